Context: an optimization exercise on an open-source flow, tuned for a short achievable clock period and few clock cycles. The choices shown serve that exercise and are no tape-out recipe. At most, simulation tests tie the RTL to the original design; equivalence was not proved. Order is by start time. A run may have started before the one above it ended, and the first run may already hold edits. The series may have gaps, and a smaller design here may also do less where the tests do not look. Function not checked in runs 2 and 3: the RTL went through the layout flow alone.

`flow/run.sh`:
```
#!/bin/bash
# synth_recipe.tcl (not shown) runs the flow's synth.tcl, then flattens the netlist and writes it again
# the make line also repeats each setting of config.mk as NAME=value (left out here)
make -C /OpenROAD-flow-scripts/flow DESIGN_CONFIG=/design/flow/config.mk WORK_HOME=/design/flow/orfs CLKGATE_MAP_FILE= SYNTH_SCRIPT=/design/flow/synth_recipe.tcl finish
```
`flow/config.mk`:
```
export PLATFORM = sky130hd
export DESIGN_NAME = processor
export DESIGN_NICKNAME = processor
export VERILOG_FILES = /design/flow/design.v
export SDC_FILE = /design/flow/constraint.sdc
export NUM_CORES = 4
export LEC_CHECK = 0
export CAP_MARGIN = 20
export CORE_MARGIN = 2
export CORE_UTILIZATION = 40
export SLEW_MARGIN = 20
```
`flow/constraint.sdc`:
```
create_clock -name core_clock -period 5.0 [get_ports {clk}]
set_input_delay 1.0000 -clock core_clock [delete_from_list [all_inputs] [get_ports {clk}]]
set_output_delay 1.0000 -clock core_clock [all_outputs]
set_load 0.01 [all_outputs]
```
`flow/design.v`:
```
`default_nettype none
package procPkg;
    localparam int dataW = 16;
    localparam int regAddrW = 3;
    localparam int immW = 6;
    localparam int opcodeW = 4;
    localparam int opcodeLsb = 12;
    localparam int rdLsb = 9;
    localparam int rsLsb = 6;
    localparam int rtLsb = 3;
    localparam int immLsb = 0;
    localparam logic [opcodeW-1:0] opNop   = 4'd0;
    localparam logic [opcodeW-1:0] opAdd   = 4'd1;
    localparam logic [opcodeW-1:0] opSub   = 4'd2;
    localparam logic [opcodeW-1:0] opAnd   = 4'd3;
    localparam logic [opcodeW-1:0] opOr    = 4'd4;
    localparam logic [opcodeW-1:0] opXor   = 4'd5;
    localparam logic [opcodeW-1:0] opAddi  = 4'd6;
    localparam logic [opcodeW-1:0] opLd    = 4'd7;
    localparam logic [opcodeW-1:0] opSt    = 4'd8;
    localparam logic [opcodeW-1:0] opIn    = 4'd9;
    localparam logic [opcodeW-1:0] opOut   = 4'd10;
    localparam logic [opcodeW-1:0] opBeqz  = 4'd11;
    localparam logic [opcodeW-1:0] opJmp   = 4'd12;
    localparam logic idle = 1'b0;
    localparam logic running = 1'b1;
    localparam logic [dataW-1:0] nopInstr = '0;
endpackage
`default_nettype wire
`timescale 1ns/1ps
`default_nettype none
import procPkg::*;
module fetchStage #(
    parameter int imemAddrW = 6
) (
    input  logic                 clk,
    input  logic                 rstN,
    input  logic                 start,
    input  logic                 imemWe,
    input  logic [imemAddrW-1:0] imemAddr,
    input  logic [dataW-1:0]     imemData,
    input  logic                 stall,
    input  logic                 branchTaken,
    input  logic [imemAddrW-1:0] branchTarget,
    input  logic                 flushFd,
    output logic [dataW-1:0]     fdInstr,
    output logic [imemAddrW-1:0] fdPc
);
    logic [dataW-1:0] imem [0:2**imemAddrW-1];
    logic [imemAddrW-1:0] pc;
    logic runState;
    always_ff @(posedge clk) begin
        if (imemWe && runState == idle) begin
            imem[imemAddr] <= imemData;
        end
    end
    always_ff @(posedge clk) begin
        if (!rstN) begin
            runState <= idle;
            pc <= '0;
        end else if (runState == idle) begin
            if (start) begin
                runState <= running;
                pc <= '0;
            end
        end else if (branchTaken) begin
            pc <= branchTarget;
        end else if (!stall) begin
            pc <= pc + 1'b1;
        end
    end
    always_ff @(posedge clk) begin
        if (!rstN) begin
            fdInstr <= nopInstr;
        end else if (runState == idle || flushFd) begin
            fdInstr <= nopInstr;
        end else if (!stall) begin
            fdInstr <= imem[pc];
        end
    end
    always_ff @(posedge clk) begin
        if (!stall) begin
            fdPc <= pc;
        end
    end
endmodule
`default_nettype wire
`timescale 1ns/1ps
`default_nettype none
import procPkg::*;
module decodeStage #(
    parameter int imemAddrW = 6
) (
    input  logic                 clk,
    input  logic                 rstN,
    input  logic [dataW-1:0]     fdInstr,
    input  logic [imemAddrW-1:0] fdPc,
    input  logic                 stall,
    input  logic                 flushDe,
    input  logic [regAddrW-1:0]  mwRd,
    input  logic                 mwRegWrite,
    input  logic [dataW-1:0]     mwData,
    output logic [opcodeW-1:0]              deOpcode,
    output logic [regAddrW-1:0]  deRd,
    output logic [regAddrW-1:0]  deRs,
    output logic [regAddrW-1:0]  deRt,
    output logic [immW-1:0]      deImm,
    output logic [dataW-1:0]     deRsData,
    output logic [dataW-1:0]     deRtData,
    output logic [imemAddrW-1:0] dePc,
    output logic                 deIsLoad
);
    logic [dataW-1:0] regFile [0:2**regAddrW-1];
    logic [opcodeW-1:0] opcode;
    logic [regAddrW-1:0] rd;
    logic [regAddrW-1:0] rs;
    logic [regAddrW-1:0] rt;
    logic [immW-1:0] imm;
    logic [dataW-1:0] rsData;
    logic [dataW-1:0] rtData;
    logic isLoad;
    assign opcode = (fdInstr[opcodeLsb +: opcodeW]);
    assign rd = fdInstr[rdLsb +: regAddrW];
    assign rs = fdInstr[rsLsb +: regAddrW];
    assign rt = (fdInstr[opcodeLsb +: opcodeW] == opSt) ?
        fdInstr[rdLsb +: regAddrW] : fdInstr[rtLsb +: regAddrW];
    assign imm = fdInstr[immLsb +: immW];
    always_comb begin
        case (opcode)
            opLd:    isLoad = 1'b1;
            default: isLoad = 1'b0;
        endcase
    end
    always_ff @(posedge clk) begin
        if (mwRegWrite) begin
            regFile[mwRd] <= mwData;
        end
    end
    assign rsData = (mwRegWrite && mwRd == rs) ? mwData : regFile[rs];
    assign rtData = (mwRegWrite && mwRd == rt) ? mwData : regFile[rt];
    always_ff @(posedge clk) begin
        if (!rstN) begin
            deOpcode <= opNop;
            deIsLoad <= 1'b0;
        end else if (flushDe || stall) begin
            deOpcode <= opNop;
            deIsLoad <= 1'b0;
        end else begin
            deOpcode <= opcode;
            deIsLoad <= isLoad;
        end
    end
    always_ff @(posedge clk) begin
        deRd <= rd;
        deRs <= rs;
        deRt <= rt;
        deImm <= imm;
        deRsData <= rsData;
        deRtData <= rtData;
        dePc <= fdPc;
    end
endmodule
`default_nettype wire
`timescale 1ns/1ps
`default_nettype none
import procPkg::*;
module hazardUnit (
    input  logic [dataW-1:0]    fdInstr,
    input  logic                deIsLoad,
    input  logic [regAddrW-1:0] deRd,
    input  logic                branchTaken,
    output logic                stall,
    output logic                flushFd,
    output logic                flushDe
);
    logic [opcodeW-1:0] fdOp;
    logic [regAddrW-1:0] fdRs;
    logic [regAddrW-1:0] fdSrcB;
    logic readsRs;
    logic readsB;
    logic loadUse;
    assign fdOp = (fdInstr[opcodeLsb +: opcodeW]);
    assign fdRs = fdInstr[rsLsb +: regAddrW];
    assign fdSrcB = (fdInstr[opcodeLsb +: opcodeW] == opSt) ?
        fdInstr[rdLsb +: regAddrW] : fdInstr[rtLsb +: regAddrW];
    always_comb begin
        readsRs = 1'b0;
        readsB = 1'b0;
        case (fdOp)
            opAdd, opSub, opAnd, opOr, opXor, opSt: begin
                readsRs = 1'b1;
                readsB = 1'b1;
            end
            opAddi, opLd, opOut, opBeqz: begin
                readsRs = 1'b1;
            end
            default: begin
                readsRs = 1'b0;
            end
        endcase
    end
    assign loadUse = deIsLoad && ((readsRs && deRd == fdRs) || (readsB && deRd == fdSrcB));
    assign flushFd = branchTaken;
    assign flushDe = branchTaken;
    assign stall = loadUse && !branchTaken;
endmodule
`default_nettype wire
`timescale 1ns/1ps
`default_nettype none
import procPkg::*;
module executeStage #(
    parameter int imemAddrW = 6
) (
    input  logic                 clk,
    input  logic                 rstN,
    input  logic [opcodeW-1:0]              deOpcode,
    input  logic [regAddrW-1:0]  deRd,
    input  logic [regAddrW-1:0]  deRs,
    input  logic [regAddrW-1:0]  deRt,
    input  logic [immW-1:0]      deImm,
    input  logic [dataW-1:0]     deRsData,
    input  logic [dataW-1:0]     deRtData,
    input  logic [imemAddrW-1:0] dePc,
    input  logic [dataW-1:0]     inputPort,
    input  logic [regAddrW-1:0]  mwRd,
    input  logic                 mwRegWrite,
    input  logic [dataW-1:0]     mwData,
    output logic                 branchTaken,
    output logic [imemAddrW-1:0] branchTarget,
    output logic [dataW-1:0]     emAluResult,
    output logic [dataW-1:0]     emStoreData,
    output logic [regAddrW-1:0]  emRd,
    output logic                 emRegWrite,
    output logic                 emMemRead,
    output logic                 emMemWrite,
    output logic                 emIsOut
);
    logic [dataW-1:0] opA;
    logic [dataW-1:0] opB;
    logic [dataW-1:0] immExt;
    logic [dataW-1:0] aluResult;
    logic regWrite;
    logic memRead;
    logic memWrite;
    logic isOut;
    function automatic logic [dataW-1:0] forward(
        input logic [regAddrW-1:0] idx,
        input logic [dataW-1:0]    regVal
    );
        if (emRegWrite && emRd == idx) begin
            forward = emAluResult;
        end else if (mwRegWrite && mwRd == idx) begin
            forward = mwData;
        end else begin
            forward = regVal;
        end
    endfunction
    always_comb begin
        opA = forward(deRs, deRsData);
        opB = forward(deRt, deRtData);
    end
    assign immExt = {{(dataW-immW){deImm[immW-1]}}, deImm};
    always_comb begin
        aluResult = '0;
        regWrite = 1'b0;
        memRead = 1'b0;
        memWrite = 1'b0;
        isOut = 1'b0;
        branchTaken = 1'b0;
        case (deOpcode)
            opAdd: begin
                aluResult = opA + opB;
                regWrite = 1'b1;
            end
            opSub: begin
                aluResult = opA - opB;
                regWrite = 1'b1;
            end
            opAnd: begin
                aluResult = opA & opB;
                regWrite = 1'b1;
            end
            opOr: begin
                aluResult = opA | opB;
                regWrite = 1'b1;
            end
            opXor: begin
                aluResult = opA ^ opB;
                regWrite = 1'b1;
            end
            opAddi: begin
                aluResult = opA + immExt;
                regWrite = 1'b1;
            end
            opLd: begin
                aluResult = opA + immExt;
                regWrite = 1'b1;
                memRead = 1'b1;
            end
            opSt: begin
                aluResult = opA + immExt;
                memWrite = 1'b1;
            end
            opIn: begin
                aluResult = inputPort;
                regWrite = 1'b1;
            end
            opOut: begin
                aluResult = opA;
                isOut = 1'b1;
            end
            opBeqz: begin
                branchTaken = (opA == '0);
            end
            opJmp: begin
                branchTaken = 1'b1;
            end
            default: begin
                aluResult = '0;
            end
        endcase
    end
    assign branchTarget = dePc + imemAddrW'(1) + immExt[imemAddrW-1:0];
    always_ff @(posedge clk) begin
        if (!rstN) begin
            emRegWrite <= 1'b0;
            emMemRead <= 1'b0;
            emMemWrite <= 1'b0;
            emIsOut <= 1'b0;
        end else begin
            emRegWrite <= regWrite;
            emMemRead <= memRead;
            emMemWrite <= memWrite;
            emIsOut <= isOut;
        end
    end
    always_ff @(posedge clk) begin
        emAluResult <= aluResult;
        emStoreData <= opB;
        emRd <= deRd;
    end
endmodule
`default_nettype wire
`timescale 1ns/1ps
`default_nettype none
import procPkg::*;
module memoryStage #(
    parameter int dmemAddrW = 6
) (
    input  logic                clk,
    input  logic                rstN,
    input  logic [dataW-1:0]    emAluResult,
    input  logic [dataW-1:0]    emStoreData,
    input  logic [regAddrW-1:0] emRd,
    input  logic                emRegWrite,
    input  logic                emMemRead,
    input  logic                emMemWrite,
    input  logic                emIsOut,
    output logic [regAddrW-1:0] mwRd,
    output logic                mwRegWrite,
    output logic [dataW-1:0]    mwData,
    output logic [dataW-1:0]    outputPort,
    output logic                outValid
);
    logic [dataW-1:0] dmem [0:2**dmemAddrW-1];
    logic [dmemAddrW-1:0] addr;
    logic [dataW-1:0] result;
    assign addr = emAluResult[dmemAddrW-1:0];
    always_ff @(posedge clk) begin
        if (emMemWrite) begin
            dmem[addr] <= emStoreData;
        end
    end
    assign result = emMemRead ? dmem[addr] : emAluResult;
    always_ff @(posedge clk) begin
        if (!rstN) begin
            mwRegWrite <= 1'b0;
            outValid <= 1'b0;
        end else begin
            mwRegWrite <= emRegWrite;
            outValid <= emIsOut;
        end
    end
    always_ff @(posedge clk) begin
        mwRd <= emRd;
        mwData <= result;
        if (emIsOut) begin
            outputPort <= emAluResult;
        end
    end
endmodule
`default_nettype wire
`timescale 1ns/1ps
`default_nettype none
import procPkg::*;
module processor #(
    parameter int imemAddrW = 6,
    parameter int dmemAddrW = 6
) (
    input  logic                 clk,
    input  logic                 rstN,
    input  logic                 start,
    input  logic                 imemWe,
    input  logic [imemAddrW-1:0] imemAddr,
    input  logic [dataW-1:0]     imemData,
    input  logic [dataW-1:0]     inputPort,
    output logic [dataW-1:0]     outputPort,
    output logic                 outValid
);
    logic stall;
    logic flushFd;
    logic flushDe;
    logic branchTaken;
    logic [imemAddrW-1:0] branchTarget;
    logic [dataW-1:0] fdInstr;
    logic [imemAddrW-1:0] fdPc;
    logic [opcodeW-1:0] deOpcode;
    logic [regAddrW-1:0] deRd;
    logic [regAddrW-1:0] deRs;
    logic [regAddrW-1:0] deRt;
    logic [immW-1:0] deImm;
    logic [dataW-1:0] deRsData;
    logic [dataW-1:0] deRtData;
    logic [imemAddrW-1:0] dePc;
    logic deIsLoad;
    logic [dataW-1:0] emAluResult;
    logic [dataW-1:0] emStoreData;
    logic [regAddrW-1:0] emRd;
    logic emRegWrite;
    logic emMemRead;
    logic emMemWrite;
    logic emIsOut;
    logic [regAddrW-1:0] mwRd;
    logic mwRegWrite;
    logic [dataW-1:0] mwData;
    fetchStage #(
        .imemAddrW(imemAddrW)
    ) fetchStageInst (
        .clk(clk),
        .rstN(rstN),
        .start(start),
        .imemWe(imemWe),
        .imemAddr(imemAddr),
        .imemData(imemData),
        .stall(stall),
        .branchTaken(branchTaken),
        .branchTarget(branchTarget),
        .flushFd(flushFd),
        .fdInstr(fdInstr),
        .fdPc(fdPc)
    );
    decodeStage #(
        .imemAddrW(imemAddrW)
    ) decodeStageInst (
        .clk(clk),
        .rstN(rstN),
        .fdInstr(fdInstr),
        .fdPc(fdPc),
        .stall(stall),
        .flushDe(flushDe),
        .mwRd(mwRd),
        .mwRegWrite(mwRegWrite),
        .mwData(mwData),
        .deOpcode(deOpcode),
        .deRd(deRd),
        .deRs(deRs),
        .deRt(deRt),
        .deImm(deImm),
        .deRsData(deRsData),
        .deRtData(deRtData),
        .dePc(dePc),
        .deIsLoad(deIsLoad)
    );
    hazardUnit hazardUnitInst (
        .fdInstr(fdInstr),
        .deIsLoad(deIsLoad),
        .deRd(deRd),
        .branchTaken(branchTaken),
        .stall(stall),
        .flushFd(flushFd),
        .flushDe(flushDe)
    );
    executeStage #(
        .imemAddrW(imemAddrW)
    ) executeStageInst (
        .clk(clk),
        .rstN(rstN),
        .deOpcode(deOpcode),
        .deRd(deRd),
        .deRs(deRs),
        .deRt(deRt),
        .deImm(deImm),
        .deRsData(deRsData),
        .deRtData(deRtData),
        .dePc(dePc),
        .inputPort(inputPort),
        .mwRd(mwRd),
        .mwRegWrite(mwRegWrite),
        .mwData(mwData),
        .branchTaken(branchTaken),
        .branchTarget(branchTarget),
        .emAluResult(emAluResult),
        .emStoreData(emStoreData),
        .emRd(emRd),
        .emRegWrite(emRegWrite),
        .emMemRead(emMemRead),
        .emMemWrite(emMemWrite),
        .emIsOut(emIsOut)
    );
    memoryStage #(
        .dmemAddrW(dmemAddrW)
    ) memoryStageInst (
        .clk(clk),
        .rstN(rstN),
        .emAluResult(emAluResult),
        .emStoreData(emStoreData),
        .emRd(emRd),
        .emRegWrite(emRegWrite),
        .emMemRead(emMemRead),
        .emMemWrite(emMemWrite),
        .emIsOut(emIsOut),
        .mwRd(mwRd),
        .mwRegWrite(mwRegWrite),
        .mwData(mwData),
        .outputPort(outputPort),
        .outValid(outValid)
    );
endmodule
`default_nettype wire
```
==> qor.txt, run 1 <==
Outcome - complete, no violations
Critical path arrival - 5.46 ns
Average wire per standard cell - 29.0 um
Final GP Congestion - 0.870
Final ANT Viol Nets - 0
YS warnings - 5
Fillers - 18500
Share of cells above drive strength 1 - 23.0%
Worst R2R Setup Slack - 0.25 ns
Crit Path Category - reg -> reg
Clk_skew - 0.0904 ns
Simple-Gate Fraction of Synth Area - 2.83%
Post-DR vias/cell - 5.81
Clock sink count - 2307
Asr flop ratio synth - 0%
Multiplexer share of the synthesized area - 11.0%
Mapped Area - 89200 sq um
Flops & latches, synth - 2307
Iter 0 DRT Violations - 5883
Congestion Overflow GR - 0
Hold Crit Depth - 0
Fmax - 0.211 GHz
Clk buf depth - 3
Synthesis-to-layout area growth - 15.1%
Post-synthesis adder-cell area fraction - 0.831%
Slowest CP cell - mux4_2
Largest delay share family, worst path - compound AO/OA/AOI/OAI gates
Crit path largest cell delay - 0.49 ns
Slew margin rel. - 22.0%
Final nets - 5028
Hold Crit Class - reg -> reg
Via count - 47000
R2R Path End - executeStageInst.emAluResult[15]
Final period util - 94.9%
Post-Syn Nets - 4678
Worst r2r src - decodeStageInst.deRt[0]
Site row count - 173
Post-synthesis cell count - 4578
Final hold violations - 0
CP required - 5.72 ns
Die X - 476 um
Critical path startpoint category - flop
H-tree lvl count - 4
Slew Viols, Final - 0
First-pass GRT wire length - 336000 um
Clock Pin Slew Worst Setup and Hold Paths - 0.06 ns
Worst path cell trace - buf_4 -> mux4_2 -> mux2_2 -> mux2i_1 -> o21a_1 -> inv_1 -> nor4_2 -> buf_4 -> nand2_1 -> nor2_2 -> nand2_1 -> xnor2_1 -> o221ai_1 -> ha_1 -> nand3_2 -> o31ai_4 -> nor4_2 -> o41a_1 -> o21ai_2 -> nand3_1 -> a31oi_1 -> o221ai_1
Setup violations, final - 0
Distinct cells, synth - 67
Complex-gate fraction of the synthesized area - 6.96%
Seq/Total Area, Yosys - 76.5%
Cell count of the worst reg-to-reg path - 22
Hold-fix buffers, CTS - 0
Drt drc - 0
Crit path time final - 4.75 ns
Min-delay src - executeStageInst.emRd[2]
Initial antenna violation count - 8
Finished Layout Cells - 8094
CP endpoint kind - flop
Starting Density - 40.2%
Port Buffers - 58
Core box area - 222000 sq um
Root Driver - clkbuf_16
Mean Syn Cell Area - 19.5 sq um
CTS Buf Count - 228
TritonRoute pass-1 iters - 5
Ports - 59
Xor/xnor cell area share of the yosys netlist - 0.472%
Worst-path fanout max - 4
Total die area - 227000 sq um
CTS tree - built
Endpoint, Worst Hold - memoryStageInst.mwRd[2]
Critical path buffer and inverter count - 3
Final wirelength - 234000 um
Slew @ Worst Pin - 1.16 ns
Post-synth EDFFs - 2198
Die height - 476 um
Worst-Skew Late Latency - 0.87 ns
Vias in the first global route - 46400
Dpl cells - 7670
Post-DP HPWL - 139000 um
Main combinational cell family by area after synthesis - multiplexers
Max-cap violations - 0
Primary FF master, synth - edfxtp_1
GRT Overall Usage - 20.5%
Largest net degree at the start of global routing - 65
==> cells by family (layout without fill, tap and decap cells) <==
kind of cell,after synthesis,after routing
xor gates and xnor gates,48,48
AOI/OAI and AO/OA,833,833
and+or+nand+nor,530,530
muxes,473,473
other,0,2
DFF,2307,2307
buffers and inverters,329,868
adders and majority gates,58,58
==> through the flow <==
stage | utilization [%] | area (sq um) | hold WS (ns) | setup slack [ns] | TNS (ns)
final | 46.3 | 103000 | 0.338 | 0.255 | 0
after detailed placement | 42.9 | 95300 | 0.328 | -0.0943 | -0.177
after global placement | 42.9 | 95300 | 0.326 | -0.103 | -0.165
after floorplan | - | 89200 | 0.323 | 0.0357 | 0
after global routing | 46.3 | 103000 | 0.348 | -0.0207 | -0.0207
after CTS | 46.2 | 103000 | 0.332 | 0.0481 | 0
==> cells in the mapped netlist (8+ instances only) <==
master	instances	share of area, %
a211oi_1	12	0.10
a21o_1	10	0.084
a21oi_1	62	0.35
a221oi_1	79	0.78
a22o_1	66	0.65
a22oi_1	375	3.2
a31oi_1	66	0.46
a41oi_1	45	0.44
and2_1	17	0.12
buf_1	64	0.27
buf_2	10	0.056
clkbuf_1	202	0.85
dfxtp_1	109	2.4
edfxtp_1	2198	74
ha_1	56	0.79
inv_1	45	0.19
mux2_2	25	0.32
mux2i_1	48	0.54
mux4_2	400	10
nand2_1	90	0.38
nand2b_1	13	0.091
nand3_1	22	0.12
nand4_1	32	0.22
nor2_1	234	0.99
nor2b_1	12	0.084
nor3_1	25	0.14
nor3b_1	8	0.067
nor4_1	27	0.19
o211ai_1	8	0.067
o21ai_0	50	0.28
o221ai_1	30	0.29
or4_1	10	0.084
xnor2_1	33	0.32
xor2_1	15	0.15
==> layout make-up <==
class / instances / area (sq um) / share of cell area [%]
sequential: 2307 / 68200 / 66.5
multi-input combinational: 1942 / 19900 / 19.3
clock buffer: 278 / 5950 / 5.80
tap: 2975 / 3720 / 3.63
timing repair buffer: 404 / 3430 / 3.35
clock inverter: 141 / 1280 / 1.25
inverter: 45 / 169 / 0.165
antenna: 2 / 5.00 / 0.00488
==> what timing repair did <==
| item | CTS | global route |
|---|---|---|
| setup buffers | 0 | 3 |
| endpoints found under the hold margin | 0 | 0 |
| setup endpoints to repair | 2 | 4 |
| pin swaps | 0 | 4 |
| gates resized for setup | 2 | 17 |
==> cells in the final DEF (no fill, tap or decap), types with 10 or more instances in the layout <==
cell type / count
a22o_1: 66
nand3_1: 21
nand2_1: 90
mux4_2: 400
a221oi_1: 79
mux2i_1: 48
buf_4: 329
o21ai_0: 47
xnor2_1: 33
nor3_1: 20
buf_12: 24
nor2_2: 24
xor2_1: 15
nand2b_1: 13
a31oi_1: 66
inv_1: 45
nor2b_1: 10
edfxtp_1: 2198
ha_1: 56
a22oi_1: 375
clkinv_1: 64
bufinv_16: 16
or4_1: 10
a41oi_1: 45
mux2_2: 25
and2_1: 14
clkbuf_16: 229
clkbuf_1: 45
dfxtp_2: 17
nor2_1: 209
nand4_1: 32
a21o_1: 10
dfxtp_1: 86
clkinv_2: 42
a211oi_1: 11
nor4_1: 23
a21oi_1: 59
clkdlybuf4s50_1: 42
o221ai_1: 30
==> sequential cells by signal (all words and copies together) (netlist names), 16 cells and up <==
name,count
memoryStageInst.outputPort,16
memoryStageInst.mwData,16
decodeStageInst.regFile,128
executeStageInst.emAluResult,16
executeStageInst.emStoreData,16
fetchStageInst.imem,1024
fetchStageInst.fdInstr,16
memoryStageInst.dmem,1024
==> per-layer routing <==
metal	share of wire [%]	track usage, %	vias to the layer above
met2	47	32.3	1996
met4	2.9	6.19	2
li1	-	-	19900
met5	0.0055	0	-
met3	7.6	3.44	326
met1	42	29.3	24800
==> worst max-delay path by stage <==
stage,to,startpoint,cells after the start,slack [ns]
after floorplan,executeStageInst.emAluResult[14],decodeStageInst.deRt[0],21,0.04
after global placement,executeStageInst.emAluResult[15],decodeStageInst.deRt[0],22,-0.10
after detailed placement,executeStageInst.emAluResult[15],decodeStageInst.deRt[0],22,-0.09
after CTS,executeStageInst.emAluResult[14],decodeStageInst.deRt[0],21,0.05
after global routing,executeStageInst.emAluResult[15],decodeStageInst.deRt[0],22,-0.02
final,executeStageInst.emAluResult[15],decodeStageInst.deRt[0],22,0.25
Testbench counts, summed over its fixed seeds: cycles 744,870.
Power of run 1 is not shown: the default activity estimate is doubtful for this run.
==> run 2, diff against run 1 <==
==> flow/design.v (replaced) <==
`default_nettype none
package procPkg;
    localparam int dataW = 16;
    localparam int regAddrW = 3;
    localparam int immW = 6;
    localparam int opcodeW = 4;
    localparam int opcodeLsb = 12;
    localparam int rdLsb = 9;
    localparam int rsLsb = 6;
    localparam int rtLsb = 3;
    localparam int immLsb = 0;
    localparam logic [opcodeW-1:0] opNop   = 4'd0;
    localparam logic [opcodeW-1:0] opAdd   = 4'd1;
    localparam logic [opcodeW-1:0] opSub   = 4'd2;
    localparam logic [opcodeW-1:0] opAnd   = 4'd3;
    localparam logic [opcodeW-1:0] opOr    = 4'd4;
    localparam logic [opcodeW-1:0] opXor   = 4'd5;
    localparam logic [opcodeW-1:0] opAddi  = 4'd6;
    localparam logic [opcodeW-1:0] opLd    = 4'd7;
    localparam logic [opcodeW-1:0] opSt    = 4'd8;
    localparam logic [opcodeW-1:0] opIn    = 4'd9;
    localparam logic [opcodeW-1:0] opOut   = 4'd10;
    localparam logic [opcodeW-1:0] opBeqz  = 4'd11;
    localparam logic [opcodeW-1:0] opJmp   = 4'd12;
    localparam logic idle = 1'b0;
    localparam logic running = 1'b1;
    localparam logic [dataW-1:0] nopInstr = '0;
endpackage
`default_nettype wire
`timescale 1ns/1ps
`default_nettype none
import procPkg::*;
module prefixAdder (
    input  logic [dataW-1:0] a,
    input  logic [dataW-1:0] b,
    input  logic             cin,
    output logic [dataW-1:0] sum
);
    logic [dataW-1:0] p;
    logic [dataW-1:0] g [0:4];
    logic [dataW-1:0] q [0:4];
    always_comb begin
        p = a ^ b;
        g[0] = a & b;
        g[0][0] = (a[0] & b[0]) | (p[0] & cin);
        q[0] = p;
        for (int l = 0; l < 4; l++) begin
            for (int i = 0; i < dataW; i++) begin
                if (i >= (1 << l)) begin
                    g[l+1][i] = g[l][i] | (q[l][i] & g[l][i - (1 << l)]);
                    q[l+1][i] = q[l][i] & q[l][i - (1 << l)];
                end else begin
                    g[l+1][i] = g[l][i];
                    q[l+1][i] = q[l][i];
                end
            end
        end
        sum[0] = p[0] ^ cin;
        for (int i = 1; i < dataW; i++) begin
            sum[i] = p[i] ^ g[4][i-1];
        end
    end
endmodule
module sumDecode #(
    parameter int w = 6
) (
    input  logic [w-1:0]    a,
    input  logic [w-1:0]    b,
    output logic [2**w-1:0] hit
);
    always_comb begin
        for (int k = 0; k < 2**w; k++) begin
            logic [w-1:0] kk;
            logic [w-1:0] need;
            logic [w-1:0] carry;
            kk = w'(k);
            need = a ^ b ^ kk;
            carry[0] = 1'b0;
            for (int i = 1; i < w; i++) begin
                carry[i] = kk[i-1] ? (a[i-1] & b[i-1]) : (a[i-1] | b[i-1]);
            end
            hit[k] = need == carry;
        end
    end
endmodule
`default_nettype wire
`timescale 1ns/1ps
`default_nettype none
import procPkg::*;
module processor #(
    parameter int imemAddrW = 6,
    parameter int dmemAddrW = 6
) (
    input  logic                 clk,
    input  logic                 rstN,
    input  logic                 start,
    input  logic                 imemWe,
    input  logic [imemAddrW-1:0] imemAddr,
    input  logic [dataW-1:0]     imemData,
    input  logic [dataW-1:0]     inputPort,
    output logic [dataW-1:0]     outputPort,
    output logic                 outValid
);
    localparam int nI = 2**imemAddrW;
    localparam int nD = 2**dmemAddrW;
    logic [dataW-1:0]     imem [0:nI-1];
    logic [imemAddrW-1:0] tgtMem [0:nI-1];    
    logic                 skipMem [0:nI-1];   
    logic [regAddrW-1:0]  bIdxMem [0:nI-1];   
    logic                 sSkipMem [0:nI-1];  
    logic [imemAddrW-1:0] sTgtMem [0:nI-1];   
    logic running;
    logic [opcodeW-1:0] ldOp;
    logic ldNop, ldSkip;
    logic [imemAddrW-1:0] ldTgt;
    logic [regAddrW-1:0] ldBIdx;
    assign ldOp = imemData[opcodeLsb +: opcodeW];
    assign ldNop = ldOp == opNop || ldOp > opJmp;
    assign ldSkip = ldOp == opJmp || ldNop;
    assign ldTgt = imemAddr + imemAddrW'(1) + (ldNop ? imemAddrW'(0) : imemData[imemAddrW-1:0]);
    assign ldBIdx = (ldOp == opSt) ? imemData[rdLsb +: regAddrW] : imemData[rtLsb +: regAddrW];
    always_ff @(posedge clk) begin
        if (imemWe && !running) begin
            imem[imemAddr] <= imemData;
            tgtMem[imemAddr] <= ldTgt;
            skipMem[imemAddr] <= ldSkip;
            bIdxMem[imemAddr] <= ldBIdx;
            sSkipMem[imemAddr - imemAddrW'(1)] <= ldSkip;
            sTgtMem[imemAddr - imemAddrW'(1)] <= ldTgt;
        end
    end
    logic [imemAddrW-1:0] nxtOf [0:nI-1];
    logic                 sameOf [0:nI-1];
    always_comb begin
        for (int k = 0; k < nI; k++) begin
            logic [imemAddrW-1:0] seq;
            seq = sSkipMem[k] ? sTgtMem[k] : imemAddrW'(k + 1);
            nxtOf[k] = skipMem[k] ? tgtMem[k] : seq;
            sameOf[k] = tgtMem[k] == seq;
        end
    end
    logic [dataW-1:0] regFile [0:7];
    logic [dataW-1:0] dmem [0:nD-1];
    logic [imemAddrW-1:0] pc;
    logic [nI-1:0] pcOh;
    logic dValid;
    logic [dataW-1:0] dWord;
    logic [regAddrW-1:0] dBIdx;
    logic [imemAddrW-1:0] dTgt;
    logic dSame;
    logic eValid;
    logic eWr, eSelSum, eSub, eAnd, eOr, eXor, eLd, eSt, eIn, eOut, eBeqz;
    logic [regAddrW-1:0] eRd;
    logic [dataW-1:0] eRegA, eRegB, eRegBx;
    logic eFwdA, eFwdB;
    logic [nD-1:0] eAddrOh;
    logic [imemAddrW-1:0] eTgt;
    logic eSame;
    logic [dataW-1:0] lastResult;
    logic [dataW-1:0] inReg;
    logic mispredict;
    logic stall;
    logic [dataW-1:0] fWord;
    logic [regAddrW-1:0] fBIdx;
    logic [imemAddrW-1:0] fTgt, fNxt;
    logic fSkip, fSame;
    always_comb begin
        for (int k = 0; k < nI; k++) begin
            pcOh[k] = pc == imemAddrW'(k);
        end
        fWord = '0;
        fBIdx = '0;
        fTgt = '0;
        fNxt = '0;
        fSkip = 1'b0;
        fSame = 1'b0;
        for (int k = 0; k < nI; k++) begin
            fWord = fWord | ({dataW{pcOh[k]}} & imem[k]);
            fBIdx = fBIdx | ({regAddrW{pcOh[k]}} & bIdxMem[k]);
            fTgt = fTgt | ({imemAddrW{pcOh[k]}} & tgtMem[k]);
            fNxt = fNxt | ({imemAddrW{pcOh[k]}} & nxtOf[k]);
            fSkip = fSkip | (pcOh[k] & skipMem[k]);
            fSame = fSame | (pcOh[k] & sameOf[k]);
        end
    end
    logic active;
    assign active = running || start;
    always_ff @(posedge clk) begin
        if (!rstN) begin
            running <= 1'b0;
            pc <= '0;
            dValid <= 1'b0;
        end else if (!active) begin
            dValid <= 1'b0;
        end else begin
            running <= 1'b1;
            if (mispredict) begin
                pc <= eTgt;
                dValid <= 1'b0;
            end else if (!stall) begin
                pc <= fNxt;
                dValid <= !fSkip;
            end
        end
    end
    always_ff @(posedge clk) begin
        if (!stall) begin
            dWord <= fWord;
            dBIdx <= fBIdx;
            dTgt <= fTgt;
            dSame <= fSame;
        end
    end
    logic [opcodeW-1:0] op;
    logic [regAddrW-1:0] rd, rs;
    logic [dataW-1:0] immExt;
    logic [dataW-1:0] regA, regB;
    logic iAdd, iSub, iAnd, iOr, iXor, iAddi, iLd, iSt, iIn, iOut, iBeqz, iWr, iUsesB;
    logic [nD-1:0] addrOh;
    assign op = dWord[opcodeLsb +: opcodeW];
    assign rd = dWord[rdLsb +: regAddrW];
    assign rs = dWord[rsLsb +: regAddrW];
    assign immExt = {{(dataW-immW){dWord[immW-1]}}, dWord[immW-1:0]};
    always_comb begin
        iAdd = op == opAdd;
        iSub = op == opSub;
        iAnd = op == opAnd;
        iOr = op == opOr;
        iXor = op == opXor;
        iAddi = op == opAddi;
        iLd = op == opLd;
        iSt = op == opSt;
        iIn = op == opIn;
        iOut = op == opOut;
        iBeqz = op == opBeqz;
        iWr = iAdd | iSub | iAnd | iOr | iXor | iAddi | iLd | iIn;
        iUsesB = iAdd | iSub | iAnd | iOr | iXor | iSt;
    end
    assign regA = regFile[rs];
    assign regB = regFile[dBIdx];
    sumDecode #(.w(dmemAddrW)) addrDecode (
        .a(regA[dmemAddrW-1:0]),
        .b(dWord[dmemAddrW-1:0]),
        .hit(addrOh)
    );
    assign stall = dValid && (iLd || iSt) && eValid && eWr && (eRd == rs) && !mispredict;
    always_ff @(posedge clk) begin
        if (!rstN) begin
            eValid <= 1'b0;
        end else begin
            eValid <= dValid && !stall && !mispredict;
        end
    end
    always_ff @(posedge clk) begin
        eWr <= iWr;
        eSelSum <= iAdd | iSub | iAddi;
        eSub <= iSub;
        eAnd <= iAnd;
        eOr <= iOr;
        eXor <= iXor;
        eLd <= iLd;
        eSt <= iSt;
        eIn <= iIn;
        eOut <= iOut;
        eBeqz <= iBeqz;
        eRd <= rd;
        eRegA <= regA;
        eRegB <= regB;
        eRegBx <= iAddi ? immExt : (iSub ? ~regB : regB);
        eFwdA <= eValid && eWr && (eRd == rs);
        eFwdB <= eValid && eWr && (eRd == dBIdx) && iUsesB;
        eAddrOh <= addrOh;
        eTgt <= dTgt;
        eSame <= dSame;
        inReg <= inputPort;
    end
    logic [dataW-1:0] opA, opB, addB, sum, ldData, result;
    logic zero;
    assign opA = eFwdA ? lastResult : eRegA;
    assign opB = eFwdB ? lastResult : eRegB;
    assign addB = eFwdB ? (lastResult ^ {dataW{eSub}}) : eRegBx;
    prefixAdder alu (
        .a(opA),
        .b(addB),
        .cin(eSub),
        .sum(sum)
    );
    always_comb begin
        ldData = '0;
        for (int k = 0; k < nD; k++) begin
            ldData = ldData | ({dataW{eAddrOh[k]}} & dmem[k]);
        end
    end
    assign result = ({dataW{eSelSum}} & sum)
                  | ({dataW{eAnd}} & (opA & opB))
                  | ({dataW{eOr}} & (opA | opB))
                  | ({dataW{eXor}} & (opA ^ opB))
                  | ({dataW{eLd}} & ldData)
                  | ({dataW{eIn}} & inReg);
    assign zero = opA == '0;
    assign mispredict = eValid && eBeqz && zero && !eSame;
    always_ff @(posedge clk) begin
        lastResult <= result;
        if (eValid && eWr) begin
            regFile[eRd] <= result;
        end
        for (int k = 0; k < nD; k++) begin
            if (eValid && eSt && eAddrOh[k]) begin
                dmem[k] <= opB;
            end
        end
        if (eValid && eOut) begin
            outputPort <= opA;
        end
    end
    always_ff @(posedge clk) begin
        if (!rstN) begin
            outValid <= 1'b0;
        end else begin
            outValid <= eValid && eOut;
        end
    end
endmodule
`default_nettype wire
--- a/flow/config.mk
+++ b/flow/config.mk
@@ -7,5 +7,8 @@
 export LEC_CHECK = 0
+export ABC_CLOCK_PERIOD_IN_PS = 2500
 export CAP_MARGIN = 20
 export CORE_MARGIN = 2
-export CORE_UTILIZATION = 40
+export CORE_UTILIZATION = 50
+export SETUP_SLACK_MARGIN = 2.0
 export SLEW_MARGIN = 20
+export TNS_END_PERCENT = 5
==> run 2 against run 1 <==
Critical path depth fell by 14; synthesized area grew 58%; cell area up 63%; worst setup slack improved by 1.3 ns; register-to-register slack gained 1.3 ns; utilization increased by 14 points; die area grew 26%; worst hold slack better by 0.0087 ns; global-route usage is 28 points higher; critical path type unchanged.
==> qor.txt, run 2 <==
Outcome - complete, no violations
Slew Viols, Final - 0
Final wirelength - 713000 um
Flops & latches, synth - 3489
Critical path arrival - 4.25 ns
Setup violations, final - 0
Mean Syn Cell Area - 15.2 sq um
Crit Path Category - reg -> reg
Seq/Total Area, Yosys - 73.1%
Asr flop ratio synth - 0%
Clock sink count - 3489
Hold Crit Class - reg -> reg
Average wire per standard cell - 50.1 um
Yosys top cell by area - edfxtp_1
Largest registers - dmem: 1024 flops, imem: 1024 flops
Site row count - 194
Ports - 59
Slew @ Worst Pin - 1.25 ns
Fin Setup TNS - 0 ns
Final hold violations - 0
Post-Syn Nets - 9341
Worst setup margin - 1.58 ns
Critical path buffer and inverter count - 1
Post-synthesis cell count - 9234
Mapped Area - 141000 sq um
Main area contributors after synthesis - edfxtp_1 (71%), a22oi_1 (5.6%), dfxtp_1 (2.6%)
Slew margin rel. - 16.9%
Final nets - 10300
CTS tree - built
Slowest CP cell - o22ai_1
YS warnings - 8
Max-cap violations - 0
Final period util - 68.5%
Total die area - 286000 sq um
Root Driver - clkbuf_16
Drt drc - 0
Initial antenna violation count - 83
First-pass GRT wire length - 918000 um
Post-synth EDFFs - 3306
Final GP Congestion - 1.13
Post-DR vias/cell - 7.51
H-tree lvl count - 5
Congestion Overflow GR - 0
TritonRoute pass-1 iters - 10
CP endpoint kind - flop
Crit path top cell by count - o22ai_1
Crit path largest cell delay - 0.76 ns
Worst-path fanout max - 7
Post-synth top cells - edfxtp_1 (3306), a22oi_1 (1052), nand2_1 (583)
Clock Pin Slew Worst Setup and Hold Paths - 0.06 ns
Share of cells above drive strength 1 - 20.8%
CTS Buf Count - 357
Final ANT Viol Nets - 0
Starting Density - 50.3%
Share of the synthesized area in the top cell type - 70.5%
Die X - 535 um
Primary FF master, synth - edfxtp_1
Worst-Skew Late Latency - 1.00 ns
Core box area - 280000 sq um
GRT Overall Usage - 49.0%
Pre-CTS WS - 0.740 ns
Fmax - 0.292 GHz
Placement Cell Area - 151000 sq um
RSZ-0062 raised after global routing - true
Synthesis-to-layout area growth - 19.1%
Largest net degree at the start of global routing - 125
Distinct cells, synth - 83
Port Buffers - 58
Post-DP HPWL - 494000 um
Commonest non-fill, non-tap cells in the layout - edfxtp_1 (3306), a22oi_1 (1020), buf_4 (733)
Via count - 107000
Clk buf depth - 4
Critical path startpoint category - flop
CP required - 5.83 ns
Vias in the first global route - 96700
Count leader, synth - edfxtp_1
Clk_skew - 0.0721 ns
Die height - 535 um
Crit path time final - 3.42 ns
Commonest non-fill, non-tap cell in the layout - edfxtp_1
Largest delay share family, worst path - simple AND/OR/NAND/NOR gates
Final Cell Area - 168000 sq um
Iter 0 DRT Violations - 21900
Worst path cell trace - nand2b_1 -> o22ai_1 -> o22ai_1 -> nor4_1 -> nand4_1 -> nor3_1 -> buf_4 -> o2bb2ai_1
-- run 2: cell count changes after synthesis, moves of 129 or more --
cell and delta:
a22oi_1 +677, a221oi_1 +193, inv_1 +277, o21ai_0 +242, nand2_1 +493, nor4_1 +167
xor2_1 +129, mux4_2 -336, o22ai_1 +362, a22o_1 +186, nand4_1 +184, edfxtp_1 +1108
-- run 2: layout make-up --
cell class                 count  area [sq um]
antenna                       52           130
clock buffer                 460          9630
clock inverter               202          2000
fill                       20800        112000
inverter                     322          1220
multi-input combinational   5046         38200
sequential                  3489        103000
tap                         3724          4660
timing repair buffer         939          8780
-- run 2: worst register-to-register path, stage by stage (launching register included) --
cell       delay [ns]
edfxtp_1         0.50
nand2b_1         0.23
o22ai_1          0.76
o22ai_1          0.41
nor4_1           0.55
nand4_1          0.31
nor3_1           0.24
buf_4            0.19
o2bb2ai_1        0.08
-- run 2: cell families after synthesis --
family / count (synthesis) / synth area share, %
AOI/OAI and AO/OA: 2606 / 13.7
xor gates and xnor gates: 265 / 1.65
adders and majority gates: 65 / 0.594
buffers and inverters: 703 / 2.05
DFF: 3489 / 73.1
muxes: 141 / 1.60
and+or+nand+nor: 1965 / 7.25
-- run 2: stage by stage --
step | hold WS (ns) | instances | utilization [%]
floorplan | 0.323 | 9234 | -
global placement | 0.329 | 13300 | 54.1
detailed placement | 0.338 | 13300 | 54.2
CTS | 0.345 | 14200 | 59.7
global route | 0.355 | 14200 | 59.9
finish | 0.347 | 14200 | 60.0
-- run 2: what timing repair did --
item                                    CTS  global route
setup buffers                           200            26
cloned                                    8             1
pin swaps                                87            18
endpoints found under the setup margin  690          1201
resized for setup                       371           100
hold endpoints to repair                  0             0
hold buffers                              0             0
-- run 2: worst paths after layout --
check                            startpoint       to  slack [ns]  depth (start not counted)
worst max-delay path            skipMem[10]    pc[1]        1.58                          8
worst min-delay path                dTgt[1]  eTgt[1]        0.35                          0
worst max register to register  skipMem[10]    pc[1]        1.58                          8
worst min register to register      dTgt[1]  eTgt[1]        0.35                          0
-- run 2: metal layers --
layer	share of wire (%)	global-route usage, %	wire length [um]	up-vias
met1	33	59.3	233000	53400
met2	41	69.5	295000	10800
met5	0.066	0.217	469	-
li1	-	-	-	39800
met3	15	19.3	110000	2878
met4	10	39.4	74700	58
Power of run 2 is not shown: the default activity estimate is doubtful for this run.
==> run 3, diff against run 2 <==
--- a/flow/design.v
+++ b/flow/design.v
@@ -105,18 +105,4 @@
     localparam int nD = 2**dmemAddrW;
-    logic [dataW-1:0]     imem [0:nI-1];
-    logic [imemAddrW-1:0] tgtMem [0:nI-1];    
-    logic                 skipMem [0:nI-1];   
-    logic [regAddrW-1:0]  bIdxMem [0:nI-1];   
-    logic                 sSkipMem [0:nI-1];  
-    logic [imemAddrW-1:0] sTgtMem [0:nI-1];   
+    logic [dataW-1:0] imem [0:nI-1];
     logic running;
-    logic [opcodeW-1:0] ldOp;
-    logic ldNop, ldSkip;
-    logic [imemAddrW-1:0] ldTgt;
-    logic [regAddrW-1:0] ldBIdx;
-    assign ldOp = imemData[opcodeLsb +: opcodeW];
-    assign ldNop = ldOp == opNop || ldOp > opJmp;
-    assign ldSkip = ldOp == opJmp || ldNop;
-    assign ldTgt = imemAddr + imemAddrW'(1) + (ldNop ? imemAddrW'(0) : imemData[imemAddrW-1:0]);
-    assign ldBIdx = (ldOp == opSt) ? imemData[rdLsb +: regAddrW] : imemData[rtLsb +: regAddrW];
     always_ff @(posedge clk) begin
@@ -124,17 +110,31 @@
             imem[imemAddr] <= imemData;
-            tgtMem[imemAddr] <= ldTgt;
-            skipMem[imemAddr] <= ldSkip;
-            bIdxMem[imemAddr] <= ldBIdx;
-            sSkipMem[imemAddr - imemAddrW'(1)] <= ldSkip;
-            sTgtMem[imemAddr - imemAddrW'(1)] <= ldTgt;
         end
     end
-    logic [imemAddrW-1:0] nxtOf [0:nI-1];
-    logic                 sameOf [0:nI-1];
-    always_comb begin
+    logic [imemAddrW-1:0] tgtMem [0:nI-1];    
+    logic [regAddrW-1:0]  bIdxMem [0:nI-1];   
+    logic                 skipMem [0:nI-1];   
+    logic [imemAddrW-1:0] nxtMem [0:nI-1];    
+    logic                 sameMem [0:nI-1];   
+    always_ff @(posedge clk) begin
         for (int k = 0; k < nI; k++) begin
-            logic [imemAddrW-1:0] seq;
-            seq = sSkipMem[k] ? sTgtMem[k] : imemAddrW'(k + 1);
-            nxtOf[k] = skipMem[k] ? tgtMem[k] : seq;
-            sameOf[k] = tgtMem[k] == seq;
+            logic [dataW-1:0] wk, wn;
+            logic [opcodeW-1:0] opk, opn;
+            logic nopK, nopN, skipK, skipN;
+            logic [imemAddrW-1:0] tgtK, tgtN, seq;
+            wk = imem[k];
+            wn = imem[(k + 1) % nI];
+            opk = wk[opcodeLsb +: opcodeW];
+            opn = wn[opcodeLsb +: opcodeW];
+            nopK = opk == opNop || opk > opJmp;
+            nopN = opn == opNop || opn > opJmp;
+            skipK = nopK || opk == opJmp;
+            skipN = nopN || opn == opJmp;
+            tgtK = imemAddrW'(k + 1) + (nopK ? imemAddrW'(0) : wk[imemAddrW-1:0]);
+            tgtN = imemAddrW'(k + 2) + (nopN ? imemAddrW'(0) : wn[imemAddrW-1:0]);
+            seq = skipN ? tgtN : imemAddrW'(k + 1);
+            tgtMem[k] <= tgtK;
+            bIdxMem[k] <= (opk == opSt) ? wk[rdLsb +: regAddrW] : wk[rtLsb +: regAddrW];
+            skipMem[k] <= skipK;
+            nxtMem[k] <= skipK ? tgtK : seq;
+            sameMem[k] <= tgtK == seq;
         end
@@ -143,3 +143,2 @@
     logic [dataW-1:0] dmem [0:nD-1];
-    logic [imemAddrW-1:0] pc;
     logic [nI-1:0] pcOh;
@@ -156,3 +155,3 @@
     logic [nD-1:0] eAddrOh;
-    logic [imemAddrW-1:0] eTgt;
+    logic [nI-1:0] eTgtOh;
     logic eSame;
@@ -166,6 +165,4 @@
     logic fSkip, fSame;
+    logic [nI-1:0] fNxtOh;
     always_comb begin
-        for (int k = 0; k < nI; k++) begin
-            pcOh[k] = pc == imemAddrW'(k);
-        end
         fWord = '0;
@@ -180,9 +177,20 @@
             fTgt = fTgt | ({imemAddrW{pcOh[k]}} & tgtMem[k]);
-            fNxt = fNxt | ({imemAddrW{pcOh[k]}} & nxtOf[k]);
+            fNxt = fNxt | ({imemAddrW{pcOh[k]}} & nxtMem[k]);
             fSkip = fSkip | (pcOh[k] & skipMem[k]);
-            fSame = fSame | (pcOh[k] & sameOf[k]);
+            fSame = fSame | (pcOh[k] & sameMem[k]);
         end
+        for (int k = 0; k < nI; k++) begin
+            fNxtOh[k] = fNxt == imemAddrW'(k);
+        end
+    end
+    logic prevWe;
+    logic [imemAddrW-1:0] prevAddr;
+    logic hold;
+    logic fetch;
+    always_ff @(posedge clk) begin
+        prevWe <= imemWe && !running;
+        prevAddr <= imemAddr;
     end
-    logic active;
-    assign active = running || start;
+    assign hold = prevWe && prevAddr[imemAddrW-1:1] == '0;
+    assign fetch = running || (start && !hold);
     always_ff @(posedge clk) begin
@@ -190,15 +198,18 @@
             running <= 1'b0;
-            pc <= '0;
+        end else if (start) begin
+            running <= 1'b1;
+        end
+    end
+    always_ff @(posedge clk) begin
+        if (!rstN) begin
+            pcOh <= nI'(1);
             dValid <= 1'b0;
-        end else if (!active) begin
+        end else if (mispredict) begin
+            pcOh <= eTgtOh;
             dValid <= 1'b0;
-        end else begin
-            running <= 1'b1;
-            if (mispredict) begin
-                pc <= eTgt;
-                dValid <= 1'b0;
-            end else if (!stall) begin
-                pc <= fNxt;
-                dValid <= !fSkip;
-            end
+        end else if (!fetch) begin
+            dValid <= 1'b0;
+        end else if (!stall) begin
+            pcOh <= fNxtOh;
+            dValid <= !fSkip;
         end
@@ -238,4 +249,10 @@
     end
-    assign regA = regFile[rs];
-    assign regB = regFile[dBIdx];
+    always_comb begin
+        regA = '0;
+        regB = '0;
+        for (int r = 0; r < 8; r++) begin
+            regA = regA | ({dataW{rs == regAddrW'(r)}} & regFile[r]);
+            regB = regB | ({dataW{dBIdx == regAddrW'(r)}} & regFile[r]);
+        end
+    end
     sumDecode #(.w(dmemAddrW)) addrDecode (
@@ -272,3 +289,5 @@
         eAddrOh <= addrOh;
-        eTgt <= dTgt;
+        for (int k = 0; k < nI; k++) begin
+            eTgtOh[k] <= dTgt == imemAddrW'(k);
+        end
         eSame <= dSame;
--- a/flow/config.mk
+++ b/flow/config.mk
@@ -11,3 +11,3 @@
 export CORE_UTILIZATION = 50
-export SETUP_SLACK_MARGIN = 2.0
+export SETUP_SLACK_MARGIN = 2.3
 export SLEW_MARGIN = 20
==> run 3 against run 2 <==
The flow now stops in 5_1_grt; synthesized area is 2.0% higher; synthesized cell count is 19% higher.
==> qor.txt, run 3 <==
Distinct cells, synth - 94
GRT Overall Usage - 80.4%
Site row count - 196
Vias in the first global route - 148000
CTS Buf Count - 370
Clock sink count - 3605
Post-synthesis cell count - 11000
Starting Density - 50.3%
Yosys top cell by area - edfxtp_1
H-tree lvl count - 5
Main area contributors after synthesis - edfxtp_1 (46%), dfxtp_1 (19%), a22o_1 (4.5%)
Mapped Area - 144000 sq um
YS warnings - 11
Outcome - stopped before the end
Asr flop ratio synth - 0%
Post-DP HPWL - 737000 um
Largest net degree at the start of global routing - 66
Count leader, synth - edfxtp_1
Die height - 540 um
Mean Syn Cell Area - 13.0 sq um
Flops & latches, synth - 3605
Ports - 59
Post-synth top cells - edfxtp_1 (2218), dfxtp_1 (1387), a22o_1 (741)
Seq/Total Area, Yosys - 65.7%
Error - [ERROR GRT-0116] Global routing finished with congestion. Check the congestion regions in the DRC Viewer.
Failed at - 5_1_grt
Final GP Congestion - 1.34
Pre-CTS WS - 0.486 ns
Port Buffers - 58
Post-Syn Nets - 11200
First-pass GRT wire length - 1610000 um
Clk buf depth - 4
Congestion Overflow GR - 3755
Share of the synthesized area in the top cell type - 46.4%
Primary FF master, synth - edfxtp_1
Post-synth EDFFs - 2218
Root Driver - clkbuf_16
Die X - 540 um
run 3: cell types whose count changed after synthesis, sizes merged, moves of 121 or more:
cell and delta:
dfxtp +1204, edfxtp -1088, a22oi -673, a22o +489, a221oi +449, clkbuf +320
o22ai -287, a21oi +216, mux2 +184, xnor2 +180, nand3 +179, and2 +125
nor2 +121
run 3: logic make-up after synthesis:
family / count (synthesis) / share of synthesized area [%]
AO/OA/AOI/OAI: 3086 / 16.5
XOR/XNOR: 427 / 2.61
adder cells (fa/ha/maj): 118 / 1.04
buffers and inverters: 1107 / 3.05
flip-flops: 3605 / 65.7
multiplexers: 302 / 2.47
AND/OR/NAND/NOR: 2371 / 8.62
run 3: timing repair:
| item | CTS |
|---|---|
| endpoints found under the setup margin | 1174 |
| gates resized for setup | 858 |
| pin swaps | 179 |
| gates cloned | 13 |
| setup buffers | 314 |
| hold buffers | 0 |
run 3: how the worst max path moves through the flow:
stage                 start             to  slack [ns]
4_1_cts         dmem[19][6]  regFile[4][6]        1.79
3_3_place_gp   imem[10][12]    sameMem[10]        0.26
2_1_floorplan  imem[57][12]    sameMem[57]        1.90
3_5_place_dp     eAddrOh[4]  regFile[1][4]        0.49
run 3: per-stage QoR:
stage                     std cells  hold WS [ns]  area, sq um
after CTS                     15900         0.317       172000
after detailed placement      14900         0.331       153000
after global placement        14900         0.327       153000
after floorplan               11000         0.323       144000
run 3: routing by layer:
metal  track usage (%)  GRT overflow
met5              39.1             8
met3              67.2            74
met2              93.2          2334
met4              78.1          1291
met1              82.7            48
==> run 4, diff against run 3 <==
--- a/flow/design.v
+++ b/flow/design.v
@@ -166,2 +166,7 @@
     logic [nI-1:0] fNxtOh;
+    logic [dataW-1:0] aWord;
+    logic [regAddrW-1:0] aBIdx;
+    logic [imemAddrW-1:0] aTgt, aNxt;
+    logic aSkip, aSame;
+    logic [nI-1:0] aNxtOh;
     always_comb begin
@@ -185,2 +190,21 @@
     end
+    always_comb begin
+        aWord = '0;
+        aBIdx = '0;
+        aTgt = '0;
+        aNxt = '0;
+        aSkip = 1'b0;
+        aSame = 1'b0;
+        for (int k = 0; k < nI; k++) begin
+            aWord = aWord | ({dataW{eTgtOh[k]}} & imem[k]);
+            aBIdx = aBIdx | ({regAddrW{eTgtOh[k]}} & bIdxMem[k]);
+            aTgt = aTgt | ({imemAddrW{eTgtOh[k]}} & tgtMem[k]);
+            aNxt = aNxt | ({imemAddrW{eTgtOh[k]}} & nxtMem[k]);
+            aSkip = aSkip | (eTgtOh[k] & skipMem[k]);
+            aSame = aSame | (eTgtOh[k] & sameMem[k]);
+        end
+        for (int k = 0; k < nI; k++) begin
+            aNxtOh[k] = aNxt == imemAddrW'(k);
+        end
+    end
     logic prevWe;
@@ -207,4 +231,4 @@
         end else if (mispredict) begin
-            pcOh <= eTgtOh;
-            dValid <= 1'b0;
+            pcOh <= aNxtOh;
+            dValid <= !aSkip;
         end else if (!fetch) begin
@@ -217,3 +241,8 @@
     always_ff @(posedge clk) begin
-        if (!stall) begin
+        if (mispredict) begin
+            dWord <= aWord;
+            dBIdx <= aBIdx;
+            dTgt <= aTgt;
+            dSame <= aSame;
+        end else if (!stall) begin
             dWord <= fWord;
--- a/flow/config.mk
+++ b/flow/config.mk
@@ -10,4 +10,4 @@
 export CORE_MARGIN = 2
-export CORE_UTILIZATION = 50
-export SETUP_SLACK_MARGIN = 2.3
+export CORE_UTILIZATION = 35
+export SETUP_SLACK_MARGIN = 2.0
 export SLEW_MARGIN = 20
==> run 4 against run 3 <==
The run again fails in 5_1_grt; synthesized cell count is 12% higher; synthesized area is 6.7% higher.
==> qor.txt, run 4 <==
Outcome - stopped before the end
Failed at - 5_1_grt
Error - [ERROR GRT-0116] Global routing finished with congestion. Check the congestion regions in the DRC Viewer.
Yosys top cell by area - edfxtp_1
YS warnings - 11
Dpl cells - 18500
Final GP Congestion - 1.30
Vias in the first global route - 162000
Clock sink count - 3605
Post-DP HPWL - 1120000 um
Post-Syn Nets - 12500
Multiplexer share of the synthesized area - 2.44%
Simple-Gate Fraction of Synth Area - 8.37%
Primary FF master, synth - edfxtp_1
Asr flop ratio synth - 0%
Post-synth top cells - edfxtp_1 (2218), dfxtp_1 (1387), a22o_1 (1197)
Mean Syn Cell Area - 12.4 sq um
Post-synthesis cell count - 12300
Die height - 666 um
Main area contributors after synthesis - edfxtp_1 (43%), dfxtp_1 (18%), a22o_1 (6.8%)
Hold-fix buffers, CTS - 0
Share of the synthesized area in the top cell type - 43.5%
Congestion Overflow GR - 936
First-pass GRT wire length - 2080000 um
Starting Density - 35.2%
Largest net degree at the start of global routing - 66
CTS Buf Count - 404
Post-synth EDFFs - 2218
Ports - 59
Seq/Total Area, Yosys - 61.6%
Mapped Area - 153000 sq um
Post-synthesis adder-cell area fraction - 0.974%
Site row count - 242
H-tree lvl count - 5
Xor/xnor cell area share of the yosys netlist - 2.45%
Main combinational cell family by area after synthesis - compound AO/OA/AOI/OAI gates
GRT Overall Usage - 72.4%
Die X - 666 um
Distinct cells, synth - 84
Placement Cell Area - 169000 sq um
Complex-gate fraction of the synthesized area - 21.0%
Count leader, synth - edfxtp_1
Flops & latches, synth - 3605
Root Driver - clkbuf_16
Clk buf depth - 4
Port Buffers - 58
[run 4: timing repair]
item                                     CTS
cloned                                     4
endpoints found under the hold margin      0
endpoints found under the setup margin  1476
setup buffers                            216
pin swaps                                 94
gates resized for setup                  710
[run 4: how the worst max path moves through the flow]
stage | slack, ns | to
CTS | 1.54 | regFile[4][14]
detailed placement | 0.42 | imem[42][10]
global placement | 0.38 | pcOh[59]
floorplan | 1.93 | sameMem[58]
[run 4: cells by family after synthesis]
kind of cell | after synthesis
flops | 3605
simple gates | 2518
mux | 301
compound gates | 4071
fa+ha+maj | 118
buf+inv | 1286
xor+xnor | 428
[run 4: metal layers]
layer | overflow | GRT usage, %
met1 | 35 | 80.3
met2 | 450 | 81.6
met3 | 54 | 61.2
met4 | 395 | 59.2
met5 | 2 | 34.2
[run 4: per-stage QoR]
stage                     setup WS (ns)  util [%]
after floorplan                    1.93         -
after global placement            0.380      38.9
after detailed placement          0.422      38.9
after CTS                          1.54      43.1
Testbench counts for the RTL of run 4, summed over its fixed seeds: cycles 505,475.
==> run 5, diff against run 4 <==
--- a/flow/design.v
+++ b/flow/design.v
@@ -105,4 +105,10 @@
     localparam int nD = 2**dmemAddrW;
-    logic [dataW-1:0] imem [0:nI-1];
+    logic [dataW-1:0]     imem [0:nI-1];
+    logic [imemAddrW-1:0] tgtMem [0:nI-1];    
+    logic                 skipMem [0:nI-1];   
     logic running;
+    logic [opcodeW-1:0] ldOp;
+    logic ldNop;
+    assign ldOp = imemData[opcodeLsb +: opcodeW];
+    assign ldNop = ldOp == opNop || ldOp > opJmp;
     always_ff @(posedge clk) begin
@@ -110,31 +116,31 @@
             imem[imemAddr] <= imemData;
+            tgtMem[imemAddr] <= imemAddr + imemAddrW'(1) + (ldNop ? imemAddrW'(0) : imemData[imemAddrW-1:0]);
+            skipMem[imemAddr] <= ldNop || ldOp == opJmp;
         end
     end
-    logic [imemAddrW-1:0] tgtMem [0:nI-1];    
-    logic [regAddrW-1:0]  bIdxMem [0:nI-1];   
-    logic                 skipMem [0:nI-1];   
     logic [imemAddrW-1:0] nxtMem [0:nI-1];    
+    logic [imemAddrW-1:0] brMem [0:nI-1];     
     logic                 sameMem [0:nI-1];   
-    always_ff @(posedge clk) begin
-        for (int k = 0; k < nI; k++) begin
-            logic [dataW-1:0] wk, wn;
-            logic [opcodeW-1:0] opk, opn;
-            logic nopK, nopN, skipK, skipN;
-            logic [imemAddrW-1:0] tgtK, tgtN, seq;
-            wk = imem[k];
-            wn = imem[(k + 1) % nI];
-            opk = wk[opcodeLsb +: opcodeW];
-            opn = wn[opcodeLsb +: opcodeW];
-            nopK = opk == opNop || opk > opJmp;
-            nopN = opn == opNop || opn > opJmp;
-            skipK = nopK || opk == opJmp;
-            skipN = nopN || opn == opJmp;
-            tgtK = imemAddrW'(k + 1) + (nopK ? imemAddrW'(0) : wk[imemAddrW-1:0]);
-            tgtN = imemAddrW'(k + 2) + (nopN ? imemAddrW'(0) : wn[imemAddrW-1:0]);
-            seq = skipN ? tgtN : imemAddrW'(k + 1);
-            tgtMem[k] <= tgtK;
-            bIdxMem[k] <= (opk == opSt) ? wk[rdLsb +: regAddrW] : wk[rtLsb +: regAddrW];
-            skipMem[k] <= skipK;
-            nxtMem[k] <= skipK ? tgtK : seq;
-            sameMem[k] <= tgtK == seq;
+    logic                 fuseMem [0:nI-1];   
+    function automatic logic writesReg(input logic [dataW-1:0] w);
+        logic [opcodeW-1:0] o;
+        o = w[opcodeLsb +: opcodeW];
+        writesReg = o == opAdd || o == opSub || o == opAnd || o == opOr || o == opXor ||
+                    o == opAddi || o == opLd || o == opIn;
+    endfunction
+    always_ff @(posedge clk) begin
+        for (int k = 0; k < nI; k++) begin
+            logic [imemAddrW-1:0] seq1, seq2;
+            logic [dataW-1:0] w0, w1;
+            logic fuse;
+            w0 = imem[k];
+            w1 = imem[(k + 1) % nI];
+            seq1 = skipMem[(k + 1) % nI] ? tgtMem[(k + 1) % nI] : imemAddrW'(k + 1);
+            seq2 = skipMem[(k + 2) % nI] ? tgtMem[(k + 2) % nI] : imemAddrW'(k + 2);
+            fuse = writesReg(w0) && w1[opcodeLsb +: opcodeW] == opBeqz &&
+                   w1[rsLsb +: regAddrW] == w0[rdLsb +: regAddrW];
+            nxtMem[k] <= skipMem[k] ? tgtMem[k] : (fuse ? seq2 : seq1);
+            brMem[k] <= fuse ? tgtMem[(k + 1) % nI] : tgtMem[k];
+            sameMem[k] <= fuse ? tgtMem[(k + 1) % nI] == seq2 : tgtMem[k] == seq1;
+            fuseMem[k] <= fuse;
         end
@@ -143,2 +149,3 @@
     logic [dataW-1:0] dmem [0:nD-1];
+    logic             dZero [0:nD-1];    
     logic [nI-1:0] pcOh;
@@ -147,4 +154,6 @@
     logic [regAddrW-1:0] dBIdx;
+    assign dBIdx = (dWord[opcodeLsb +: opcodeW] == opSt) ? dWord[rdLsb +: regAddrW] : dWord[rtLsb +: regAddrW];
     logic [imemAddrW-1:0] dTgt;
     logic dSame;
+    logic dFuse;
     logic eValid;
@@ -157,2 +166,4 @@
     logic eSame;
+    logic eFuse;
+    logic inZero;
     logic [dataW-1:0] lastResult;
@@ -162,14 +173,7 @@
     logic [dataW-1:0] fWord;
-    logic [regAddrW-1:0] fBIdx;
     logic [imemAddrW-1:0] fTgt, fNxt;
-    logic fSkip, fSame;
+    logic fSkip, fSame, fFuse;
     logic [nI-1:0] fNxtOh;
-    logic [dataW-1:0] aWord;
-    logic [regAddrW-1:0] aBIdx;
-    logic [imemAddrW-1:0] aTgt, aNxt;
-    logic aSkip, aSame;
-    logic [nI-1:0] aNxtOh;
     always_comb begin
         fWord = '0;
-        fBIdx = '0;
         fTgt = '0;
@@ -178,6 +182,6 @@
         fSame = 1'b0;
+        fFuse = 1'b0;
         for (int k = 0; k < nI; k++) begin
             fWord = fWord | ({dataW{pcOh[k]}} & imem[k]);
-            fBIdx = fBIdx | ({regAddrW{pcOh[k]}} & bIdxMem[k]);
-            fTgt = fTgt | ({imemAddrW{pcOh[k]}} & tgtMem[k]);
+            fTgt = fTgt | ({imemAddrW{pcOh[k]}} & brMem[k]);
             fNxt = fNxt | ({imemAddrW{pcOh[k]}} & nxtMem[k]);
@@ -185,2 +189,3 @@
             fSame = fSame | (pcOh[k] & sameMem[k]);
+            fFuse = fFuse | (pcOh[k] & fuseMem[k]);
         end
@@ -190,21 +195,2 @@
     end
-    always_comb begin
-        aWord = '0;
-        aBIdx = '0;
-        aTgt = '0;
-        aNxt = '0;
-        aSkip = 1'b0;
-        aSame = 1'b0;
-        for (int k = 0; k < nI; k++) begin
-            aWord = aWord | ({dataW{eTgtOh[k]}} & imem[k]);
-            aBIdx = aBIdx | ({regAddrW{eTgtOh[k]}} & bIdxMem[k]);
-            aTgt = aTgt | ({imemAddrW{eTgtOh[k]}} & tgtMem[k]);
-            aNxt = aNxt | ({imemAddrW{eTgtOh[k]}} & nxtMem[k]);
-            aSkip = aSkip | (eTgtOh[k] & skipMem[k]);
-            aSame = aSame | (eTgtOh[k] & sameMem[k]);
-        end
-        for (int k = 0; k < nI; k++) begin
-            aNxtOh[k] = aNxt == imemAddrW'(k);
-        end
-    end
     logic prevWe;
@@ -217,3 +203,3 @@
     end
-    assign hold = prevWe && prevAddr[imemAddrW-1:1] == '0;
+    assign hold = prevWe && prevAddr <= imemAddrW'(2);
     assign fetch = running || (start && !hold);
@@ -231,4 +217,4 @@
         end else if (mispredict) begin
-            pcOh <= aNxtOh;
-            dValid <= !aSkip;
+            pcOh <= eTgtOh;
+            dValid <= 1'b0;
         end else if (!fetch) begin
@@ -241,12 +227,7 @@
     always_ff @(posedge clk) begin
-        if (mispredict) begin
-            dWord <= aWord;
-            dBIdx <= aBIdx;
-            dTgt <= aTgt;
-            dSame <= aSame;
-        end else if (!stall) begin
+        if (!stall) begin
             dWord <= fWord;
-            dBIdx <= fBIdx;
             dTgt <= fTgt;
             dSame <= fSame;
+            dFuse <= fFuse;
         end
@@ -322,2 +303,4 @@
         eSame <= dSame;
+        eFuse <= dFuse;
+        inZero <= inputPort == '0;
         inReg <= inputPort;
@@ -348,3 +331,19 @@
     assign zero = opA == '0;
-    assign mispredict = eValid && eBeqz && zero && !eSame;
+    logic [dataW-1:0] sumP, sumC;
+    logic ldZero, resultZero;
+    assign sumP = opA ^ addB;
+    assign sumC = {opA[dataW-2:0] | addB[dataW-2:0], eSub};
+    always_comb begin
+        ldZero = 1'b0;
+        for (int k = 0; k < nD; k++) begin
+            ldZero = ldZero | (eAddrOh[k] & dZero[k]);
+        end
+    end
+    assign resultZero = (eSelSum && sumP == sumC)
+                      | (eAnd && (opA & opB) == '0)
+                      | (eOr && (opA | opB) == '0)
+                      | (eXor && opA == opB)
+                      | (eLd && ldZero)
+                      | (eIn && inZero);
+    assign mispredict = eValid && !eSame && ((eBeqz && zero) || (eFuse && resultZero));
     always_ff @(posedge clk) begin
@@ -357,2 +356,3 @@
                 dmem[k] <= opB;
+                dZero[k] <= opB == '0;
             end
--- a/flow/config.mk
+++ b/flow/config.mk
@@ -10,3 +10,3 @@
 export CORE_MARGIN = 2
-export CORE_UTILIZATION = 35
+export CORE_UTILIZATION = 40
 export SETUP_SLACK_MARGIN = 2.0
==> run 5 against run 4 <==
The layout now fails its checks (max-capacitance violations); synthesized area rose by 2.3%; synthesized cell count fell by 5.6%.
==> qor.txt, run 5 <==
Average wire per standard cell - 54.2 um
Worst-path fanout max - 15
Asr flop ratio synth - 0%
Crit path time final - 3.98 ns
Post-Syn Nets - 11800
Total die area - 397000 sq um
RSZ-0062 raised after global routing - true
Vias in the first global route - 113000
Flops & latches, synth - 3926
Slew Viols, Final - 0
Final Util - 47.8%
First-pass GRT wire length - 1210000 um
Slew margin rel. - 2.31%
Synthesis-to-layout area growth - 18.8%
Setup violations, final - 0
Mapped Area - 157000 sq um
Final period util - 79.6%
Max-cap violations - 1
Fmax - 0.251 GHz
Post-DP HPWL - 705000 um
Clock Pin Slew Worst Setup and Hold Paths - 0.06 ns
Root Driver - clkbuf_16
Initial antenna violation count - 174
Worst R2R Setup Slack - 1.02 ns
Primary FF master, synth - edfxtp_1
Post-synthesis cell count - 11600
Die height - 630 um
Share of cells above drive strength 1 - 19.6%
Fin Setup TNS - 0 ns
CP required - 5.81 ns
Commonest non-fill, non-tap cell in the layout - edfxtp_1
Worst-Skew Late Latency - 1.08 ns
Final hold violations - 0
Iter 0 DRT Violations - 27200
Via count - 128000
YS warnings - 11
Final ANT Viol Nets - 0
CP endpoint kind - flop
Largest net degree at the start of global routing - 65
Post-synth top cells - edfxtp_1 (2728), dfxtp_1 (1198), nand2_1 (736)
Hold Crit Class - in -> reg
Commonest non-fill, non-tap cells in the layout - edfxtp_1 (2728), dfxtp_1 (1099), nand2_1 (728)
Clk_skew - 0.0776 ns
Distinct cells, synth - 75
Critical path arrival - 4.79 ns
Site row count - 229
Core box area - 389000 sq um
Ports - 59
Cell count of the worst reg-to-reg path - 7
Final GP Congestion - 1.12
H-tree lvl count - 5
Clk buf depth - 4
Critical path startpoint category - flop
Crit Path Category - reg -> reg
CTS tree - built
Hold Crit Depth - 1
Post-synth EDFFs - 2728
Congestion Overflow GR - 0
Final nets - 12300
Final wirelength - 966000 um
Share of the synthesized area in the top cell type - 52.3%
Count leader, synth - edfxtp_1
Clock sink count - 3926
Main area contributors after synthesis - edfxtp_1 (52%), dfxtp_1 (15%), a22o_1 (3.8%)
GRT Overall Usage - 47.1%
Largest registers - dmem: 1024 flops, imem: 1024 flops
Post-DR vias/cell - 7.16
Starting Density - 40.2%
Mean Syn Cell Area - 13.5 sq um
Yosys top cell by area - edfxtp_1
Slew @ Worst Pin - 1.45 ns
Drt drc - 0
Seq/Total Area, Yosys - 67.6%
Outcome - complete, but fails checks
Die X - 630 um
Fillers - 33900
TritonRoute pass-1 iters - 9
SO Viols - max-capacitance violations
Port Buffers - 58
CTS Buf Count - 426
## run 5: cell count changes after synthesis, moves of 189 or more
cell,previous run,this run
edfxtp_1,2218,2728
dfxtp_1,1387,1198
a221oi_1,1168,668
o21ai_0,347,623
xor2_1,92,330
a22o_1,1197,673
## run 5: repair_timing
item / in CTS / in global routing
gates resized for setup: 216 / 165
hold buffers: 0 / 0
setup buffers: 45 / 44
cloned: 12 / 8
setup endpoints to repair: 685 / 914
pin swaps: 32 / 26
## run 5: final timing paths
check | to | start
worst max-delay path | nxtMem[37][4] | imem[38][13]
worst max register to register | nxtMem[37][4] | imem[38][13]
worst min register to register | eSame | dSame
worst min-delay path | imem[10][13] | imemData[13]
## run 5: kinds of logic after synthesis
logic type	count (synthesis)	synth area share [%]
DFF	3926	67.6
adders and majority gates	79	0.645
AOI/OAI and AO/OA	3053	14.5
muxes	571	4.02
buffers and inverters	1023	2.54
xor gates and xnor gates	534	2.99
and+or+nand+nor	2446	7.65
## run 5: layer usage
layer	global-route usage, %	wire length [um]	up-vias
met5	1.33	1510	-
met4	24.5	64000	110
met3	24.9	167000	2465
met2	61.0	364000	12800
met1	62.7	370000	65600
li1	-	-	46700
## run 5: through the flow
stage               hold slack, ns  area (sq um)  std cells  setup slack [ns]
floorplan                    0.323        157000      11600              1.33
global placement             0.337        169000      16800             0.537
detailed placement           0.340        169000      16800             0.680
CTS                          0.275        185000      17700              1.43
global route                 0.325        186000      17700              1.33
finish                       0.309        186000      17800              1.02
## run 5: final cells by class
type	instances	area, sq um	area share [%]
inverters	239	905	0.486
clock inverters	220	2160	1.16
repair buffers	875	7830	4.21
clock buffers	573	12000	6.44
flip-flops and latches	3926	106000	57.0
multi-input cells	6690	50300	27.0
diodes	125	313	0.168
well taps	5197	6500	3.49
## run 5: critical path, stage by stage, from the launching register on
cell and delay, ns:
edfxtp_1 0.67, nand4b_1 0.26, nor4_1 0.86, o311ai_4 0.25
buf_4 0.30, nor2_1 0.17, a31oi_1 0.11, o21ai_0 1.08
Testbench counts for the RTL of run 5, summed over its fixed seeds: cycles 440,372.
Power of run 5 is not shown: the default activity estimate is doubtful for this run.
==> run 6, diff against run 5 <==
--- a/flow/design.v
+++ b/flow/design.v
@@ -108,2 +108,6 @@
     logic                 skipMem [0:nI-1];   
+    logic [regAddrW-1:0]  bIdxMem [0:nI-1];   
+    logic                 wrMem [0:nI-1];     
+    logic                 beqzMem [0:nI-1];   
+    logic                 outMem [0:nI-1];    
     logic running;
@@ -118,2 +122,7 @@
             skipMem[imemAddr] <= ldNop || ldOp == opJmp;
+            bIdxMem[imemAddr] <= (ldOp == opSt) ? imemData[rdLsb +: regAddrW] : imemData[rtLsb +: regAddrW];
+            wrMem[imemAddr] <= ldOp == opAdd || ldOp == opSub || ldOp == opAnd || ldOp == opOr ||
+                               ldOp == opXor || ldOp == opAddi || ldOp == opLd || ldOp == opIn;
+            beqzMem[imemAddr] <= ldOp == opBeqz;
+            outMem[imemAddr] <= ldOp == opOut;
         end
@@ -124,8 +133,5 @@
     logic                 fuseMem [0:nI-1];   
-    function automatic logic writesReg(input logic [dataW-1:0] w);
-        logic [opcodeW-1:0] o;
-        o = w[opcodeLsb +: opcodeW];
-        writesReg = o == opAdd || o == opSub || o == opAnd || o == opOr || o == opXor ||
-                    o == opAddi || o == opLd || o == opIn;
-    endfunction
+    logic                 outFMem [0:nI-1];   
+    logic [regAddrW-1:0]  outRsMem [0:nI-1];  
+    logic                 outDepMem [0:nI-1];  
     always_ff @(posedge clk) begin
@@ -134,13 +140,20 @@
             logic [dataW-1:0] w0, w1;
-            logic fuse;
+            logic [imemAddrW-1:0] t0, t1;
+            logic fuse, outF, sameReg;
             w0 = imem[k];
             w1 = imem[(k + 1) % nI];
-            seq1 = skipMem[(k + 1) % nI] ? tgtMem[(k + 1) % nI] : imemAddrW'(k + 1);
+            t0 = tgtMem[k];
+            t1 = tgtMem[(k + 1) % nI];
+            seq1 = skipMem[(k + 1) % nI] ? t1 : imemAddrW'(k + 1);
             seq2 = skipMem[(k + 2) % nI] ? tgtMem[(k + 2) % nI] : imemAddrW'(k + 2);
-            fuse = writesReg(w0) && w1[opcodeLsb +: opcodeW] == opBeqz &&
-                   w1[rsLsb +: regAddrW] == w0[rdLsb +: regAddrW];
-            nxtMem[k] <= skipMem[k] ? tgtMem[k] : (fuse ? seq2 : seq1);
-            brMem[k] <= fuse ? tgtMem[(k + 1) % nI] : tgtMem[k];
-            sameMem[k] <= fuse ? tgtMem[(k + 1) % nI] == seq2 : tgtMem[k] == seq1;
+            sameReg = w1[rsLsb +: regAddrW] == w0[rdLsb +: regAddrW];
+            fuse = wrMem[k] && beqzMem[(k + 1) % nI] && sameReg;
+            outF = !skipMem[k] && !outMem[k] && !beqzMem[k] && outMem[(k + 1) % nI];
+            nxtMem[k] <= skipMem[k] ? t0 : ((fuse || outF) ? seq2 : seq1);
+            brMem[k] <= fuse ? t1 : t0;
+            sameMem[k] <= fuse ? t1 == seq2 : t0 == seq1;
             fuseMem[k] <= fuse;
+            outFMem[k] <= outF;
+            outRsMem[k] <= w1[rsLsb +: regAddrW];
+            outDepMem[k] <= wrMem[k] && sameReg;
         end
@@ -154,3 +167,2 @@
     logic [regAddrW-1:0] dBIdx;
-    assign dBIdx = (dWord[opcodeLsb +: opcodeW] == opSt) ? dWord[rdLsb +: regAddrW] : dWord[rtLsb +: regAddrW];
     logic [imemAddrW-1:0] dTgt;
@@ -158,2 +170,4 @@
     logic dFuse;
+    logic dOutF, dOutDep;
+    logic [regAddrW-1:0] dOutRs;
     logic eValid;
@@ -167,2 +181,4 @@
     logic eFuse;
+    logic eOutF, eOutDep, eFwdC;
+    logic [dataW-1:0] eRegC;
     logic inZero;
@@ -174,3 +190,4 @@
     logic [imemAddrW-1:0] fTgt, fNxt;
-    logic fSkip, fSame, fFuse;
+    logic fSkip, fSame, fFuse, fOutF, fOutDep;
+    logic [regAddrW-1:0] fOutRs, fBIdx;
     logic [nI-1:0] fNxtOh;
@@ -183,4 +200,12 @@
         fFuse = 1'b0;
+        fOutF = 1'b0;
+        fOutDep = 1'b0;
+        fOutRs = '0;
+        fBIdx = '0;
         for (int k = 0; k < nI; k++) begin
             fWord = fWord | ({dataW{pcOh[k]}} & imem[k]);
+            fOutF = fOutF | (pcOh[k] & outFMem[k]);
+            fOutDep = fOutDep | (pcOh[k] & outDepMem[k]);
+            fOutRs = fOutRs | ({regAddrW{pcOh[k]}} & outRsMem[k]);
+            fBIdx = fBIdx | ({regAddrW{pcOh[k]}} & bIdxMem[k]);
             fTgt = fTgt | ({imemAddrW{pcOh[k]}} & brMem[k]);
@@ -232,2 +257,6 @@
             dFuse <= fFuse;
+            dOutF <= fOutF;
+            dOutDep <= fOutDep;
+            dOutRs <= fOutRs;
+            dBIdx <= fBIdx;
         end
@@ -237,3 +266,3 @@
     logic [dataW-1:0] immExt;
-    logic [dataW-1:0] regA, regB;
+    logic [dataW-1:0] regA, regB, regC;
     logic iAdd, iSub, iAnd, iOr, iXor, iAddi, iLd, iSt, iIn, iOut, iBeqz, iWr, iUsesB;
@@ -262,3 +291,5 @@
         regB = '0;
+        regC = '0;
         for (int r = 0; r < 8; r++) begin
+            regC = regC | ({dataW{dOutRs == regAddrW'(r)}} & regFile[r]);
             regA = regA | ({dataW{rs == regAddrW'(r)}} & regFile[r]);
@@ -304,2 +335,6 @@
         eFuse <= dFuse;
+        eOutF <= dOutF;
+        eOutDep <= dOutDep;
+        eRegC <= regC;
+        eFwdC <= eValid && eWr && (eRd == dOutRs);
         inZero <= inputPort == '0;
@@ -307,3 +342,3 @@
     end
-    logic [dataW-1:0] opA, opB, addB, sum, ldData, result;
+    logic [dataW-1:0] opA, opB, opC, addB, sum, ldData, result;
     logic zero;
@@ -311,2 +346,3 @@
     assign opB = eFwdB ? lastResult : eRegB;
+    assign opC = eFwdC ? lastResult : eRegC;
     assign addB = eFwdB ? (lastResult ^ {dataW{eSub}}) : eRegBx;
@@ -331,2 +367,5 @@
     assign zero = opA == '0;
+    logic [dataW-1:0] outReg;
+    logic outDep;
+    assign outputPort = outDep ? lastResult : outReg;
     logic [dataW-1:0] sumP, sumC;
@@ -359,4 +398,6 @@
         end
-        if (eValid && eOut) begin
-            outputPort <= opA;
+        if (eValid && eOutF) begin
+            outReg <= opC;
+        end else if (eValid && eOut) begin
+            outReg <= opA;
         end
@@ -367,3 +408,4 @@
         end else begin
-            outValid <= eValid && eOut;
+            outValid <= eValid && (eOut || eOutF);
+            outDep <= eValid && eOutF && eOutDep;
         end
--- a/flow/config.mk
+++ b/flow/config.mk
@@ -8,3 +8,3 @@
 export ABC_CLOCK_PERIOD_IN_PS = 2500
-export CAP_MARGIN = 20
+export CAP_MARGIN = 35
 export CORE_MARGIN = 2
==> run 6 against run 5 <==
Critical path depth fell by 2; die area rose by 14%; clock skew rose by 0.027 ns; non-clock buffer count fell by 24; now clean on timing, DRC and antenna; utilization fell by 0.39 points; register-to-register slack improved by 0.32 ns; fmax rose by 8.8%; via count rose by 7.2%; sequential share of layout area rose by 2.1 points; clock-buffer cell count rose by 58; highest routed layer unchanged.
==> qor.txt, run 6 <==
Outcome - complete, no violations
Hold Crit Depth - 1
Final period util - 73.2%
CP endpoint kind - flop
Setup violations, final - 0
Core box area - 446000 sq um
Post-DR vias/cell - 6.88
Vias in the first global route - 122000
Count leader, synth - edfxtp_1
Ports - 59
Final GP Congestion - 1.12
Share of cells above drive strength 1 - 19.1%
Main area contributors after synthesis - edfxtp_1 (52%), dfxtp_1 (17%), a221oi_1 (4.0%)
Congestion Overflow GR - 0
Flops & latches, synth - 4658
Post-synthesis cell count - 12900
Root Driver - clkbuf_16
TritonRoute pass-1 iters - 9
CTS tree - built
Die height - 673 um
Post-Syn Nets - 13000
Commonest non-fill, non-tap cells in the layout - edfxtp_1 (3121), dfxtp_1 (1434), a22o_1 (796)
Share of the synthesized area in the top cell type - 52.3%
Cell count of the worst reg-to-reg path - 5
Critical path startpoint category - flop
Hold-fix buffers, CTS - 0
Average wire per standard cell - 50.2 um
Total die area - 453000 sq um
Largest net degree at the start of global routing - 66
Clock sink count - 4658
Crit Path Category - reg -> reg
Mapped Area - 179000 sq um
GRT Overall Usage - 42.7%
Clk_skew - 0.104 ns
Yosys top cell by area - edfxtp_1
Worst R2R Setup Slack - 1.34 ns
Commonest non-fill, non-tap cell in the layout - edfxtp_1
Post-synth top cells - edfxtp_1 (3121), dfxtp_1 (1537), a221oi_1 (819)
Drt drc - 0
Slew Viols, Final - 0
Fillers - 39100
YS warnings - 14
CP required - 5.59 ns
Worst-Skew Late Latency - 1.09 ns
Worst r2r src - pcOh[47]
Clk buf depth - 4
Final hold violations - 0
R2R Path End - dOutRs[0]
Final wirelength - 998000 um
Critical path arrival - 4.25 ns
First-pass GRT wire length - 1270000 um
Mean Syn Cell Area - 13.9 sq um
H-tree lvl count - 5
Post-synth EDFFs - 3121
Min-delay src - imemData[7]
Largest registers - dmem: 1024 flops, imem: 1024 flops
Primary FF master, synth - edfxtp_1
Asr flop ratio synth - 0%
Final nets - 13500
Final ANT Viol Nets - 0
Starting Density - 40.2%
Synthesis-to-layout area growth - 18.0%
Port Buffers - 58
Initial antenna violation count - 175
Fin Hold WS - 0.159 ns
Worst-path fanout max - 16
Endpoint, Worst Hold - imem[63][7]
Seq/Total Area, Yosys - 69.5%
Hold Crit Class - in -> reg
Die X - 673 um
Max-cap violations - 0
Post-DP HPWL - 715000 um
Fin Setup TNS - 0 ns
Clock Pin Slew Worst Setup and Hold Paths - 0.06 ns
RSZ-0062 raised after global routing - true
Via count - 137000
CTS Buf Count - 474
Iter 0 DRT Violations - 26300
Slew margin rel. - 9.76%
Distinct cells, synth - 77
Fmax - 0.273 GHz
Crit path time final - 3.66 ns
Slew @ Worst Pin - 1.35 ns
Site row count - 245
==> run 6: changes by cell type in the layout (fill, tap and decap cells not counted), moves of 85 or more <==
cell      before   now
a221oi_1     637   743
a22o_1       673   796
buf_4        716   631
dfxtp_1     1099  1434
edfxtp_1    2728  3121
nor2_1       523   662
xnor2_1      198   425
xor2_1       323   107
==> run 6: metal layers <==
layer,global-route usage [%],up-vias,wire [um]
met4,30.2,56,89900
met3,14.3,2902,137000
met2,60.3,12900,406000
met1,55.0,69500,365000
met5,0.574,-,426
li1,-,51500,-
==> run 6: cell families after synthesis <==
kind of cell	Yosys count	share of synthesized area, %
xor+xnor	546	2.68
buf+inv	1061	2.31
fa+ha+maj	79	0.564
compound gates	3263	13.7
simple gates	2620	7.13
mux	644	4.07
flops	4658	69.5
==> run 6: what timing repair did <==
item	CTS	global route
setup endpoints to repair	605	792
gates resized for setup	470	96
gates cloned	23	5
pin swaps	76	31
setup buffers	64	29
endpoints found under the hold margin	0	0
==> run 6: how the worst max path moves through the flow <==
stage                 startpoint        endpoint  slack (ns)  cells past startpoint
finish                  pcOh[47]       dOutRs[0]        1.34                      5
global route            pcOh[46]        dWord[6]        1.50                      5
CTS                        eFwdA  regFile[0][14]        1.69                     12
detailed placement  imemData[13]   tgtMem[39][5]        0.78                     13
global placement    imemData[13]   tgtMem[37][5]        0.74                     13
floorplan                  eFwdB        dBIdx[0]        1.49                     14
==> run 6: critical path, stage by stage, from the launching register on <==
cell      delay, ns
dfxtp_2        0.50
buf_4          0.40
a22o_1         0.29
a221oi_1       0.81
nand4_1        0.21
or4_1          0.97
==> run 6: final cells by class <==
class                           instances  area, sq um  share of cell area [%]
Timing Repair Buffer                  851         8170                    3.87
Sequential cell                      4658       125000                    59.1
Multi-Input combinational cell       7164        53500                    25.3
Antenna cell                          152          380                   0.180
Inverter                              239          922                   0.436
Tap cell                             5928         7420                    3.51
Clock inverter                        272         2790                    1.32
Clock buffer                          631        13300                    6.30
==> run 6: stage by stage <==
stage	utilization, %	cells	setup WS [ns]	cell area [sq um]
final	47.4	19900	1.34	211000
after global routing	47.4	19800	1.50	211000
after CTS	47.1	19700	1.69	210000
after detailed placement	42.9	18700	0.780	191000
after global placement	42.7	18700	0.744	190000
after floorplan	-	12900	1.49	179000
Testbench counts for the RTL of run 6, summed over its fixed seeds: cycles 412,202.
Power of run 6 is not shown: the default activity estimate is doubtful for this run.
==> run 7, diff against run 6 <==
--- a/flow/design.v
+++ b/flow/design.v
@@ -129,17 +129,24 @@
     end
-    logic [imemAddrW-1:0] nxtMem [0:nI-1];    
-    logic [imemAddrW-1:0] brMem [0:nI-1];     
-    logic                 sameMem [0:nI-1];   
     logic                 fuseMem [0:nI-1];   
     logic                 outFMem [0:nI-1];   
-    logic [regAddrW-1:0]  outRsMem [0:nI-1];  
     logic                 outDepMem [0:nI-1];  
+    logic [imemAddrW-1:0] nxtMem [0:nI-1];    
+    logic [imemAddrW-1:0] brMem [0:nI-1];     
+    logic                 sameMem [0:nI-1];   
     always_ff @(posedge clk) begin
         for (int k = 0; k < nI; k++) begin
-            logic [imemAddrW-1:0] seq1, seq2;
             logic [dataW-1:0] w0, w1;
-            logic [imemAddrW-1:0] t0, t1;
-            logic fuse, outF, sameReg;
+            logic sameReg;
             w0 = imem[k];
             w1 = imem[(k + 1) % nI];
+            sameReg = w1[rsLsb +: regAddrW] == w0[rdLsb +: regAddrW];
+            fuseMem[k] <= wrMem[k] && beqzMem[(k + 1) % nI] && sameReg;
+            outFMem[k] <= !skipMem[k] && !outMem[k] && !beqzMem[k] && outMem[(k + 1) % nI];
+            outDepMem[k] <= wrMem[k] && sameReg;
+        end
+    end
+    always_ff @(posedge clk) begin
+        for (int k = 0; k < nI; k++) begin
+            logic [imemAddrW-1:0] seq1, seq2;
+            logic [imemAddrW-1:0] t0, t1;
             t0 = tgtMem[k];
@@ -148,14 +155,15 @@
             seq2 = skipMem[(k + 2) % nI] ? tgtMem[(k + 2) % nI] : imemAddrW'(k + 2);
-            sameReg = w1[rsLsb +: regAddrW] == w0[rdLsb +: regAddrW];
-            fuse = wrMem[k] && beqzMem[(k + 1) % nI] && sameReg;
-            outF = !skipMem[k] && !outMem[k] && !beqzMem[k] && outMem[(k + 1) % nI];
-            nxtMem[k] <= skipMem[k] ? t0 : ((fuse || outF) ? seq2 : seq1);
-            brMem[k] <= fuse ? t1 : t0;
-            sameMem[k] <= fuse ? t1 == seq2 : t0 == seq1;
-            fuseMem[k] <= fuse;
-            outFMem[k] <= outF;
-            outRsMem[k] <= w1[rsLsb +: regAddrW];
-            outDepMem[k] <= wrMem[k] && sameReg;
+            nxtMem[k] <= skipMem[k] ? t0 : ((fuseMem[k] || outFMem[k]) ? seq2 : seq1);
+            brMem[k] <= fuseMem[k] ? t1 : t0;
+            sameMem[k] <= fuseMem[k] ? t1 == seq2 : t0 == seq1;
         end
     end
+    logic [nI-1:0] staleNew, staleOld;
+    always_ff @(posedge clk) begin
+        for (int k = 0; k < nI; k++) begin
+            staleNew[k] <= imemWe && !running &&
+                (imemAddr == imemAddrW'(k) || imemAddr == imemAddrW'(k + 1) || imemAddr == imemAddrW'(k + 2));
+        end
+        staleOld <= staleNew;
+    end
     logic [dataW-1:0] regFile [0:7];
@@ -190,3 +198,3 @@
     logic [imemAddrW-1:0] fTgt, fNxt;
-    logic fSkip, fSame, fFuse, fOutF, fOutDep;
+    logic fSkip, fSame, fFuse, fOutF, fOutDep, fStale;
     logic [regAddrW-1:0] fOutRs, fBIdx;
@@ -202,2 +210,3 @@
         fOutDep = 1'b0;
+        fStale = 1'b0;
         fOutRs = '0;
@@ -208,3 +217,4 @@
             fOutDep = fOutDep | (pcOh[k] & outDepMem[k]);
-            fOutRs = fOutRs | ({regAddrW{pcOh[k]}} & outRsMem[k]);
+            fStale = fStale | (pcOh[k] & (staleNew[k] | staleOld[k]));
+            fOutRs = fOutRs | ({regAddrW{pcOh[k]}} & imem[(k + 1) % nI][rsLsb +: regAddrW]);
             fBIdx = fBIdx | ({regAddrW{pcOh[k]}} & bIdxMem[k]);
@@ -220,12 +230,4 @@
     end
-    logic prevWe;
-    logic [imemAddrW-1:0] prevAddr;
-    logic hold;
     logic fetch;
-    always_ff @(posedge clk) begin
-        prevWe <= imemWe && !running;
-        prevAddr <= imemAddr;
-    end
-    assign hold = prevWe && prevAddr <= imemAddrW'(2);
-    assign fetch = running || (start && !hold);
+    assign fetch = running || start;
     always_ff @(posedge clk) begin
@@ -244,3 +246,3 @@
             dValid <= 1'b0;
-        end else if (!fetch) begin
+        end else if (!fetch || fStale) begin
             dValid <= 1'b0;
==> run 7 against run 6 <==
Still clean; utilization decreased by 0.51 points; synthesized cell count increased by 1.0%; cell area is 1.2% lower; sequential share of layout area hardly changed; final cell count about the same; synthesized area decreased by 0.22%; first-iteration DRC count is 12% higher; global-route usage up 0.68 points; worst setup slack lost 0.35 ns; clock-buffer cell count decreased by 12; via count rose by 2.3%; register-to-register slack worse by 0.35 ns; largest cell class unchanged.
==> qor.txt, run 7 <==
Outcome - complete, no violations
CP startpoint - pcOh[3]
Min-delay src - staleNew[8]
Seq/Total Area, Yosys - 68.9%
Share of cells above drive strength 1 - 17.7%
CP required - 5.64 ns
Main area contributors after synthesis - edfxtp_1 (52%), dfxtp_1 (16%), a221oi_1 (4.5%)
Distinct cells, synth - 77
Flops & latches, synth - 4587
Die X - 672 um
Post-DP HPWL - 726000 um
CTS tree - built
Hold Crit Depth - 0
Multi-input gate area - 53300 sq um
Total die area - 452000 sq um
Drt drc - 0
Endpoint, Worst Hold - staleOld[8]
Largest net degree at the start of global routing - 70
Slowest CP cell - or4_1
Synthesis-to-layout area growth - 16.8%
Max-cap violations - 0
Final period util - 80.3%
Clock sink count - 4587
Port Buffers - 58
Clock Pin Slew Worst Setup and Hold Paths - 0.07 ns
Mapped Area - 179000 sq um
H-tree lvl count - 5
Critical path startpoint category - flop
Worst path cell trace - a22o_1 -> a221oi_1 -> nand4_1 -> or4_1
Ports - 59
Post-Syn Nets - 13100
Final nets - 13600
R2R Path End - dTgt[0]
Crit path largest cell delay - 1.00 ns
Final ANT Viol Nets - 0
Share of the synthesized area in the top cell type - 52.4%
Primary FF master, synth - edfxtp_1
Average wire per standard cell - 51.0 um
Worst r2r src - pcOh[3]
Setup violations, final - 0
First-pass GRT wire length - 1290000 um
Fillers - 39300
Post-synth top cells - edfxtp_1 (3121), dfxtp_1 (1466), a221oi_1 (917)
Slew Viols, Final - 0
Via count - 140000
YS warnings - 13
Final wirelength - 1020000 um
Asr flop ratio synth - 0%
Crit Path Category - reg -> reg
Starting Density - 40.2%
Initial antenna violation count - 204
CTS Buf Count - 464
Congestion Overflow GR - 0
GRT Overall Usage - 43.4%
CP endpoint kind - flop
Final hold violations - 0
Fin Hold WS - 0.284 ns
Worst-Skew Late Latency - 1.15 ns
Iter 0 DRT Violations - 29400
Worst-path fanout max - 17
RSZ-0062 raised after global routing - true
Fmax - 0.249 GHz
Vias in the first global route - 124000
Largest registers - dmem: 1024 flops, imem: 1024 flops
Fin Setup TNS - 0 ns
Site row count - 245
Crit path time final - 4.01 ns
Cell count of the worst reg-to-reg path - 4
Mean Syn Cell Area - 13.7 sq um
Core box area - 445000 sq um
Register area - 123000 sq um
Worst R2R Setup Slack - 0.99 ns
Count leader, synth - edfxtp_1
Yosys top cell by area - edfxtp_1
Hold Crit Class - reg -> reg
TritonRoute pass-1 iters - 9
Slew margin rel. - 9.66%
Clk buf depth - 4
Root Driver - clkbuf_16
Post-DR vias/cell - 7.03
Die height - 672 um
Final GP Congestion - 1.15
Post-synth EDFFs - 3121
Slew @ Worst Pin - 1.36 ns
Commonest non-fill, non-tap cells in the layout - edfxtp_1 (3121), dfxtp_1 (1381), a221oi_1 (904)
Clk_skew - 0.128 ns
Commonest non-fill, non-tap cell in the layout - edfxtp_1
Critical path arrival - 4.66 ns
Post-synthesis cell count - 13000
==> run 7: cell types whose count changed in the layout (fill, tap and decap cells not counted), sizes merged, moves of 65 or more <==
cell    previous run  this run
a211oi            85        10
a22o             799       873
a22oi            357       130
nand2            753       667
and4              73         8
xor2             108       258
a21oi            273       348
xnor2            437       296
dfxtp           1537      1466
mux2i            206       132
o31ai             15        94
a221oi           819       917
a31oi             89       177
==> run 7: how the worst max path moves through the flow <==
stage	to	slack [ns]	depth (start not counted)
final	dTgt[0]	0.99	4
after global routing	dBIdx[1]	1.34	14
after detailed placement	imem[10][6]	0.71	5
after CTS	eAddrOh[25]	1.44	7
after global placement	tgtMem[10][5]	0.69	10
after floorplan	dBIdx[0]	0.78	14
==> run 7: through the flow <==
step | std cells | worst slack (ns) | utilization (%) | instance area (sq um)
2_1_floorplan | 13000 | 0.784 | - | 179000
3_3_place_gp | 18700 | 0.687 | 42.7 | 190000
3_5_place_dp | 18800 | 0.711 | 42.9 | 191000
4_1_cts | 19700 | 1.44 | 46.6 | 207000
5_1_grt | 19800 | 1.34 | 46.8 | 208000
6_report | 19900 | 0.987 | 46.9 | 209000
==> run 7: cell type report <==
cell class	instances	area share, %
flip-flops and latches	4587	59.1
multi-input cells	7338	25.5
clock buffers	619	6.16
repair buffers	876	3.98
well taps	5928	3.55
clock inverters	257	1.21
inverters	172	0.313
diodes	135	0.162
==> run 7: kinds of logic after synthesis <==
logic type,Yosys count,share of synthesized area [%]
buf+inv,1079,2.37
simple gates,2613,7.12
fa+ha+maj,79,0.566
flops,4587,68.9
compound gates,3489,14.5
xor+xnor,555,2.73
mux,600,3.86
==> run 7: critical path, delay by kind of cell (launching register included) <==
family             cells  cell delay [ns]
and+or+nand+nor        2             1.50
DFF                    1             0.52
AOI/OAI and AO/OA      2             1.42
==> run 7: repair_timing <==
item / in CTS / in global routing
resized for setup: 144 / 78
gates cloned: 7 / 8
pin swaps: 22 / 12
hold buffers: 0 / 0
setup buffers: 27 / 10
setup endpoints to repair: 532 / 596
==> run 7: layer usage <==
layer | vias to the layer above | part of all wire [%] | GRT usage (%)
met3 | 3316 | 15 | 18.2
met4 | 112 | 8.8 | 30.0
met5 | - | 0.082 | 0.755
met1 | 70800 | 35 | 53.8
met2 | 13900 | 41 | 61.2
li1 | 51900 | - | -
Testbench counts for the RTL of run 7, summed over its fixed seeds: cycles 412,202.
Power of run 7 is not shown: the default activity estimate is doubtful for this run.
==> run 8, diff against run 7 <==
--- a/flow/design.v
+++ b/flow/design.v
@@ -108,2 +108,3 @@
     logic                 skipMem [0:nI-1];   
+    logic                 nopMem [0:nI-1];    
     logic [regAddrW-1:0]  bIdxMem [0:nI-1];   
@@ -122,2 +123,3 @@
             skipMem[imemAddr] <= ldNop || ldOp == opJmp;
+            nopMem[imemAddr] <= ldNop;
             bIdxMem[imemAddr] <= (ldOp == opSt) ? imemData[rdLsb +: regAddrW] : imemData[rtLsb +: regAddrW];
@@ -153,5 +155,8 @@
             t1 = tgtMem[(k + 1) % nI];
-            seq1 = skipMem[(k + 1) % nI] ? t1 : imemAddrW'(k + 1);
-            seq2 = skipMem[(k + 2) % nI] ? tgtMem[(k + 2) % nI] : imemAddrW'(k + 2);
-            nxtMem[k] <= skipMem[k] ? t0 : ((fuseMem[k] || outFMem[k]) ? seq2 : seq1);
+            seq1 = !skipMem[(k + 1) % nI] ? imemAddrW'(k + 1) :
+                   (nopMem[(k + 1) % nI] && skipMem[(k + 2) % nI]) ? tgtMem[(k + 2) % nI] : t1;
+            seq2 = !skipMem[(k + 2) % nI] ? imemAddrW'(k + 2) :
+                   (nopMem[(k + 2) % nI] && skipMem[(k + 3) % nI]) ? tgtMem[(k + 3) % nI] : tgtMem[(k + 2) % nI];
+            nxtMem[k] <= skipMem[k] ? ((nopMem[k] && skipMem[(k + 1) % nI]) ? t1 : t0) :
+                         ((fuseMem[k] || outFMem[k]) ? seq2 : seq1);
             brMem[k] <= fuseMem[k] ? t1 : t0;
@@ -164,3 +169,4 @@
             staleNew[k] <= imemWe && !running &&
-                (imemAddr == imemAddrW'(k) || imemAddr == imemAddrW'(k + 1) || imemAddr == imemAddrW'(k + 2));
+                (imemAddr == imemAddrW'(k) || imemAddr == imemAddrW'(k + 1) ||
+                 imemAddr == imemAddrW'(k + 2) || imemAddr == imemAddrW'(k + 3));
         end
==> run 8 against run 7 <==
Still clean on timing, DRC and antenna; die area is 1.9% higher; non-clock buffer count is 31 lower; clock-buffer cell count is 33 higher; utilization grew 0.32 points.
==> qor.txt, run 8 <==
Fmax - 0.264 GHz
Post-synthesis cell count - 12900
Final hold violations - 0
YS warnings - 13
Yosys top cell by area - edfxtp_1
Commonest non-fill, non-tap cells in the layout - edfxtp_1 (3185), dfxtp_1 (1374), a22o_1 (866)
Final GP Congestion - 1.13
Final wirelength - 1020000 um
Vias in the first global route - 123000
Iter 0 DRT Violations - 27200
Seq/Total Area, Yosys - 68.6%
Flops & latches, synth - 4651
Critical path startpoint category - flop
CP endpoint kind - flop
GRT Overall Usage - 42.6%
Clock sink count - 4651
Die X - 679 um
Count leader, synth - edfxtp_1
Crit path largest cell delay - 1.10 ns
Hold-fix buffers, CTS - 0
Crit path top cell by count - buf_4
Slew Viols, Final - 0
Post-synth top cells - edfxtp_1 (3185), dfxtp_1 (1466), a221oi_1 (900)
Worst-path fanout max - 17
First-pass GRT wire length - 1290000 um
Slowest CP cell - a221oi_1
Total die area - 461000 sq um
Largest net degree at the start of global routing - 70
Distinct cells, synth - 70
Mapped Area - 182000 sq um
Core box area - 453000 sq um
Hold Crit Class - in -> reg
Final ANT Viol Nets - 0
Worst path cell trace - buf_4 -> a22o_1 -> a221oi_1 -> nand4_1 -> nor4_2 -> buf_4 -> o2111a_1
H-tree lvl count - 5
Setup violations, final - 0
Final period util - 75.8%
RSZ-0062 raised after global routing - true
Slew @ Worst Pin - 1.42 ns
Asr flop ratio synth - 0%
Outcome - complete, no violations
Commonest non-fill, non-tap cell in the layout - edfxtp_1
Max-cap violations - 0
Share of the synthesized area in the top cell type - 52.5%
Mean Syn Cell Area - 14.1 sq um
Fin Setup TNS - 0 ns
CTS tree - built
Clk buf depth - 4
Slew margin rel. - 5.04%
Primary FF master, synth - edfxtp_1
Post-synth EDFFs - 3185
Final nets - 13600
Clock Pin Slew Worst Setup and Hold Paths - 0.07 ns
Main area contributors after synthesis - edfxtp_1 (53%), dfxtp_1 (16%), a221oi_1 (4.3%)
Ports - 59
Post-DP HPWL - 720000 um
Site row count - 247
Post-Syn Nets - 13000
Crit path time final - 3.79 ns
Starting Density - 40.2%
Post-DR vias/cell - 6.95
Share of cells above drive strength 1 - 20.1%
Congestion Overflow GR - 0
Initial antenna violation count - 188
CP required - 6.06 ns
Via count - 139000
Die height - 679 um
TritonRoute pass-1 iters - 9
Root Driver - clkbuf_16
Fillers - 39700
Worst-Skew Late Latency - 1.12 ns
Critical path arrival - 4.85 ns
Average wire per standard cell - 50.8 um
CTS Buf Count - 480
Synthesis-to-layout area growth - 17.5%
Largest registers - dmem: 1024 flops, imem: 1024 flops
Drt drc - 0
Clk_skew - 0.145 ns
Crit Path Category - reg -> reg
Port Buffers - 58
==> run 8: cells by family after synthesis <==
family / Yosys count / share of synthesized area, %
buffers and inverters: 891 / 1.90
xor gates and xnor gates: 669 / 3.23
DFF: 4651 / 68.6
adders and majority gates: 79 / 0.555
muxes: 899 / 5.69
AOI/OAI and AO/OA: 3010 / 12.8
and+or+nand+nor: 2729 / 7.20
==> run 8: layout make-up <==
type	count	area [sq um]	share of cell area [%]
flip-flops and latches	4651	125000	58.6
multi-input cells	7389	55800	26.1
clock buffers	652	13700	6.39
repair buffers	845	8130	3.80
well taps	5976	7480	3.50
clock inverters	254	2830	1.32
diodes	172	430	0.201
inverters	80	317	0.148
==> run 8: layer usage <==
| layer | vias to the layer above | global-route usage, % | part of all wire, % |
|---|---|---|---|
| met5 | - | 0.0104 | 0.070 |
| met4 | 92 | 24.3 | 7.0 |
| met3 | 2743 | 17.9 | 15 |
| met2 | 12700 | 59.1 | 40 |
| met1 | 71400 | 55.8 | 37 |
| li1 | 52100 | - | - |
==> run 8: path summary, 6_finish.rpt <==
path | slack, ns | to | cells after the start | startpoint
hold reg to reg | 0.26 | eSame | 0 | dSame
setup / recovery | 1.21 | dValid | 7 | pcOh[59]
hold / removal | 0.23 | imem[52][0] | 1 | imemData[0]
setup reg to reg | 1.21 | dValid | 7 | pcOh[59]
==> run 8: metrics by stage <==
stage | setup slack (ns) | utilization (%) | instances | hold slack (ns) | cell area (sq um)
6_report | 1.21 | 47.2 | 20000 | 0.232 | 214000
3_5_place_dp | 0.595 | 43.0 | 18800 | 0.329 | 195000
3_3_place_gp | 0.527 | 42.8 | 18800 | 0.328 | 194000
5_1_grt | 1.51 | 47.2 | 19900 | 0.248 | 214000
4_1_cts | 1.64 | 47.0 | 19800 | 0.226 | 213000
2_1_floorplan | 1.48 | - | 12900 | 0.323 | 183000
==> run 8: timing repair <==
action	in CTS	in global routing
pin swaps	26	24
setup buffers	49	24
gates cloned	8	2
gates resized for setup	251	48
endpoints found under the setup margin	563	823
hold endpoints to repair	0	0
==> run 8: critical path, delay by kind of cell, from the launching register on <==
kind	cells	cell delay, ns
flip-flops	1	0.47
AND/OR/NAND/NOR	2	1.02
buffers and inverters	2	0.54
AO/OA/AOI/OAI	3	1.62
Testbench counts for the RTL of run 8, summed over its fixed seeds: cycles 409,863.
Power of run 8 is not shown: the default activity estimate is doubtful for this run.
==> run 9, diff against run 8 <==
--- a/flow/design.v
+++ b/flow/design.v
@@ -311,3 +311,3 @@
     );
-    assign stall = dValid && (iLd || iSt) && eValid && eWr && (eRd == rs) && !mispredict;
+    assign stall = dValid && (iLd || iSt) && eValid && eWr && (eRd == rs);
     always_ff @(posedge clk) begin
--- a/flow/config.mk
+++ b/flow/config.mk
@@ -13,2 +13,2 @@
 export SLEW_MARGIN = 20
-export TNS_END_PERCENT = 5
+export TNS_END_PERCENT = 100
==> run 9 against run 8 <==
Non-clock buffer count up 135; worst setup slack improved by 0.14 ns; die area fell by 0.15%; still clean on timing, DRC and antenna; fmax rose by 3.8%; worst hold slack worse by 0.0096 ns; utilization increased by 0.78 points; critical endpoint is now pcOh[22].
==> qor.txt, run 9 <==
Outcome - complete, no violations
First-pass GRT wire length - 1330000 um
Largest net degree at the start of global routing - 70
Average wire per standard cell - 52.3 um
Clock Pin Slew Worst Setup and Hold Paths - 0.06 ns
Primary FF master, synth - edfxtp_1
Mapped Area - 182000 sq um
Post-synthesis cell count - 12900
Metal-1 WL - 388000 um
Share of cells above drive strength 1 - 22.6%
Clk_skew - 0.130 ns
Slowest CP cell - or3_4
Post-synth EDFFs - 3185
RSZ-0062 raised after global routing - true
Critical path buffer and inverter count - 2
Endpoint, Worst Hold - imem[59][15]
Post-DP HPWL - 745000 um
Slew Viols, Final - 0
Final Util - 48.0%
Post-DR vias/cell - 7.02
Largest delay share family, worst path - simple AND/OR/NAND/NOR gates
GRT Overall Usage - 44.2%
Share of the synthesized area in the top cell type - 52.6%
Commonest non-fill, non-tap cells in the layout - edfxtp_1 (3185), dfxtp_1 (1374), a22o_1 (810)
Min-delay src - imemData[15]
Count leader, synth - edfxtp_1
Fin Hold WS - 0.222 ns
Met3 Routed Length - 170000 um
H-tree lvl count - 5
Multi-input gate area - 57700 sq um
Crit Path Category - reg -> reg
Hold-fix buffers, CTS - 0
Site row count - 247
Hold Crit Depth - 1
Top sig layer - met5
CP endpoint kind - flop
Critical path startpoint category - flop
Asr flop ratio synth - 0%
Yosys top cell by area - edfxtp_1
Via count - 142000
Port Buffers - 58
CTS tree - built
Total die area - 460000 sq um
Final hold violations - 0
R2R Path End - pcOh[22]
Final ANT Viol Nets - 0
Post-Syn Nets - 13000
Worst r2r src - pcOh[0]
Worst path cell trace - a22oi_2 -> nand4_1 -> or3_4 -> or4_4 -> buf_12 -> nor3b_2 -> nor2b_2 -> buf_4 -> a221oi_1 -> a21oi_2
Setup violations, final - 0
WL met2 - 413000 um
Clk buf depth - 4
Synthesis-to-layout area growth - 19.4%
Ports - 59
Post-synth top cells - edfxtp_1 (3185), dfxtp_1 (1466), a221oi_1 (858)
Fmax - 0.274 GHz
Congestion Overflow GR - 0
TritonRoute pass-1 iters - 8
Clock sink count - 4651
Fin Setup TNS - 0 ns
Worst R2R Setup Slack - 1.35 ns
Flops & latches, synth - 4651
Core box area - 452000 sq um
Max-cap violations - 0
Mean Syn Cell Area - 14.1 sq um
Worst-path fanout max - 8
Die X - 678 um
Root Driver - clkbuf_16
Final period util - 73.0%
Distinct cells, synth - 75
Seq/Total Area, Yosys - 68.8%
Vias in the first global route - 125000
Register area - 125000 sq um
Worst-Skew Late Latency - 1.13 ns
Drt drc - 0
Starting Density - 40.2%
Initial antenna violation count - 199
Commonest non-fill, non-tap cell in the layout - edfxtp_1
Hold Crit Class - in -> reg
YS warnings - 13
Final GP Congestion - 1.14
Die height - 678 um
CTS Buf Count - 481
Cell count of the worst reg-to-reg path - 10
Crit path time final - 3.65 ns
Final nets - 13700
Fillers - 39300
Crit path largest cell delay - 0.58 ns
Largest registers - dmem: 1024 flops, imem: 1024 flops
Final wirelength - 1050000 um
Slew @ Worst Pin - 1.16 ns
CP required - 5.94 ns
Iter 0 DRT Violations - 29300
Main area contributors after synthesis - edfxtp_1 (53%), dfxtp_1 (16%), mux2_2 (4.4%)
Slew margin rel. - 21.6%
Critical path arrival - 4.59 ns
## run 9: worst max-delay path by stage
stage                                 to  cells after the start  slack [ns]   startpoint
after floorplan           bIdxMem[24][0]                      4        1.55  imemAddr[1]
after CTS                        pcOh[9]                     12        1.50        eFwdA
final                           pcOh[22]                     10        1.35      pcOh[0]
after global routing            pcOh[40]                     14        1.35         eSub
after global placement          pcOh[43]                      7        0.27       eValid
after detailed placement         pcOh[9]                     11        0.63        eFwdB
## run 9: per-layer routing
| metal | track usage (%) | vias to the layer above |
|---|---|---|
| met5 | 0.0833 | - |
| met4 | 27.2 | 84 |
| met3 | 20.2 | 3198 |
| met2 | 59.5 | 14100 |
| met1 | 57.4 | 72000 |
| li1 | - | 52300 |
## run 9: logic make-up after synthesis
group	Yosys count	share of synthesized area [%]
AO/OA/AOI/OAI	3029	12.7
buffers and inverters	868	1.81
AND/OR/NAND/NOR	2669	6.97
XOR/XNOR	669	3.22
adder cells (fa/ha/maj)	79	0.556
flip-flops	4651	68.8
multiplexers	948	5.95
## run 9: repair_timing
item	4_1_cts	5_1_grt
gates cloned	21	9
resized for setup	518	299
setup endpoints to repair	504	398
setup buffers	102	56
hold endpoints to repair	0	0
pin swaps	89	68
## run 9: metrics by stage
stage | std cells | setup slack, ns | area [sq um]
after floorplan | 12900 | 1.55 | 183000
after global placement | 18800 | 0.269 | 194000
after detailed placement | 18900 | 0.628 | 195000
after CTS | 19900 | 1.50 | 215000
after global routing | 20000 | 1.35 | 217000
final | 20200 | 1.35 | 217000
## run 9: worst register-to-register path, cell delays in order, from the launching register on
cell	delay, ns
dfxtp_4	0.41
a22oi_2	0.42
nand4_1	0.57
or3_4	0.58
or4_4	0.44
buf_12	0.19
nor3b_2	0.20
nor2b_2	0.18
buf_4	0.16
a221oi_1	0.33
a21oi_2	0.04
## run 9: cell type report
cell class	instances	area share, %
Antenna cell	150	0.173
Clock buffer	654	6.25
Clock inverter	262	1.25
Inverter	88	0.164
Multi-Input combinational cell	7402	26.6
Sequential cell	4651	57.7
Tap cell	5976	3.44
Timing Repair Buffer	980	4.44
Testbench counts for the RTL of run 9, summed over its fixed seeds: cycles 409,863.
Power of run 9 is not shown: the default activity estimate is doubtful for this run.

==> re-timing with driven ports <==
Ports are ideal in the flow. The routed layouts listed here were re-timed in OpenROAD. Step 1, drivers: a clkbuf_16 drives clk and a buf_2 each remaining input, both assumed. Step 2 times the ports against the registers' clock, not the clock port: input delays grow and output delays shrink by t, the midpoint of the rising clock arrivals with the driver on. Slacks: no drivers / after step 1 / after step 2; pairs: no drivers / after step 1.
run	t (ns)	setup WS [ns]	latest minus earliest clock arrival (ns)	worst slew at a driven data input, ns
run 1	0.910	0.255 / 0.255 / 0.255	0.094 / 0.093	0.07
run 2	1.070	1.576 / 1.576 / 0.686	0.081 / 0.081	0.35
run 5	1.161	1.020 / 1.020 / 0.618	0.086 / 0.086	0.08
run 6	1.169	1.341 / 1.341 / 0.656	0.109 / 0.109	0.08
run 7	1.173	0.987 / 0.987 / 0.578	0.144 / 0.144	0.57
run 8	1.171	1.212 / 1.212 / 0.549	0.146 / 0.147	0.29
run 9	1.193	1.351 / 1.351 / 0.931	0.133 / 0.134	0.19
For run 2, which loses most, drivers alone change the setup slack by 0.000 ns; drivers and shift together by -0.890 ns.
